From an optimization exercise on the open Yosys and OpenROAD flow, aimed at small area; shortcuts taken in it are not production practice.
Only simulation tests tie the RTL to the original design; equivalence was not proved.
Runs are listed by start time; runs that overlapped did not see each other's results, and the first one shown may already differ from the original design.
Not every run is shown, and edits may drop behaviour that the tests do not exercise.
No activity file was given, so power comes from the tool's default toggle rates.

--- flow/run.sh ---
#!/bin/bash
# synth_recipe.tcl (not shown) runs the flow's synth.tcl, then flattens the netlist and writes it again
# the make line also repeats each setting of config.mk as NAME=value (left out here)
make -C /OpenROAD-flow-scripts/flow DESIGN_CONFIG=/design/flow/config.mk WORK_HOME=/design/flow/orfs CLKGATE_MAP_FILE= SYNTH_SCRIPT=/design/flow/synth_recipe.tcl finish
--- flow/config.mk ---
export PLATFORM = sky130hd
export DESIGN_NAME = decode_stage_pipe
export DESIGN_NICKNAME = decode_stage_pipe
export VERILOG_FILES = /design/flow/design.v
export SDC_FILE = /design/flow/constraint.sdc
export NUM_CORES = 4
export LEC_CHECK = 0
export CAP_MARGIN = 20
export CORE_MARGIN = 2
export CORE_UTILIZATION = 40
export SLEW_MARGIN = 20
--- flow/constraint.sdc ---
create_clock -name core_clock -period 5.0 [get_ports {clock}]
set_input_delay 1.0000 -clock core_clock [delete_from_list [all_inputs] [get_ports {clock}]]
set_output_delay 1.0000 -clock core_clock [all_outputs]
set_load 0.01 [all_outputs]
--- flow/design.v ---
module controller (
   input  logic [5:0]  op,
   input  logic [5:0]  func,
   output logic        regdst,
   output logic        alusrc,
   output logic        expand,
   output logic [10:0] ctrl
);
   localparam int CTRL_REGWRITE   = 10;
   localparam int CTRL_BRANCH     = 9;
   localparam int CTRL_MEMREAD    = 8;
   localparam int CTRL_MEMWRITE   = 7;
   localparam int CTRL_MEMTOREG   = 6;
   localparam int CTRL_JR         = 5;
   localparam int CTRL_MEM_SIGNED = 4;
   localparam int CTRL_MEMLEN_HI  = 3;
   localparam int CTRL_MEMLEN_LO  = 2;
   localparam int CTRL_LINK       = 1;
   localparam int CTRL_J          = 0;
   localparam logic [5:0] OP_RTYPE = 6'h00;
   localparam logic [5:0] OP_J     = 6'h02;
   localparam logic [5:0] OP_JAL   = 6'h03;
   localparam logic [5:0] OP_BEQ   = 6'h04;
   localparam logic [5:0] OP_BNE   = 6'h05;
   localparam logic [5:0] OP_ADDI  = 6'h08;
   localparam logic [5:0] OP_ADDIU = 6'h09;
   localparam logic [5:0] OP_ANDI  = 6'h0C;
   localparam logic [5:0] OP_ORI   = 6'h0D;
   localparam logic [5:0] OP_LB    = 6'h20;
   localparam logic [5:0] OP_LH    = 6'h21;
   localparam logic [5:0] OP_LW    = 6'h23;
   localparam logic [5:0] OP_LBU   = 6'h24;
   localparam logic [5:0] OP_LHU   = 6'h25;
   localparam logic [5:0] OP_SB    = 6'h28;
   localparam logic [5:0] OP_SH    = 6'h29;
   localparam logic [5:0] OP_SW    = 6'h2B;
   localparam logic [5:0] FUNC_JR  = 6'h08;
   localparam logic [1:0] MEM_BYTE = 2'b00;
   localparam logic [1:0] MEM_HALF = 2'b01;
   localparam logic [1:0] MEM_WORD = 2'b10;
   logic [1:0] mem_len;
   always_comb begin
      case (op)
         OP_LH, OP_LHU, OP_SH: mem_len = MEM_HALF;
         OP_LW, OP_SW:         mem_len = MEM_WORD;
         default:              mem_len = MEM_BYTE;
      endcase
   end
   always_comb begin
      regdst = 1'b0;
      alusrc = 1'b0;
      expand = 1'b0;
      ctrl   = '0;
      case (op)
         OP_RTYPE: begin
            if (func == FUNC_JR) begin
               ctrl[CTRL_JR] = 1'b1;
            end else begin
               regdst              = 1'b1;
               ctrl[CTRL_REGWRITE] = 1'b1;
            end
         end
         OP_J: begin
            ctrl[CTRL_J] = 1'b1;
         end
         OP_JAL: begin
            ctrl[CTRL_REGWRITE] = 1'b1;
            ctrl[CTRL_LINK]     = 1'b1;
            ctrl[CTRL_J]        = 1'b1;
         end
         OP_BEQ, OP_BNE: begin
            expand            = 1'b1;
            ctrl[CTRL_BRANCH] = 1'b1;
         end
         OP_ADDI, OP_ADDIU: begin
            alusrc              = 1'b1;
            expand              = 1'b1;
            ctrl[CTRL_REGWRITE] = 1'b1;
         end
         OP_ANDI, OP_ORI: begin
            alusrc              = 1'b1;
            ctrl[CTRL_REGWRITE] = 1'b1;
         end
         OP_LB, OP_LH, OP_LW, OP_LBU, OP_LHU: begin
            alusrc                            = 1'b1;
            expand                            = 1'b1;
            ctrl[CTRL_REGWRITE]               = 1'b1;
            ctrl[CTRL_MEMREAD]                = 1'b1;
            ctrl[CTRL_MEMTOREG]               = 1'b1;
            ctrl[CTRL_MEM_SIGNED]             = (op == OP_LB) || (op == OP_LH) || (op == OP_LW);
            ctrl[CTRL_MEMLEN_HI:CTRL_MEMLEN_LO] = mem_len;
         end
         OP_SB, OP_SH, OP_SW: begin
            alusrc                            = 1'b1;
            expand                            = 1'b1;
            ctrl[CTRL_MEMWRITE]               = 1'b1;
            ctrl[CTRL_MEMLEN_HI:CTRL_MEMLEN_LO] = mem_len;
         end
         default: begin
         end
      endcase
   end
endmodule
module regfile_bypass #(
   parameter int XLEN      = 32,
   parameter int REG_COUNT = 32,
   parameter int RA        = 5
)(
   input  logic            clock,
   input  logic            reset,
   input  logic [RA-1:0]   ra_1,
   input  logic [RA-1:0]   ra_2,
   output logic [XLEN-1:0] rd_1,
   output logic [XLEN-1:0] rd_2,
   input  logic            we,
   input  logic [RA-1:0]   wa,
   input  logic [XLEN-1:0] wd
);
   logic [XLEN-1:0] regs [REG_COUNT];
   always_comb begin
      rd_1 = '0;
      if (ra_1 == '0) begin
         rd_1 = '0;
      end else if (we && (wa == ra_1)) begin
         rd_1 = wd;
      end else if (int'(ra_1) < REG_COUNT) begin
         rd_1 = regs[ra_1];
      end
   end
   always_comb begin
      rd_2 = '0;
      if (ra_2 == '0) begin
         rd_2 = '0;
      end else if (we && (wa == ra_2)) begin
         rd_2 = wd;
      end else if (int'(ra_2) < REG_COUNT) begin
         rd_2 = regs[ra_2];
      end
   end
   always_ff @(posedge clock) begin
      if (!reset) begin
         for (int i = 0; i < REG_COUNT; i++) begin
            regs[i] <= '0;
         end
      end else if (we && (wa != '0)) begin
         regs[wa] <= wd;
      end
   end
endmodule
module decode_stage_pipe (
   input  logic        clock,
   input  logic        reset,
   input  logic        id_valid,
   output logic        id_ready,
   input  logic [5:0]  op,
   input  logic [5:0]  func,
   input  logic [4:0]  rs,
   input  logic [4:0]  rt,
   input  logic [4:0]  rd,
   input  logic [15:0] imm,
   input  logic        wb_en,
   input  logic [4:0]  wb_addr,
   input  logic [31:0] wb_data,
   input  logic        flush,
   input  logic        ex_ready,
   output logic        ex_valid,
   output logic [31:0] ex_alu_data_1,
   output logic [31:0] ex_alu_data_2,
   output logic [31:0] ex_reg_data_2,
   output logic [31:0] ex_expand_imm,
   output logic [4:0]  ex_rw,
   output logic [10:0] ex_ctrl
);
   localparam int            XLEN      = 32;
   localparam int            REG_COUNT = 32;
   localparam int            RA        = 5;
   localparam int            CTRL_W    = 11;
   localparam logic [RA-1:0] LINK_ADDR = 5'd31;
   localparam int CTRL_REGWRITE = 10;
   localparam int CTRL_MEMREAD  = 8;
   localparam int CTRL_LINK     = 1;
   logic              regdst;
   logic              alusrc;
   logic              expand;
   logic [CTRL_W-1:0] dec_ctrl;
   logic [XLEN-1:0]   rs_data;
   logic [XLEN-1:0]   rt_data;
   logic [XLEN-1:0]   expand_imm;
   logic [XLEN-1:0]   alu_data_2;
   logic [RA-1:0]     rw;
   logic [CTRL_W-1:0] ctrl;
   logic              advance;
   logic              hz;
   logic              accept;
   logic              ex_valid_q;
   logic [XLEN-1:0]   ex_alu_data_1_q;
   logic [XLEN-1:0]   ex_alu_data_2_q;
   logic [XLEN-1:0]   ex_reg_data_2_q;
   logic [XLEN-1:0]   ex_expand_imm_q;
   logic [RA-1:0]     ex_rw_q;
   logic [CTRL_W-1:0] ex_ctrl_q;
   controller u_ctrl (
      .op     (op),
      .func   (func),
      .regdst (regdst),
      .alusrc (alusrc),
      .expand (expand),
      .ctrl   (dec_ctrl)
   );
   regfile_bypass #(
      .XLEN      (XLEN),
      .REG_COUNT (REG_COUNT),
      .RA        (RA)
   ) u_rf (
      .clock (clock),
      .reset (reset),
      .ra_1  (rs),
      .ra_2  (rt),
      .rd_1  (rs_data),
      .rd_2  (rt_data),
      .we    (wb_en),
      .wa    (wb_addr),
      .wd    (wb_data)
   );
   assign rw         = regdst ? rd : (dec_ctrl[CTRL_LINK] ? LINK_ADDR : rt);
   assign expand_imm = expand ? {{(XLEN-16){imm[15]}}, imm}
                              : {{(XLEN-16){1'b0}}, imm};
   assign alu_data_2 = alusrc ? expand_imm : rt_data;
   always_comb begin
      ctrl = dec_ctrl;
      if (rw == '0) begin
         ctrl[CTRL_REGWRITE] = 1'b0;
      end
   end
   assign hz = ex_valid_q && ex_ctrl_q[CTRL_MEMREAD] && (ex_rw_q != '0) &&
               ((ex_rw_q == rs) || (ex_rw_q == rt));
   assign advance  = !ex_valid_q || ex_ready;
   assign id_ready = reset && (flush || (advance && !hz));
   assign accept   = id_valid && id_ready && !flush;
   always_ff @(posedge clock) begin
      if (!reset) begin
         ex_valid_q      <= 1'b0;
         ex_alu_data_1_q <= '0;
         ex_alu_data_2_q <= '0;
         ex_reg_data_2_q <= '0;
         ex_expand_imm_q <= '0;
         ex_rw_q         <= '0;
         ex_ctrl_q       <= '0;
      end else if (flush) begin
         ex_valid_q <= 1'b0;
         ex_ctrl_q  <= '0;
      end else if (advance) begin
         if (accept) begin
            ex_valid_q      <= 1'b1;
            ex_alu_data_1_q <= rs_data;
            ex_alu_data_2_q <= alu_data_2;
            ex_reg_data_2_q <= rt_data;
            ex_expand_imm_q <= expand_imm;
            ex_rw_q         <= rw;
            ex_ctrl_q       <= ctrl;
         end else begin
            ex_valid_q <= 1'b0;
            ex_ctrl_q  <= '0;
         end
      end
   end
   assign ex_valid      = ex_valid_q;
   assign ex_alu_data_1 = ex_alu_data_1_q;
   assign ex_alu_data_2 = ex_alu_data_2_q;
   assign ex_reg_data_2 = ex_reg_data_2_q;
   assign ex_expand_imm = ex_expand_imm_q;
   assign ex_rw         = ex_rw_q;
   assign ex_ctrl       = ex_ctrl_q;
endmodule
==> impl_metrics.py, run 1 <==
metrics = {
    "synthesis": {
        "synth_cell_type_count": 60,
        "synth_edf_count": 1024,
        "avgSynthCellArea_um2": 13.0,
        "synth_top_area_share_pct": 50.8,
        "synth.most_common_cell": "edfxtp_1",
        "netlist_instances": 4635,
        "synth-async-reset-ratio_pct": 0,
        "ys_warn_count": 3,
        "synth_area_leaders": "edfxtp_1 (51%), and2_1 (10%), mux2i_1 (9.2%), mux4_2 (9.1%), dfxtp_1 (4.3%)",
        "syn_area_mm2": 0.0605,
        "synth_commonest_cells": "edfxtp_1 (1,024), and2_1 (996), mux2i_1 (553)",
        "synth_ff_type": "edfxtp_1",
        "ys_seq_area_share_pct": 55.1,
        "synth-seq-cells": 1153,
        "synth_largest_area_cell": "edfxtp_1",
    },
    "power_and_ir_drop": {
        "clkPwrFrac_pct": 39.9,
        "power_uw": 24100,
        "intPower_uw": 17700,
        "combPwrFrac_pct": 13.2,
        "power_leakage_uw": 0.0254,
        "p_switching_uw": 6400,
        "switching_share_pct": 26.6,
        "cellPowerDensity_mw_per_mm2": 341,
        "ir_drop_mv": 0.301,
        "power_frac_seq_pct": 46.9,
    },
    "clocking": {
        "post_cts_buffers": 0,
        "cts_max_level": 4,
        "cts_root_buffer": "clkbuf_16",
        "cts_sinks": 1153,
        "clk_latency_ps": 790,
        "path_clk_slew_ps": 60,
        "cts_resized": 0,
        "cts_max_path_buffers": 3,
        "cts.hold.buffers_added": 0,
        "cts_tree": "built",
        "cts_buffers": 131,
    },
    "sta": {
        "relSlewSlack_pct": 19.2,
        "hold_slack_ps": 456,
        "finClkSkew_ps": 25.1,
        "period_needed_ps": 4700,
        "tightest_slew_ps": 1200,
        "final.setup.tns_ps": 0,
        "timing.fmax_ghz": 0.213,
        "finalSetupViolCount": 0,
        "period_share_pct": 94.1,
        "drv_slew": 0,
        "hold_violations": 0,
        "rsz0062_at_grt": "no",
    },
    "drt": {
        "drtIter0Drc": 6941,
        "drc_errors": 0,
        "wl_per_cell_um": 35.1,
        "firstDrtPassIters": 7,
        "final_antenna_net_count": 0,
        "vias": 44000,
        "drt_wl_total_um": 243000,
        "via_per_inst": 6.36,
    },
    "hold_path": {
        "hold_path.class": "reg2reg",
    },
    "place": {
        "dp_hpwl_um": 158000,
        "port_buffers": 231,
        "dp_cells": 6668,
        "place_congestion": 0.942,
    },
    "grt": {
        "use_met3_pct": 8.42,
        "antenna_found_initial": 27,
        "grt_pass1_wl_um": 334000,
        "track_usage_pct": 31.1,
        "overflow": 0,
        "gr-usage-met1_pct": 42.3,
        "globalRoute.busiestLayer": "met2",
        "grt_util_met2_pct": 46.3,
        "grt_max_degree": 114,
        "grt_pass1_vias": 42100,
    },
    "worst_setup_path": {
        "start_kind": "input port",
        "critPathCaptureType": "primary output",
        "critPathArrivalTime_ps": 3700,
        "path_max_fanout": 2,
        "crit_type": "in2out",
        "required_ps": 4000,
    },
    "die": {
        "dieArea_mm2": 0.154,
        "rows": 142,
        "pin_count": 232,
        "core_area_mm2": 0.150,
        "start_util_pct": 40.3,
        "die_x_um": 393,
        "dieHeight_um": 393,
    },
    "layout": {
        "fillers": 13200,
        "final_cell_count_no_fill": 6921,
        "drive_gt1_share_pct": 17.5,
        "area_growth_pct": 16.9,
        "final_nets": 4871,
    },
    "run": {
        "max_cap_viol_count": 0,
    },
    "run_status": {
        "status": "complete, no violations",
    },
}
cells by family after synthesis:
kind of cell | count (synthesis) | share of synthesized area, %
xor+xnor | 20 | 0.290
compound gates | 728 | 8.31
other cells | 1 | 0.00620
simple gates | 1369 | 13.3
flops | 1153 | 55.1
buf+inv | 508 | 3.61
mux | 856 | 19.4
critical path, cell delays in order:
cell and delay (ps):
clkdlybuf4s50_1 640, xor2_1 240, nor3_1 720, buf_4 230
a22oi_1 80, o21ai_1 200, a21oi_1 100, clkdlybuf4s50_1 490
per-stage QoR:
stage,instance area (um2),util [%],worst slack (ps)
global route,70700,47.1,324
global placement,66500,44.3,351
finish,70700,47.1,296
CTS,70700,47.1,359
floorplan,60600,-,258
detailed placement,66500,44.3,364
layout by cell type (no fill, tap or decap), types with 66 or more instances in the layout:
cell             instances
a21oi_1                172
a22o_1                  66
a22oi_1                153
and2_1                 996
buf_4                  213
clkbuf_16              137
clkdlybuf4s50_1        218
dfxtp_1                129
edfxtp_1              1024
mux2i_1                553
mux4_2                 245
nand2_1                 83
nand3_1                109
o22ai_1                 83
sequential cells by signal, indices dropped and copies added, names as in the netlist:
| register | cells |
|---|---|
| ex_alu_data_1_q | 32 |
| ex_alu_data_2_q | 32 |
| ex_ctrl_q | 10 |
| ex_expand_imm_q | 17 |
| ex_reg_data_2_q | 32 |
| ex_rw_q | 5 |
| ex_valid_q | 1 |
| u_rf.regs | 1024 |
final timing paths:
path | startpoint | to | slack, ps | cells after the start
worst max register to register | ex_rw_q[4] | ex_alu_data_1_q[14] | 1560 | 10
worst min register to register | ex_expand_imm_q[4] | ex_expand_imm_q[4] | 460 | 2
worst max-delay path | rs[4] | id_ready | 300 | 8
worst min-delay path | ex_expand_imm_q[4] | ex_expand_imm_q[4] | 460 | 2
power groups by stage:
stage               registers [uW]  clock network, uW  logic [uW]
finish                       11300               9600        3170
global route                 11300               9980        3250
CTS                          11300               9640        3090
detailed placement           11500                  0        3080
global placement             11500                  0        3080
floorplan                    11400                  0        1680
per-layer routing:
layer	vias to the layer above	share of wire, %
met4	18	4.6
met5	-	0.056
li1	17900	-
met1	22500	39
met3	551	12
met2	3093	44
cell type report:
class                      count  area, um2  area share (%)
tap                         2016       2520            3.57
sequential                  1153      33300            47.2
clock inverter                56        499           0.706
inverter                       5       21.3          0.0301
antenna                       17       42.5          0.0602
timing repair buffer         489       4780            6.77
multi-input combinational   3005      25800            36.5
clock buffer                 180       3680            5.21
==> run 2, diff against run 1 <==
==> flow/design.v (replaced) <==
module controller (
   input  logic [5:0] op,
   input  logic [5:0] func,
   output logic       regdst,
   output logic       link,
   output logic       alusrc,
   output logic       expand,
   output logic [8:0] cbits
);
   always_comb begin
      regdst = 1'b0;
      link   = 1'b0;
      alusrc = 1'b0;
      expand = 1'b0;
      cbits  = '0;
      case (op)
         6'h00: begin
            if (func == 6'h08) begin
               cbits[4] = 1'b1;
            end else begin
               regdst   = 1'b1;
               cbits[8] = 1'b1;
            end
         end
         6'h02: cbits[0] = 1'b1;
         6'h03: begin
            link     = 1'b1;
            cbits[8] = 1'b1;
            cbits[0] = 1'b1;
         end
         6'h04, 6'h05: begin
            expand   = 1'b1;
            cbits[7] = 1'b1;
         end
         6'h08, 6'h09: begin
            alusrc   = 1'b1;
            expand   = 1'b1;
            cbits[8] = 1'b1;
         end
         6'h0C, 6'h0D: begin
            alusrc   = 1'b1;
            cbits[8] = 1'b1;
         end
         6'h20, 6'h21, 6'h23, 6'h24, 6'h25: begin
            alusrc     = 1'b1;
            expand     = 1'b1;
            cbits[8]   = 1'b1;
            cbits[6]   = 1'b1;
            cbits[3]   = !op[2];
            cbits[2:1] = {op[1] & op[0], !op[1] & op[0]};
         end
         6'h28, 6'h29, 6'h2B: begin
            alusrc     = 1'b1;
            expand     = 1'b1;
            cbits[5]   = 1'b1;
            cbits[2:1] = {op[1] & op[0], !op[1] & op[0]};
         end
         default: begin
         end
      endcase
   end
endmodule
module regfile_bypass (
   input  logic [4:0]    ra,
   input  logic          we,
   input  logic [4:0]    wa,
   input  logic [31:0]   wd,
   input  logic [1023:32] regs_flat,
   output logic [31:0]   rd
);
   logic        byp;
   logic [31:0] sel;
   assign byp = we && (wa == ra) && (ra != '0);
   always_comb begin
      sel[0] = byp;
      for (int i = 1; i < 32; i++) begin
         sel[i] = (ra == 5'(i)) && !byp;
      end
   end
   for (genvar b = 0; b < 32; b++) begin : g_bit
      logic [31:0] col;
      assign col[0] = wd[b];
      for (genvar i = 1; i < 32; i++) begin : g_col
         assign col[i] = regs_flat[32*i + b];
      end
      rf_read_bit u_bit (
         .sel (sel),
         .d   (col),
         .y   (rd[b])
      );
   end
endmodule
module rf_read_bit (
   input  logic [31:0] sel,
   input  logic [31:0] d,
   output logic        y
);
   logic [10:0] n;
   for (genvar k = 0; k < 10; k++) begin : g_aoi
      rf_aoi222 u_aoi (
         .a0 (sel[3*k]),   .b0 (d[3*k]),
         .a1 (sel[3*k+1]), .b1 (d[3*k+1]),
         .a2 (sel[3*k+2]), .b2 (d[3*k+2]),
         .y  (n[k])
      );
   end
   rf_aoi22 u_aoi_last (
      .a0 (sel[30]), .b0 (d[30]),
      .a1 (sel[31]), .b1 (d[31]),
      .y  (n[10])
   );
   assign y = !(&n);
endmodule
module rf_aoi222 (
   input  logic a0, b0, a1, b1, a2, b2,
   output logic y
);
   assign y = !((a0 && b0) || (a1 && b1) || (a2 && b2));
endmodule
module rf_aoi22 (
   input  logic a0, b0, a1, b1,
   output logic y
);
   assign y = !((a0 && b0) || (a1 && b1));
endmodule
module decode_stage_pipe (
   input  logic        clock,
   input  logic        reset,
   input  logic        id_valid,
   output logic        id_ready,
   input  logic [5:0]  op,
   input  logic [5:0]  func,
   input  logic [4:0]  rs,
   input  logic [4:0]  rt,
   input  logic [4:0]  rd,
   input  logic [15:0] imm,
   input  logic        wb_en,
   input  logic [4:0]  wb_addr,
   input  logic [31:0] wb_data,
   input  logic        flush,
   input  logic        ex_ready,
   output logic        ex_valid,
   output logic [31:0] ex_alu_data_1,
   output logic [31:0] ex_alu_data_2,
   output logic [31:0] ex_reg_data_2,
   output logic [31:0] ex_expand_imm,
   output logic [4:0]  ex_rw,
   output logic [10:0] ex_ctrl
);
   logic        regdst;
   logic        link;
   logic        alusrc;
   logic        expand;
   logic [8:0]  cbits;
   logic [31:0] rs_data;
   logic [31:0] rt_data;
   logic [4:0]  rw;
   logic        advance;
   logic        hz;
   logic        rw_nz;
   logic [31:0]    regs [1:31];
   logic [31:1]    rf_we;
   logic [31:0]    rf_wd;
   logic [1023:32] regs_flat;
   always_comb begin
      for (int i = 1; i < 32; i++) begin
         rf_we[i] = !reset || (wb_en && (wb_addr == 5'(i)));
         regs_flat[32*i +: 32] = regs[i];
      end
   end
   assign rf_wd = reset ? wb_data : '0;
   always_ff @(posedge clock) begin
      for (int i = 1; i < 32; i++) begin
         if (rf_we[i]) regs[i] <= rf_wd;
      end
   end
   regfile_bypass u_rd1 (
      .ra        (rs),
      .we        (wb_en),
      .wa        (wb_addr),
      .wd        (wb_data),
      .regs_flat (regs_flat),
      .rd        (rs_data)
   );
   regfile_bypass u_rd2 (
      .ra        (rt),
      .we        (wb_en),
      .wa        (wb_addr),
      .wd        (wb_data),
      .regs_flat (regs_flat),
      .rd        (rt_data)
   );
   controller u_ctrl (
      .op     (op),
      .func   (func),
      .regdst (regdst),
      .link   (link),
      .alusrc (alusrc),
      .expand (expand),
      .cbits  (cbits)
   );
   logic        ex_valid_q;
   logic [31:0] ex_a1_q;
   logic [31:0] ex_rt_q;
   logic [15:0] ex_imm_q;
   logic        ex_sign_q;
   logic        ex_alusrc_q;
   logic [4:0]  ex_rw_q;
   logic [8:0]  ex_c_q;
   assign rw = regdst ? rd : (link ? 5'd31 : rt);
   assign rw_nz    = (ex_rw_q != '0);
   assign hz       = ex_valid_q && ex_c_q[6] && rw_nz &&
                     ((ex_rw_q == rs) || (ex_rw_q == rt));
   assign advance  = !ex_valid_q || ex_ready;
   assign id_ready = reset && (flush || (advance && !hz));
   always_ff @(posedge clock) begin
      if (!reset || flush) begin
         ex_valid_q <= 1'b0;
      end else if (advance) begin
         ex_valid_q <= id_valid && !hz;
      end
   end
   always_ff @(posedge clock) begin
      if (advance) begin
         ex_a1_q     <= rs_data;
         ex_rt_q     <= rt_data;
         ex_imm_q    <= imm;
         ex_sign_q   <= expand && imm[15];
         ex_alusrc_q <= alusrc;
         ex_rw_q     <= rw;
         ex_c_q      <= cbits;
      end
   end
   logic [31:0] ext_imm;
   assign ext_imm = {{16{ex_sign_q}}, ex_imm_q};
   assign ex_valid      = ex_valid_q;
   assign ex_alu_data_1 = ex_a1_q;
   assign ex_alu_data_2 = ex_alusrc_q ? ext_imm : ex_rt_q;
   assign ex_reg_data_2 = ex_rt_q;
   assign ex_expand_imm = ext_imm;
   assign ex_rw         = ex_rw_q;
   logic v;
   assign v = ex_valid_q;
   assign ex_ctrl[10] = v && ex_c_q[8] && rw_nz;
   assign ex_ctrl[9]  = v && ex_c_q[7];
   assign ex_ctrl[8]  = v && ex_c_q[6];
   assign ex_ctrl[7]  = v && ex_c_q[5];
   assign ex_ctrl[6]  = v && ex_c_q[6];
   assign ex_ctrl[5]  = v && ex_c_q[4];
   assign ex_ctrl[4]  = v && ex_c_q[3];
   assign ex_ctrl[3]  = v && ex_c_q[2];
   assign ex_ctrl[2]  = v && ex_c_q[1];
   assign ex_ctrl[1]  = v && ex_c_q[0] && ex_c_q[8];
   assign ex_ctrl[0]  = v && ex_c_q[0];
endmodule
--- a/flow/config.mk
+++ b/flow/config.mk
@@ -11 +11,2 @@
 export SLEW_MARGIN = 20
+export SYNTH_HIERARCHICAL = 1
==> impl_metrics.py, run 2 <==
metrics = {
    "drt": {
        "drc_errors": 0,
        "firstDrtPassIters": 13,
        "vias": 33500,
        "wl_per_cell_um": 39.2,
        "drt_wl_total_um": 174000,
        "final_antenna_net_count": 0,
        "drtIter0Drc": 9150,
        "via_per_inst": 7.54,
    },
    "die": {
        "core_area_mm2": 0.109,
        "dieArea_mm2": 0.113,
        "pin_count": 232,
        "die_x_um": 336,
        "rows": 121,
        "start_util_pct": 40.4,
        "dieHeight_um": 336,
    },
    "power_and_ir_drop": {
        "combPwrFrac_pct": 9.4,
        "power_leakage_uw": 0.0175,
        "power_frac_seq_pct": 52.9,
        "clkPwrFrac_pct": 37.7,
        "power_uw": 21800,
        "switching_share_pct": 24.4,
        "intPower_uw": 16500,
        "ir_drop_mv": 0.342,
        "p_switching_uw": 5320,
        "cellPowerDensity_mw_per_mm2": 401,
    },
    "sta": {
        "rsz0062_at_grt": "no",
        "tightest_slew_ps": 1300,
        "period_needed_ps": 4170,
        "finClkSkew_ps": 27.5,
        "finalSetupViolCount": 0,
        "hold_violations": 0,
        "final.setup.tns_ps": 0,
        "worst_slack_ps": 833,
        "period_share_pct": 83.3,
        "drv_slew": 0,
        "relSlewSlack_pct": 13.1,
        "timing.fmax_ghz": 0.240,
    },
    "synthesis": {
        "synth-async-reset-ratio_pct": 0,
        "synth-seq-cells": 1089,
        "avgSynthCellArea_um2": 17.8,
        "synth_ff_type": "edfxtp_1",
        "synth_cell_type_count": 50,
        "synth_edf_count": 1088,
        "synth_commonest_cells": "edfxtp_1 (1,088), a222oi_1 (640), nand4_1 (129)",
        "synth_area_leaders": "edfxtp_1 (74%), a222oi_1 (15%), nand4_1 (1.8%), a22oi_2 (1.8%), or3_1 (0.94%)",
        "synth_largest_area_cell": "edfxtp_1",
        "netlist_instances": 2470,
        "synth.most_common_cell": "edfxtp_1",
        "ys_warn_count": 10,
        "syn_area_mm2": 0.0440,
        "synth_top_area_share_pct": 74.2,
        "ys_seq_area_share_pct": 74.3,
    },
    "clocking": {
        "cts_root_buffer": "clkbuf_16",
        "clk_latency_ps": 720,
        "cts.hold.buffers_added": 0,
        "cts_max_level": 3,
        "cts_sinks": 1089,
        "cts_resized": 0,
        "post_cts_buffers": 0,
        "cts_max_path_buffers": 3,
        "path_clk_slew_ps": 60,
        "cts_tree": "built",
        "cts_buffers": 109,
    },
    "layout": {
        "reg.largest.list": "regs (992), ex_a1_q (32), ex_rt_q (32)",
        "area_growth_pct": 23.6,
        "final_nets": 3023,
        "largest_reg_flops": 992,
        "final_core_util_pct": 49.9,
        "largest-register": "regs",
        "drive_gt1_share_pct": 17.2,
        "final_cell_count_no_fill": 4444,
        "final_common_cell": "edfxtp_1",
        "layout_common_cells": "edfxtp_1 (1,088), a222oi_1 (640), clkdlybuf4s50_1 (230), nand4_1 (129), buf_4 (127)",
    },
    "worst_setup_path": {
        "critPathCaptureType": "primary output",
        "crit_type": "in2out",
        "rrSetupSlack_ps": 3070,
        "critPathArrivalTime_ps": 3170,
        "reg2reg_to": "ex_rt_q[13]",
        "path_max_fanout": 13,
        "required_ps": 4000,
        "r2r_start": "regs[18][13]",
        "r2r_cells": 3,
        "start_kind": "input port",
    },
    "grt": {
        "overflow": 0,
        "antenna_found_initial": 5,
        "grt_pass1_vias": 31900,
        "grt_pass1_wl_um": 238000,
        "track_usage_pct": 29.8,
        "grt_max_degree": 99,
    },
    "place": {
        "dp_slack_ps": 447,
        "dp_hpwl_um": 108000,
        "dp_cells": 4233,
        "port_buffers": 231,
        "place_congestion": 0.937,
    },
    "hold_path": {
        "hold_end": "ex_rt_q[20]",
        "min_path_cells": 3,
        "hold_path.class": "reg2reg",
        "min-delay-start": "regs[4][20]",
    },
    "run": {
        "max_cap_viol_count": 0,
    },
    "run_status": {
        "status": "complete, no violations",
    },
}
run 2: critical path, stage by stage:
cell and delay [ps]:
clkdlybuf4s50_1 840, buf_4 240, xnor2_1 120, nand3_1 90, o22ai_1 250, a21oi_1 130
clkdlybuf4s50_1 490
run 2: cell families (layout without fill, tap and decap cells):
family / Yosys count / in the layout / share of synthesized area, %
flip-flops: 1089 / 1089 / 74.3
AO/OA/AOI/OAI: 832 / 832 / 18.1
AND/OR/NAND/NOR: 436 / 436 / 5.82
buffers and inverters: 76 / 633 / 0.947
XOR/XNOR: 19 / 19 / 0.378
multiplexers: 18 / 18 / 0.458
other: 0 / 3 / 0
run 2: how the worst max path moves through the flow:
| stage | startpoint | end | slack [ps] | cells past startpoint |
|---|---|---|---|---|
| after floorplan | ex_ready | id_ready | 90 | 3 |
| after global placement | wb_addr[1] | ex_a1_q[11] | 420 | 9 |
| after detailed placement | wb_addr[2] | ex_a1_q[23] | 450 | 9 |
| after CTS | rs[4] | id_ready | 840 | 7 |
| after global routing | rs[4] | id_ready | 740 | 7 |
| final | rs[4] | id_ready | 830 | 7 |
run 2: per-module statistics from Yosys (local to each module, per instance):
| module | copies in the design | flops+latches |
|---|---|---|
| rf_read_bit | 64 | 0 |
| controller | 1 | 0 |
| decode_stage_pipe | 1 | 1089 |
| regfile_bypass | 2 | 0 |
| rf_aoi22 | 64 | 0 |
| rf_aoi222 | 640 | 0 |
run 2: power groups by stage:
stage | registers [uW] | logic [uW] | clock network [uW]
2_1_floorplan | 11600 | 753 | 0
3_3_place_gp | 11700 | 1970 | 0
3_5_place_dp | 11700 | 1990 | 0
4_1_cts | 11500 | 2000 | 8280
5_1_grt | 11600 | 2110 | 8630
6_report | 11500 | 2050 | 8240
run 2: per-stage QoR:
stage / hold slack, ps / instance area (um2)
CTS: 666 / 54300
detailed placement: 665 / 50700
global route: 711 / 54400
finish: 671 / 54400
floorplan: 620 / 44000
global placement: 647 / 50600
run 2: metal layers:
metal / global-route usage (%) / routed length [um] / up-vias
li1: - / - / 12800
met1: 38.5 / 60700 / 16600
met2: 45.0 / 76400 / 3382
met3: 9.41 / 26800 / 658
met4: 15.7 / 10200 / 2
met5: 0 / 20 / -
run 2: cell type report:
class | count | area (um2)
fillers | 8839 | 54600
clock buffers | 126 | 2810
clock inverters | 75 | 753
multi-input cells | 1305 | 12000
flip-flops and latches | 1089 | 32700
repair buffers | 411 | 4280
well taps | 1414 | 1770
inverters | 21 | 78.8
diodes | 3 | 7.51
==> run 3, diff against run 2 <==
--- a/flow/design.v
+++ b/flow/design.v
@@ -7,3 +7,3 @@
    output logic       expand,
-   output logic [8:0] cbits
+   output logic [4:0] code
 );
@@ -14,3 +14,3 @@
       expand = 1'b0;
-      cbits  = '0;
+      code   = '0;
       case (op)
@@ -18,40 +18,39 @@
             if (func == 6'h08) begin
-               cbits[4] = 1'b1;
+               code[2] = 1'b1;
             end else begin
-               regdst   = 1'b1;
-               cbits[8] = 1'b1;
+               regdst  = 1'b1;
+               code[1] = 1'b1;
             end
          end
-         6'h02: cbits[0] = 1'b1;
+         6'h02: code[0] = 1'b1;
          6'h03: begin
-            link     = 1'b1;
-            cbits[8] = 1'b1;
-            cbits[0] = 1'b1;
+            link      = 1'b1;
+            code[1:0] = 2'b11;
          end
          6'h04, 6'h05: begin
-            expand   = 1'b1;
-            cbits[7] = 1'b1;
+            expand  = 1'b1;
+            code[3] = 1'b1;
          end
          6'h08, 6'h09: begin
-            alusrc   = 1'b1;
-            expand   = 1'b1;
-            cbits[8] = 1'b1;
+            alusrc  = 1'b1;
+            expand  = 1'b1;
+            code[1] = 1'b1;
          end
          6'h0C, 6'h0D: begin
-            alusrc   = 1'b1;
-            cbits[8] = 1'b1;
+            alusrc  = 1'b1;
+            code[1] = 1'b1;
          end
          6'h20, 6'h21, 6'h23, 6'h24, 6'h25: begin
-            alusrc     = 1'b1;
-            expand     = 1'b1;
-            cbits[8]   = 1'b1;
-            cbits[6]   = 1'b1;
-            cbits[3]   = !op[2];
-            cbits[2:1] = {op[1] & op[0], !op[1] & op[0]};
+            alusrc    = 1'b1;
+            expand    = 1'b1;
+            code[4]   = 1'b1;
+            code[2]   = !op[2];
+            code[1:0] = {op[1] & op[0], !op[1] & op[0]};
          end
          6'h28, 6'h29, 6'h2B: begin
-            alusrc     = 1'b1;
-            expand     = 1'b1;
-            cbits[5]   = 1'b1;
-            cbits[2:1] = {op[1] & op[0], !op[1] & op[0]};
+            alusrc    = 1'b1;
+            expand    = 1'b1;
+            code[4]   = 1'b1;
+            code[3]   = 1'b1;
+            code[1:0] = {op[1] & op[0], !op[1] & op[0]};
          end
@@ -71,10 +70,6 @@
    logic        byp;
-   logic [31:0] sel;
+   logic [31:0] sel_lo, sel_hi;
    assign byp = we && (wa == ra) && (ra != '0);
-   always_comb begin
-      sel[0] = byp;
-      for (int i = 1; i < 32; i++) begin
-         sel[i] = (ra == 5'(i)) && !byp;
-      end
-   end
+   rf_sel_dec u_dec_lo (.ra (ra), .byp (byp), .sel (sel_lo));
+   rf_sel_dec u_dec_hi (.ra (ra), .byp (byp), .sel (sel_hi));
    for (genvar b = 0; b < 32; b++) begin : g_bit
@@ -86,3 +81,3 @@
       rf_read_bit u_bit (
-         .sel (sel),
+         .sel (b < 16 ? sel_lo : sel_hi),
          .d   (col),
@@ -124,2 +119,14 @@
    assign y = !((a0 && b0) || (a1 && b1));
+endmodule
+module rf_sel_dec (
+   input  logic [4:0]  ra,
+   input  logic        byp,
+   output logic [31:0] sel
+);
+   always_comb begin
+      sel[0] = byp;
+      for (int i = 1; i < 32; i++) begin
+         sel[i] = (ra == 5'(i)) && !byp;
+      end
+   end
 endmodule
@@ -153,3 +160,3 @@
    logic        expand;
-   logic [8:0]  cbits;
+   logic [4:0]  code;
    logic [31:0] rs_data;
@@ -161,8 +168,9 @@
    logic [31:0]    regs [1:31];
-   logic [31:1]    rf_we;
+   logic [31:1]    rf_we_lo, rf_we_hi;
    logic [31:0]    rf_wd;
    logic [1023:32] regs_flat;
-   always_comb begin
-      for (int i = 1; i < 32; i++) begin
-         rf_we[i] = !reset || (wb_en && (wb_addr == 5'(i)));
+   rf_we_dec u_we_lo (.reset (reset), .we (wb_en), .wa (wb_addr), .wen (rf_we_lo));
+   rf_we_dec u_we_hi (.reset (reset), .we (wb_en), .wa (wb_addr), .wen (rf_we_hi));
+   always_comb begin
+      for (int i = 1; i < 32; i++) begin
          regs_flat[32*i +: 32] = regs[i];
@@ -173,3 +181,4 @@
       for (int i = 1; i < 32; i++) begin
-         if (rf_we[i]) regs[i] <= rf_wd;
+         if (rf_we_lo[i]) regs[i][15:0]  <= rf_wd[15:0];
+         if (rf_we_hi[i]) regs[i][31:16] <= rf_wd[31:16];
       end
@@ -199,3 +208,3 @@
       .expand (expand),
-      .cbits  (cbits)
+      .code   (code)
    );
@@ -208,6 +217,6 @@
    logic [4:0]  ex_rw_q;
-   logic [8:0]  ex_c_q;
+   logic [4:0]  ex_c_q;
    assign rw = regdst ? rd : (link ? 5'd31 : rt);
    assign rw_nz    = (ex_rw_q != '0);
-   assign hz       = ex_valid_q && ex_c_q[6] && rw_nz &&
+   assign hz       = ex_valid_q && ex_c_q[4] && !ex_c_q[3] && rw_nz &&
                      ((ex_rw_q == rs) || (ex_rw_q == rt));
@@ -230,3 +239,3 @@
          ex_rw_q     <= rw;
-         ex_c_q      <= cbits;
+         ex_c_q      <= code;
       end
@@ -241,15 +250,28 @@
    assign ex_rw         = ex_rw_q;
-   logic v;
+   logic v, m;
    assign v = ex_valid_q;
-   assign ex_ctrl[10] = v && ex_c_q[8] && rw_nz;
-   assign ex_ctrl[9]  = v && ex_c_q[7];
-   assign ex_ctrl[8]  = v && ex_c_q[6];
-   assign ex_ctrl[7]  = v && ex_c_q[5];
-   assign ex_ctrl[6]  = v && ex_c_q[6];
-   assign ex_ctrl[5]  = v && ex_c_q[4];
-   assign ex_ctrl[4]  = v && ex_c_q[3];
-   assign ex_ctrl[3]  = v && ex_c_q[2];
-   assign ex_ctrl[2]  = v && ex_c_q[1];
-   assign ex_ctrl[1]  = v && ex_c_q[0] && ex_c_q[8];
-   assign ex_ctrl[0]  = v && ex_c_q[0];
-endmodule
+   assign m = ex_c_q[4];
+   assign ex_ctrl[10] = v && rw_nz && (m ? !ex_c_q[3] : ex_c_q[1]);
+   assign ex_ctrl[9]  = v && !m && ex_c_q[3];
+   assign ex_ctrl[8]  = v && m && !ex_c_q[3];
+   assign ex_ctrl[7]  = v && m && ex_c_q[3];
+   assign ex_ctrl[6]  = v && m && !ex_c_q[3];
+   assign ex_ctrl[5]  = v && !m && ex_c_q[2];
+   assign ex_ctrl[4]  = v && m && ex_c_q[2];
+   assign ex_ctrl[3]  = v && m && ex_c_q[1];
+   assign ex_ctrl[2]  = v && m && ex_c_q[0];
+   assign ex_ctrl[1]  = v && !m && ex_c_q[1] && ex_c_q[0];
+   assign ex_ctrl[0]  = v && !m && ex_c_q[0];
+endmodule
+module rf_we_dec (
+   input  logic        reset,
+   input  logic        we,
+   input  logic [4:0]  wa,
+   output logic [31:1] wen
+);
+   always_comb begin
+      for (int i = 1; i < 32; i++) begin
+         wen[i] = !reset || (we && (wa == 5'(i)));
+      end
+   end
+endmodule
==> flow/flow/run.sh (new file) <==
#!/bin/bash
# Own flow: the standard layout (standard.sh) with two changes to how it is made:
#  - the port buffers that buffer_ports inserts are buf_1 cells;
#  - CTS does not add dummy loads.
# Each step's full output goes to ORFS's own logs under orfs/logs; make's output to make.log.
set -euo pipefail
cat >> config.mk <<'EOC'
export BUFFER_PORTS_ARGS = -buffer_cell sky130_fd_sc_hd__buf_1
export CTS_ARGS = -sink_clustering_enable -repair_clock_nets -dont_use_dummy_load -buf_list {sky130_fd_sc_hd__clkbuf_8} -sink_clustering_size 16 -sink_clustering_max_diameter 80
EOC
bash standard.sh > make.log 2>&1
==> flow/standard.sh (new file) <==
#!/bin/bash
# synth_recipe.tcl (not shown) runs the flow's synth.tcl, then flattens the netlist and writes it again
# the make line also repeats each setting of config.mk as NAME=value (left out here)
make -C /OpenROAD-flow-scripts/flow DESIGN_CONFIG=/design/flow/config.mk WORK_HOME=/design/flow/orfs CLKGATE_MAP_FILE= SYNTH_SCRIPT=/design/flow/synth_recipe.tcl "${@:-finish}"
--- a/flow/config.mk
+++ b/flow/config.mk
@@ -9,4 +9,9 @@
 export CORE_MARGIN = 2
-export CORE_UTILIZATION = 40
+export CORE_UTILIZATION = 55
+export CTS_BUF_LIST = sky130_fd_sc_hd__clkbuf_8
+export CTS_CLUSTER_DIAMETER = 80
+export CTS_CLUSTER_SIZE = 16
 export SLEW_MARGIN = 20
 export SYNTH_HIERARCHICAL = 1
+export BUFFER_PORTS_ARGS = -buffer_cell sky130_fd_sc_hd__buf_1
+export CTS_ARGS = -sink_clustering_enable -repair_clock_nets -dont_use_dummy_load -buf_list {sky130_fd_sc_hd__clkbuf_8} -sink_clustering_size 16 -sink_clustering_max_diameter 80
removed: flow/run.sh
==> impl_metrics.py, run 3 <==
metrics = {
    "sta": {
        "final.setup.tns_ps": 0,
        "period_needed_ps": 4180,
        "finClkSkew_ps": 50.0,
        "drv_slew": 0,
        "hold_violations": 0,
        "finalSetupViolCount": 0,
        "worst_slack_ps": 817,
        "tightest_slew_ps": 1190,
        "rsz0062_at_grt": "no",
        "period_share_pct": 83.7,
        "timing.fmax_ghz": 0.239,
        "hold_slack_ps": 425,
        "relSlewSlack_pct": 20.1,
    },
    "synthesis": {
        "synth_largest_area_cell": "edfxtp_1",
        "synth-async-reset-ratio_pct": 0,
        "syn_area_mm2": 0.0444,
        "synth_ff_type": "edfxtp_1",
        "synth_top_area_share_pct": 73.2,
        "synth_edf_count": 1084,
        "ys_warn_count": 11,
        "synth_area_leaders": "edfxtp_1 (73%), a222oi_1 (14%), nand4_1 (1.8%), a22oi_2 (1.8%), nor2_1 (0.92%)",
        "synth.most_common_cell": "edfxtp_1",
        "synth_commonest_cells": "edfxtp_1 (1,084), a222oi_1 (640), nand4_1 (131)",
        "netlist_instances": 2566,
        "avgSynthCellArea_um2": 17.3,
        "synth_cell_type_count": 51,
        "synth-seq-cells": 1085,
        "ys_seq_area_share_pct": 73.3,
    },
    "clocking": {
        "path_clk_slew_ps": 100,
        "post_cts_buffers": 0,
        "cts.hold.buffers_added": 0,
        "cts_tree": "built",
        "cts_buffers": 77,
        "cts_root_buffer": "clkbuf_8",
        "clk_latency_ps": 740,
        "cts_max_level": 3,
        "cts_resized": 0,
        "cts_sinks": 1085,
        "cts_max_path_buffers": 3,
    },
    "worst_setup_path": {
        "r2r_cells": 5,
        "path_max_fanout": 17,
        "critPathArrivalTime_ps": 4660,
        "crit_type": "in2reg",
        "critPathCaptureType": "flip-flop",
        "required_ps": 5480,
        "r2r_start": "ex_valid_q",
        "rrSetupSlack_ps": 2650,
        "start_kind": "input port",
        "reg2reg_to": "ex_valid_q",
    },
    "drt": {
        "drt_wl_total_um": 169000,
        "final_antenna_net_count": 0,
        "via_per_inst": 8.10,
        "wl_per_cell_um": 41.2,
        "firstDrtPassIters": 14,
        "drtIter0Drc": 8366,
        "vias": 33200,
        "drc_errors": 0,
    },
    "place": {
        "port_buffers": 231,
        "dp_slack_ps": 253,
        "dp_hpwl_um": 107000,
        "place_congestion": 0.976,
        "dp_cells": 4015,
    },
    "run_status": {
        "status": "complete, no violations",
    },
    "hold_path": {
        "min-delay-start": "imm[2]",
        "hold_end": "ex_imm_q[2]",
        "hold_path.class": "in2reg",
        "min_path_cells": 1,
    },
    "die": {
        "start_util_pct": 55.4,
        "dieHeight_um": 288,
        "dieArea_mm2": 0.0831,
        "core_area_mm2": 0.0803,
        "die_x_um": 288,
        "pin_count": 232,
        "rows": 104,
    },
    "power_and_ir_drop": {
        "cellPowerDensity_mw_per_mm2": 351,
        "combPwrFrac_pct": 10.1,
        "switching_share_pct": 26.0,
        "clkPwrFrac_pct": 23.7,
        "power_frac_seq_pct": 66.2,
        "intPower_uw": 12800,
        "power_leakage_uw": 0.0158,
        "ir_drop_mv": 0.276,
        "p_switching_uw": 4510,
    },
    "layout": {
        "final_nets": 3120,
        "drive_gt1_share_pct": 16.4,
        "largest_reg_flops": 992,
        "area_growth_pct": 11.3,
        "multi_input_area_mm2": 0.0119,
        "final_core_util_pct": 61.6,
        "seqCellArea_mm2": 0.0326,
        "final_cell_count_no_fill": 4097,
        "reg.largest.list": "regs (992), ex_a1_q (32), ex_rt_q (32)",
        "fillers": 5908,
        "final_common_cell": "edfxtp_1",
        "layout_common_cells": "edfxtp_1 (1,084), a222oi_1 (640), buf_1 (228), buf_4 (210), nand4_1 (131)",
        "largest-register": "regs",
    },
    "grt": {
        "antenna_found_initial": 9,
        "grt_pass1_vias": 31900,
        "track_usage_pct": 39.8,
        "grt_max_degree": 62,
        "grt_pass1_wl_um": 231000,
        "overflow": 0,
    },
    "run": {
        "max_cap_viol_count": 0,
    },
}
[run 3: layout make-up]
class	instances	area share, %
clock buffers	77	2.14
well taps	1060	2.68
inverters	18	0.137
repair buffers	445	5.11
diodes	5	0.0253
flip-flops and latches	1085	65.9
multi-input cells	1407	24.0
[run 3: stage by stage]
stage	area, um2	total power [uW]
final	49500	17400
after global routing	49400	17800
after CTS	49400	17300
after detailed placement	48400	13400
after global placement	48300	13300
after floorplan	44400	12300
[run 3: worst max-delay path by stage]
stage	to	from	slack, ps
final	ex_a1_q[31]	wb_addr[1]	820
after global routing	ex_a1_q[19]	wb_addr[3]	780
after CTS	ex_a1_q[19]	wb_addr[1]	1040
after detailed placement	ex_a1_q[19]	wb_addr[1]	250
after global placement	ex_a1_q[19]	wb_addr[3]	240
after floorplan	id_ready	ex_ready	180
[run 3: routing by layer]
layer | GRT usage (%) | up-vias | part of all wire [%]
li1 | - | 13000 | -
met1 | 48.5 | 16400 | 32
met2 | 63.2 | 3086 | 46
met3 | 8.70 | 614 | 13
met4 | 28.9 | 4 | 8.7
met5 | 0 | - | 0.012
[run 3: cell families (layout without fill, tap and decap cells)]
group                  Yosys count  after routing  share of synthesized area (%)
AO/OA/AOI/OAI                  808            808                           17.5
multiplexers                    16             16                          0.405
flip-flops                    1085           1085                           73.3
XOR/XNOR                        18             18                          0.355
other                            0              5                              0
AND/OR/NAND/NOR                565            565                           7.55
buffers and inverters           74            540                          0.915
[run 3: per-module statistics from Yosys (local to each module, per instance)]
module,copies in the design,flip-flops and latches,cell area [um2],cells inside
regfile_bypass,2,0,70.1,10
rf_sel_dec,4,0,287,50
rf_aoi222,640,0,10.0,1
rf_aoi22,64,0,12.5,1
rf_we_dec,2,0,292,50
rf_read_bit,64,0,23.8,4
decode_stage_pipe,1,1085,33600,1246
controller,1,0,250,40
[run 3: worst max-delay path, stage by stage]
cell and delay (ps):
buf_1 240, buf_4 290, xor2_1 90, nor3_1 180, and4_2 560, buf_4 300, nand4bb_1 250, nor2_1 270
buf_4 260, a222oi_1 460, nand4_1 320, or3_1 440
[run 3: power groups by stage]
stage / logic (uW) / registers, uW / clock network, uW
after floorplan: 762 / 11500 / 0
after detailed placement: 1700 / 11700 / 0
after global placement: 1670 / 11600 / 0
after global routing: 1800 / 11600 / 4420
final: 1750 / 11500 / 4110
after CTS: 1700 / 11500 / 4130
==> run 4, diff against run 3 <==
==> flow/run.sh (new file) <==
#!/bin/bash
# synth_recipe.tcl (not shown) runs the flow's synth.tcl, then flattens the netlist and writes it again
# the make line also repeats each setting of config.mk as NAME=value (left out here)
make -C /OpenROAD-flow-scripts/flow DESIGN_CONFIG=/design/flow/config.mk WORK_HOME=/design/flow/orfs CLKGATE_MAP_FILE= SYNTH_SCRIPT=/design/flow/synth_recipe.tcl finish
--- a/flow/config.mk
+++ b/flow/config.mk
@@ -15,3 +15 @@
 export SYNTH_HIERARCHICAL = 1
-export BUFFER_PORTS_ARGS = -buffer_cell sky130_fd_sc_hd__buf_1
-export CTS_ARGS = -sink_clustering_enable -repair_clock_nets -dont_use_dummy_load -buf_list {sky130_fd_sc_hd__clkbuf_8} -sink_clustering_size 16 -sink_clustering_max_diameter 80
removed: flow/flow/run.sh
removed: flow/standard.sh
==> impl_metrics.py, run 4 <==
metrics = {
    "run_status": {
        "status": "complete, no violations",
    },
    "synthesis": {
        "synth-seq-cells": 1085,
        "synth-async-reset-ratio_pct": 0,
        "synth_cell_type_count": 51,
        "avgSynthCellArea_um2": 17.3,
        "synth_top_area_share_pct": 73.2,
        "synth_commonest_cells": "edfxtp_1 (1,084), a222oi_1 (640), nand4_1 (131)",
        "synth_largest_area_cell": "edfxtp_1",
        "synth_area_leaders": "edfxtp_1 (73%), a222oi_1 (14%), nand4_1 (1.8%), a22oi_2 (1.8%), nor2_1 (0.92%)",
        "ys_seq_area_share_pct": 73.3,
        "synth.most_common_cell": "edfxtp_1",
        "netlist_instances": 2566,
        "synth_ff_type": "edfxtp_1",
        "ys_warn_count": 11,
        "synth_edf_count": 1084,
        "syn_area_mm2": 0.0444,
    },
    "sta": {
        "rsz0062_at_grt": "no",
        "finClkSkew_ps": 39.7,
        "timing.fmax_ghz": 0.217,
        "final.setup.tns_ps": 0,
        "period_needed_ps": 4620,
        "period_share_pct": 92.3,
        "hold_violations": 0,
        "finalSetupViolCount": 0,
        "relSlewSlack_pct": 16.2,
        "drv_slew": 0,
        "tightest_slew_ps": 1250,
        "worst_slack_ps": 384,
    },
    "grt": {
        "grt_max_degree": 50,
        "antenna_found_initial": 8,
        "grt_pass1_vias": 32200,
        "overflow": 0,
        "track_usage_pct": 38.3,
        "grt_pass1_wl_um": 225000,
    },
    "power_and_ir_drop": {
        "ir_drop_mv": 0.304,
        "intPower_uw": 13200,
        "power_uw": 17600,
        "cellPowerDensity_mw_per_mm2": 346,
        "power_leakage_uw": 0.0165,
        "p_switching_uw": 4460,
        "power_frac_seq_pct": 65.0,
        "switching_share_pct": 25.3,
        "clkPwrFrac_pct": 23.5,
        "combPwrFrac_pct": 11.4,
    },
    "clocking": {
        "cts_max_level": 3,
        "cts_sinks": 1085,
        "clk_latency_ps": 740,
        "cts_buffers": 77,
        "cts.hold.buffers_added": 0,
        "cts_root_buffer": "clkbuf_8",
        "cts_tree": "built",
        "post_cts_buffers": 0,
        "cts_max_path_buffers": 3,
        "path_clk_slew_ps": 100,
        "cts_resized": 0,
    },
    "layout": {
        "largest-register": "regs",
        "reg.largest.list": "regs (992), ex_a1_q (32), ex_rt_q (32)",
        "final_common_cell": "edfxtp_1",
        "multi_input_area_mm2": 0.0118,
        "layout_common_cells": "edfxtp_1 (1,084), a222oi_1 (640), clkdlybuf4s50_1 (230), buf_4 (229), nand4_1 (131)",
        "seqCellArea_mm2": 0.0326,
        "final_nets": 3136,
        "fillers": 5761,
        "largest_reg_flops": 992,
        "final_cell_count_no_fill": 4132,
        "area_growth_pct": 14.8,
        "drive_gt1_share_pct": 16.3,
    },
    "die": {
        "pin_count": 232,
        "dieHeight_um": 288,
        "rows": 104,
        "die_x_um": 288,
        "core_area_mm2": 0.0803,
        "start_util_pct": 55.4,
        "dieArea_mm2": 0.0831,
    },
    "place": {
        "dp_hpwl_um": 101000,
        "dp_slack_ps": 19.5,
        "dp_cells": 4030,
        "place_congestion": 0.945,
        "port_buffers": 231,
    },
    "worst_setup_path": {
        "required_ps": 5600,
        "critPathArrivalTime_ps": 5210,
        "path_max_fanout": 18,
        "start_kind": "input port",
        "critPathCaptureType": "flip-flop",
        "crit_type": "in2reg",
    },
    "drt": {
        "via_per_inst": 7.98,
        "drc_errors": 0,
        "vias": 33000,
        "drtIter0Drc": 8748,
        "final_antenna_net_count": 0,
        "firstDrtPassIters": 14,
        "drt_wl_total_um": 163000,
        "wl_per_cell_um": 39.4,
    },
    "hold_path": {
        "hold_path.class": "in2reg",
    },
    "run": {
        "max_cap_viol_count": 0,
    },
}
[run 4: cell type report]
cell class | instances | share of cell area [%]
Timing Repair Buffer | 461 | 7.94
Clock inverter | 13 | 0.137
Clock buffer | 78 | 2.10
Antenna cell | 10 | 0.0491
Multi-Input combinational cell | 1407 | 23.2
Inverter | 18 | 0.132
Tap cell | 1060 | 2.60
Sequential cell | 1085 | 63.8
[run 4: worst max-delay path: stages]
cell and delay, ps:
clkdlybuf4s50_1 530, nor4_1 820, o21ai_0 180, and4_2 410
or4_1 620, nor2_1 930, buf_4 370, a222oi_1 120
nand4_1 90, or3_1 120
[run 4: through the flow]
step / hold WS (ps) / cell area [um2] / utilization [%]
floorplan: 620 / 44400 / -
global placement: 644 / 49800 / 62.0
detailed placement: 657 / 49800 / 62.0
CTS: 564 / 51000 / 63.5
global route: 604 / 51000 / 63.5
finish: 617 / 51000 / 63.5
[run 4: cell families after synthesis]
group,after synthesis,synth area share [%]
AO/OA/AOI/OAI,808,17.5
XOR/XNOR,18,0.355
buffers and inverters,74,0.915
flip-flops,1085,73.3
multiplexers,16,0.405
AND/OR/NAND/NOR,565,7.55
[run 4: Yosys stat by module (local to each module, per instance), a selection]
module | flops+latches | cells inside | copies in the design
regfile_bypass | 0 | 10 | 2
controller | 0 | 40 | 1
rf_sel_dec | 0 | 50 | 4
rf_we_dec | 0 | 50 | 2
rf_aoi222 | 0 | 1 | 640
rf_read_bit | 0 | 4 | 64
[run 4: worst paths after layout]
kind / startpoint / to / slack, ps / depth (start not counted)
worst min register to register: regs[25][14] / ex_rt_q[14] / 680 / 3
worst max-delay path: wb_addr[2] / ex_rt_q[12] / 380 / 10
worst min-delay path: reset / ex_valid_q / 620 / 3
worst max register to register: ex_valid_q / ex_valid_q / 2570 / 6
[run 4: power groups by stage]
stage               registers, uW  clock network (uW)  logic [uW]
floorplan                   11500                   0         762
global placement            11600                   0        1940
detailed placement          11600                   0        1960
CTS                         11400                4180        1970
global route                11500                4490        2080
finish                      11500                4150        2020
[run 4: metal layers]
layer  wire length [um]  global-route usage [%]
met5                 26                       0
met4              12400                    25.2
met3              22200                    8.79
met2              76100                    61.7
met1              52200                    46.8
==> run 5, diff against run 4 <==
==> flow/flow/run.sh (new file) <==
#!/bin/bash
# Own flow: the standard layout (standard.sh) with these changes to how it is made:
#  - the port buffers that buffer_ports inserts are buf_1 cells;
#  - CTS does not add dummy loads;
#  - after global routing, cells off the critical paths are downsized (RECOVER_POWER).
# Each step's full output goes to ORFS's own logs under orfs/logs; make's output to make.log.
set -euo pipefail
cat >> config.mk <<'EOC'
export BUFFER_PORTS_ARGS = -buffer_cell sky130_fd_sc_hd__buf_1
export CTS_ARGS = -sink_clustering_enable -repair_clock_nets -dont_use_dummy_load -buf_list {sky130_fd_sc_hd__clkbuf_8} -sink_clustering_size 16 -sink_clustering_max_diameter 80
export RECOVER_POWER = 100
EOC
bash standard.sh > make.log 2>&1
==> flow/standard.sh (new file) <==
#!/bin/bash
# synth_recipe.tcl (not shown) runs the flow's synth.tcl, then flattens the netlist and writes it again
# the make line also repeats each setting of config.mk as NAME=value (left out here)
make -C /OpenROAD-flow-scripts/flow DESIGN_CONFIG=/design/flow/config.mk WORK_HOME=/design/flow/orfs CLKGATE_MAP_FILE= SYNTH_SCRIPT=/design/flow/synth_recipe.tcl "${@:-finish}"
--- a/flow/config.mk
+++ b/flow/config.mk
@@ -15 +15,4 @@
 export SYNTH_HIERARCHICAL = 1
+export BUFFER_PORTS_ARGS = -buffer_cell sky130_fd_sc_hd__buf_1
+export CTS_ARGS = -sink_clustering_enable -repair_clock_nets -dont_use_dummy_load -buf_list {sky130_fd_sc_hd__clkbuf_8} -sink_clustering_size 16 -sink_clustering_max_diameter 80
+export RECOVER_POWER = 100
removed: flow/run.sh
==> impl_metrics.py, run 5 <==
metrics = {
    "drt": {
        "firstDrtPassIters": 13,
        "drtIter0Drc": 8403,
        "drt_wl_total_um": 169000,
        "wl_per_cell_um": 41.3,
        "vias": 33200,
        "via_per_inst": 8.10,
        "drc_errors": 0,
        "final_antenna_net_count": 0,
    },
    "synthesis": {
        "synth.most_common_cell": "edfxtp_1",
        "synth-async-reset-ratio_pct": 0,
        "synth_commonest_cells": "edfxtp_1 (1,084), a222oi_1 (640), nand4_1 (131)",
        "synth_xor_area_share_pct": 0.355,
        "synth_area_leaders": "edfxtp_1 (73%), a222oi_1 (14%), nand4_1 (1.8%), a22oi_2 (1.8%), nor2_1 (0.92%)",
        "ys_seq_area_share_pct": 73.3,
        "synth_cell_type_count": 51,
        "synth_compound_area_share_pct": 17.5,
        "synth_largest_area_cell": "edfxtp_1",
        "synthMuxAreaShare_pct": 0.405,
        "synth_ff_type": "edfxtp_1",
        "netlist_instances": 2566,
        "synth_simple_gate_area_share_pct": 7.55,
        "ys_warn_count": 11,
        "syn_area_mm2": 0.0444,
        "synth_comb_area_leader": "compound AO/OA/AOI/OAI gates",
        "synth_top_area_share_pct": 73.2,
        "avgSynthCellArea_um2": 17.3,
        "synthAdderAreaFrac_pct": 0,
        "synth_edf_count": 1084,
        "synth-seq-cells": 1085,
    },
    "sta": {
        "final.setup.tns_ps": 0,
        "timing.fmax_ghz": 0.217,
        "period_share_pct": 92.1,
        "period_needed_ps": 4600,
        "finalSetupViolCount": 0,
        "finClkSkew_ps": 49.9,
        "relSlewSlack_pct": -132,
        "tightest_slew_ps": 3440,
        "rsz0062_at_grt": "no",
        "drv_slew": 1478,
        "hold_violations": 0,
    },
    "die": {
        "die_x_um": 288,
        "start_util_pct": 55.4,
        "pin_count": 232,
        "dieHeight_um": 288,
        "core_area_mm2": 0.0803,
        "rows": 104,
        "dieArea_mm2": 0.0831,
    },
    "layout": {
        "final_core_util_pct": 61.0,
        "final_area_mm2": 0.0489,
        "final_nets": 3120,
        "drive_gt1_share_pct": 11.9,
        "reg.largest.list": "regs (992), ex_a1_q (32), ex_rt_q (32)",
        "layout_common_cells": "edfxtp_1 (1,084), a222oi_1 (640), buf_1 (222), buf_4 (135), nand4_1 (131)",
        "area_growth_pct": 10.1,
        "final_common_cell": "edfxtp_1",
        "largest_reg_flops": 992,
        "largest-register": "regs",
    },
    "clocking": {
        "cts.hold.buffers_added": 0,
        "cts_root_buffer": "clkbuf_8",
        "path_clk_slew_ps": 100,
        "cts_sinks": 1085,
        "cts_resized": 0,
        "cts_max_level": 3,
        "post_cts_buffers": 0,
        "cts_tree": "built",
        "cts_max_path_buffers": 3,
        "cts_buffers": 77,
        "clk_latency_ps": 730,
    },
    "worst_setup_path": {
        "crit_type": "in2reg",
        "path_max_fanout": 17,
        "start_kind": "input port",
        "critPathArrivalTime_ps": 5080,
        "required_ps": 5480,
        "critPathCaptureType": "flip-flop",
    },
    "grt": {
        "grt_pass1_vias": 31900,
        "grt_max_degree": 62,
        "grt_pass1_wl_um": 231000,
        "track_usage_pct": 39.8,
        "antenna_found_initial": 9,
        "overflow": 0,
    },
    "power_and_ir_drop": {
        "ir_drop_mv": 0.273,
        "combPwrFrac_pct": 9.8,
        "p_switching_uw": 4510,
        "clkPwrFrac_pct": 23.7,
        "switching_share_pct": 26.0,
        "power_frac_seq_pct": 66.5,
        "cellPowerDensity_mw_per_mm2": 354,
        "power_leakage_uw": 0.0154,
        "intPower_uw": 12800,
    },
    "hold_path": {
        "hold_path.class": "in2reg",
    },
    "place": {
        "dp_hpwl_um": 107000,
        "place_congestion": 0.976,
        "post_dp_cell_area_mm2": 0.0484,
        "port_buffers": 231,
    },
    "run_status": {
        "status": "failed layout checks",
        "so_faults": "max-capacitance violations, max-slew violations",
    },
    "run": {
        "max_cap_viol_count": 57,
    },
}
## run 5: final cells by class
type / instances / area (um2)
Sequential cell: 1085 / 32600
Fill cell: 6030 / 31300
Multi-Input combinational cell: 1407 / 11700
Timing Repair Buffer: 445 / 2230
Tap cell: 1060 / 1330
Clock buffer: 77 / 1060
Inverter: 18 / 67.6
Antenna cell: 3 / 7.51
## run 5: path summary, 6_finish.rpt
kind                            slack, ps  depth (start not counted)     endpoint   startpoint
worst max-delay path                  400                         10  ex_a1_q[19]   wb_addr[0]
worst min-delay path                  420                          1  ex_imm_q[2]       imm[2]
worst max register to register       1830                          5   ex_valid_q   ex_valid_q
worst min register to register        680                          3   ex_a1_q[7]  regs[25][7]
## run 5: metrics by stage
step	instances	setup slack, ps	total power [uW]	hold WS (ps)
6_report	4095	396	17300	421
5_1_grt	4093	406	17800	406
4_1_cts	4092	1040	17300	379
3_5_place_dp	4015	253	13400	649
3_3_place_gp	4014	241	13300	654
2_1_floorplan	2566	175	12300	620
## run 5: cells by family (layout without fill, tap and decap cells)
logic type	after synthesis	count (layout)
AO/OA/AOI/OAI	808	808
XOR/XNOR	18	18
buffers and inverters	74	540
flip-flops	1085	1085
multiplexers	16	16
other	0	3
AND/OR/NAND/NOR	565	565
## run 5: modules after synthesis, one instance, submodules excluded
module             cell area, um2  flops+latches  times used
decode_stage_pipe           33600           1085           1
rf_we_dec                     292              0           2
rf_sel_dec                    287              0           4
controller                    250              0           1
regfile_bypass               70.1              0           2
rf_read_bit                  23.8              0          64
rf_aoi22                     12.5              0          64
rf_aoi222                    10.0              0         640
## run 5: power groups by stage
stage	Sequential (uW)	Combinational [uW]	Clock (uW)
CTS	11500	1700	4130
detailed placement	11700	1700	0
global placement	11600	1670	0
finish	11500	1700	4110
floorplan	11500	762	0
global route	11600	1750	4420
## run 5: routing by layer
metal  vias up  wire (um)  track usage, %
met5         -         21               0
met4         4      14600            28.9
met3       618      21100            8.70
met2      3055      78400            63.2
met1     16400      55000            48.5
li1      13100          -               -
## run 5: critical path, cell delays in order
cell	delay [ps]
clkbuf_1	310
clkbuf_1	640
xnor2_1	180
and4_2	530
nand4bb_1	280
nor3_2	50
clkbuf_2	410
a222oi_1	630
nand4_1	530
or3_1	510
==> run 6, diff against run 5 <==
--- a/flow/design.v
+++ b/flow/design.v
@@ -62,17 +62,19 @@
 module regfile_bypass (
-   input  logic [4:0]    ra,
-   input  logic          we,
-   input  logic [4:0]    wa,
-   input  logic [31:0]   wd,
+   input  logic [4:0]     ra,
+   input  logic           adv,
+   input  logic           we,
+   input  logic [4:0]     wa,
+   input  logic [31:0]    wd,
+   input  logic [31:0]    q,
    input  logic [1023:32] regs_flat,
-   output logic [31:0]   rd
+   output logic [31:0]    rd
 );
    logic        byp;
-   logic [31:0] sel_lo, sel_hi;
+   logic [32:0] sel_lo, sel_hi;
    assign byp = we && (wa == ra) && (ra != '0);
-   rf_sel_dec u_dec_lo (.ra (ra), .byp (byp), .sel (sel_lo));
-   rf_sel_dec u_dec_hi (.ra (ra), .byp (byp), .sel (sel_hi));
+   rf_sel_dec u_dec_lo (.ra (ra), .adv (adv), .byp (byp), .sel (sel_lo));
+   rf_sel_dec u_dec_hi (.ra (ra), .adv (adv), .byp (byp), .sel (sel_hi));
    for (genvar b = 0; b < 32; b++) begin : g_bit
-      logic [31:0] col;
-      assign col[0] = wd[b];
+      logic [32:0] col;
+      assign col[0]  = wd[b];
       for (genvar i = 1; i < 32; i++) begin : g_col
@@ -80,2 +82,3 @@
       end
+      assign col[32] = q[b];
       rf_read_bit u_bit (
@@ -88,4 +91,4 @@
 module rf_read_bit (
-   input  logic [31:0] sel,
-   input  logic [31:0] d,
+   input  logic [32:0] sel,
+   input  logic [32:0] d,
    output logic        y
@@ -93,3 +96,3 @@
    logic [10:0] n;
-   for (genvar k = 0; k < 10; k++) begin : g_aoi
+   for (genvar k = 0; k < 11; k++) begin : g_aoi
       rf_aoi222 u_aoi (
@@ -101,7 +104,2 @@
    end
-   rf_aoi22 u_aoi_last (
-      .a0 (sel[30]), .b0 (d[30]),
-      .a1 (sel[31]), .b1 (d[31]),
-      .y  (n[10])
-   );
    assign y = !(&n);
@@ -114,18 +112,14 @@
 endmodule
-module rf_aoi22 (
-   input  logic a0, b0, a1, b1,
-   output logic y
-);
-   assign y = !((a0 && b0) || (a1 && b1));
-endmodule
 module rf_sel_dec (
    input  logic [4:0]  ra,
+   input  logic        adv,
    input  logic        byp,
-   output logic [31:0] sel
-);
-   always_comb begin
-      sel[0] = byp;
-      for (int i = 1; i < 32; i++) begin
-         sel[i] = (ra == 5'(i)) && !byp;
-      end
+   output logic [32:0] sel
+);
+   always_comb begin
+      sel[0] = adv && byp;
+      for (int i = 1; i < 32; i++) begin
+         sel[i] = adv && (ra == 5'(i)) && !byp;
+      end
+      sel[32] = !adv;
    end
@@ -167,2 +161,10 @@
    logic        rw_nz;
+   logic        ex_valid_q;
+   logic [31:0] ex_a1_q;
+   logic [31:0] ex_rt_q;
+   logic [15:0] ex_imm_q;
+   logic        ex_sign_q;
+   logic        ex_alusrc_q;
+   logic [4:0]  ex_rw_q;
+   logic [4:0]  ex_c_q;
    logic [31:0]    regs [1:31];
@@ -187,2 +189,3 @@
       .ra        (rs),
+      .adv       (advance),
       .we        (wb_en),
@@ -190,2 +193,3 @@
       .wd        (wb_data),
+      .q         (ex_a1_q),
       .regs_flat (regs_flat),
@@ -195,2 +199,3 @@
       .ra        (rt),
+      .adv       (advance),
       .we        (wb_en),
@@ -198,2 +203,3 @@
       .wd        (wb_data),
+      .q         (ex_rt_q),
       .regs_flat (regs_flat),
@@ -210,10 +216,2 @@
    );
-   logic        ex_valid_q;
-   logic [31:0] ex_a1_q;
-   logic [31:0] ex_rt_q;
-   logic [15:0] ex_imm_q;
-   logic        ex_sign_q;
-   logic        ex_alusrc_q;
-   logic [4:0]  ex_rw_q;
-   logic [4:0]  ex_c_q;
    assign rw = regdst ? rd : (link ? 5'd31 : rt);
@@ -232,5 +230,7 @@
    always_ff @(posedge clock) begin
+      ex_a1_q <= rs_data;
+      ex_rt_q <= rt_data;
+   end
+   always_ff @(posedge clock) begin
       if (advance) begin
-         ex_a1_q     <= rs_data;
-         ex_rt_q     <= rt_data;
          ex_imm_q    <= imm;
==> flow/flow/run.sh (replaced) <==
#!/bin/bash
# Own flow: the standard layout (standard.sh) with two changes to how it is made:
#  - the port buffers that buffer_ports inserts are buf_1 cells;
#  - CTS does not add dummy loads.
# Each step's full output goes to ORFS's own logs under orfs/logs; make's output to make.log.
set -euo pipefail
cat >> config.mk <<'EOC'
export BUFFER_PORTS_ARGS = -buffer_cell sky130_fd_sc_hd__buf_1
export CTS_ARGS = -sink_clustering_enable -repair_clock_nets -dont_use_dummy_load -buf_list {sky130_fd_sc_hd__clkbuf_8} -sink_clustering_size 16 -sink_clustering_max_diameter 80
EOC
bash standard.sh > make.log 2>&1
--- a/flow/config.mk
+++ b/flow/config.mk
@@ -17,2 +17 @@
 export CTS_ARGS = -sink_clustering_enable -repair_clock_nets -dont_use_dummy_load -buf_list {sky130_fd_sc_hd__clkbuf_8} -sink_clustering_size 16 -sink_clustering_max_diameter 80
-export RECOVER_POWER = 100
==> impl_metrics.py, run 6 <==
metrics = {
    "layout": {
        "largest-register": "regs",
        "final_nets": 3105,
        "largest_reg_flops": 992,
        "drive_gt1_share_pct": 15.8,
        "area_growth_pct": 12.0,
        "fillers": 5855,
        "reg.largest.list": "regs (992), ex_a1_q (32), ex_rt_q (32)",
        "layout_common_cells": "edfxtp_1 (1,020), a222oi_1 (704), buf_1 (226), buf_4 (208), nand4_1 (131)",
        "final_core_util_pct": 62.2,
        "final_cell_count_no_fill": 4071,
        "final_common_cell": "edfxtp_1",
        "final_area_mm2": 0.0490,
    },
    "synthesis": {
        "synth_compound_area_share_pct": 17.4,
        "synth_simple_gate_area_share_pct": 7.85,
        "synth_comb_area_leader": "compound AO/OA/AOI/OAI gates",
        "synth_edf_count": 1020,
        "synth-async-reset-ratio_pct": 0,
        "synth_largest_area_cell": "edfxtp_1",
        "synthAdderAreaFrac_pct": 0,
        "ys_seq_area_share_pct": 72.9,
        "avgSynthCellArea_um2": 17.0,
        "synth-seq-cells": 1085,
        "synth_xor_area_share_pct": 0.360,
        "synthMuxAreaShare_pct": 0.411,
        "syn_area_mm2": 0.0438,
        "synth_cell_type_count": 49,
        "ys_warn_count": 11,
        "synth.most_common_cell": "edfxtp_1",
        "netlist_instances": 2574,
        "synth_top_area_share_pct": 69.9,
        "synth_ff_type": "edfxtp_1",
        "synth_area_leaders": "edfxtp_1 (70%), a222oi_1 (16%), dfxtp_1 (3.0%), nand4_1 (1.9%), or3_1 (0.93%)",
        "synth_commonest_cells": "edfxtp_1 (1,020), a222oi_1 (704), nand4_1 (131)",
    },
    "die": {
        "dieHeight_um": 286,
        "start_util_pct": 55.5,
        "pin_count": 232,
        "die_x_um": 286,
        "core_area_mm2": 0.0789,
        "rows": 103,
        "dieArea_mm2": 0.0819,
    },
    "power_and_ir_drop": {
        "power_leakage_uw": 0.0157,
        "ir_drop_mv": 0.274,
        "cellPowerDensity_mw_per_mm2": 353,
    },
    "grt": {
        "overflow": 0,
        "grt_max_degree": 62,
        "grt_pass1_wl_um": 224000,
        "track_usage_pct": 38.3,
        "grt_pass1_vias": 31300,
        "antenna_found_initial": 6,
    },
    "sta": {
        "finalSetupViolCount": 0,
        "final.setup.tns_ps": 0,
        "relSlewSlack_pct": 12.4,
        "rsz0062_at_grt": "no",
        "hold_violations": 0,
        "finClkSkew_ps": 64.3,
        "timing.fmax_ghz": 0.254,
        "period_needed_ps": 3930,
        "hold_slack_ps": 415,
        "period_share_pct": 78.7,
        "drv_slew": 0,
        "tightest_slew_ps": 1310,
    },
    "worst_setup_path": {
        "path_buf_inv": 3,
        "cp_top_family": "simple AND/OR/NAND/NOR gates",
        "crit_top_cell": "buf_4",
        "required_ps": 5600,
        "path_cells": "buf_1 -> xor2_1 -> nor3_1 -> and4_1 -> nand3b_1 -> buf_4 -> nor4_2 -> buf_4 -> a222oi_1 -> nand4_1 -> or3_1",
        "critPathCaptureType": "flip-flop",
        "crit_type": "in2reg",
        "worst_path_max_delay_cell": "nand4_1",
        "start_kind": "input port",
        "max_stage_delay_ps": 500,
        "critPathArrivalTime_ps": 4530,
        "path_max_fanout": 16,
    },
    "drt": {
        "final_antenna_net_count": 0,
        "drc_errors": 0,
        "drt_wl_total_um": 161000,
        "drtIter0Drc": 8321,
        "firstDrtPassIters": 12,
        "via_per_inst": 8.13,
        "wl_per_cell_um": 39.6,
        "vias": 33100,
    },
    "clocking": {
        "clk_latency_ps": 750,
        "cts_tree": "built",
        "cts_root_buffer": "clkbuf_8",
        "cts_buffers": 78,
        "cts_max_path_buffers": 3,
        "cts.hold.buffers_added": 0,
        "path_clk_slew_ps": 110,
        "cts_max_level": 3,
        "cts_resized": 0,
        "cts_sinks": 1085,
        "post_cts_buffers": 0,
    },
    "run": {
        "max_cap_viol_count": 0,
    },
    "place": {
        "dp_cells": 3987,
        "place_congestion": 0.975,
        "dp_hpwl_um": 105000,
        "port_buffers": 231,
        "post_dp_cell_area_mm2": 0.0479,
    },
    "hold_path": {
        "hold_path.class": "in2reg",
    },
    "run_status": {
        "status": "complete, no violations",
    },
}
[run 6: changes by cell type in the layout (fill, tap and decap cells not counted), moves of 63 or more]
cell	delta
a222oi_1	+64
a22oi_2	-64
buf_4	+73
clkbuf_1	-81
dfxtp_1	+64
edfxtp_1	-64
nor2_1	-81
o21ai_0	-63
[run 6: Yosys stat by module (local to each module, per instance)]
module             flip-flops and latches  area (um2)
regfile_bypass                          0        70.1
rf_read_bit                             0        23.8
rf_aoi222                               0        10.0
rf_we_dec                               0         292
rf_sel_dec                              0         328
decode_stage_pipe                    1085       33000
controller                              0         250
[run 6: kinds of logic after synthesis]
| family | count (synthesis) |
|---|---|
| flops | 1085 |
| mux | 16 |
| buf+inv | 98 |
| simple gates | 549 |
| compound gates | 808 |
| xor+xnor | 18 |
[run 6: path summary, 6_finish.rpt]
| path | from | to | slack, ps | cells past startpoint |
|---|---|---|---|---|
| worst min register to register | regs[25][16] | ex_rt_q[16] | 590 | 3 |
| worst min-delay path | imm[0] | ex_imm_q[0] | 410 | 1 |
| worst max-delay path | wb_addr[3] | ex_rt_q[0] | 1070 | 11 |
| worst max register to register | ex_valid_q | ex_rt_q[0] | 1480 | 8 |
[run 6: report_power, final]
group | switching, uW | internal, uW
Sequential | 574 | 10900
Clock | 2720 | 1400
Combinational | 1260 | 505
[run 6: worst reg2reg max path: cells and delay by family (launching register included)]
family                 cells  cell delay (ps)
DFF                        1              500
AOI/OAI and AO/OA          1              500
buffers and inverters      2              610
and+or+nand+nor            5             1800
[run 6: through the flow]
| stage | total power, uW | worst slack, ps |
|---|---|---|
| floorplan | 12200 | 686 |
| detailed placement | 13300 | 443 |
| finish | 17300 | 1070 |
| global placement | 13200 | 438 |
| global route | 17800 | 1000 |
| CTS | 17300 | 1190 |
[run 6: per-layer routing]
layer | global-route usage (%) | vias to the layer above | part of all wire (%)
met1 | 48.3 | 16400 | 33
met5 | 1.22 | - | 0.10
met2 | 60.9 | 2999 | 46
met3 | 8.16 | 541 | 13
met4 | 23.6 | 6 | 7.5
li1 | - | 13100 | -
[run 6: cell type report]
class	instances	area (um2)	share of cell area, %
inverter	22	82.6	0.168
clock buffer	78	1070	2.19
multi-input combinational	1391	12200	24.8
timing repair buffer	441	2470	5.03
antenna	4	10.0	0.0204
tap	1050	1310	2.68
sequential	1085	31900	65.1
==> run 7, diff against run 6 <==
--- a/flow/design.v
+++ b/flow/design.v
@@ -170,9 +170,8 @@
    logic [31:0]    regs [1:31];
-   logic [31:1]    rf_we_lo, rf_we_hi;
+   logic [31:1]    rf_we;
    logic [31:0]    rf_wd;
    logic [1023:32] regs_flat;
-   rf_we_dec u_we_lo (.reset (reset), .we (wb_en), .wa (wb_addr), .wen (rf_we_lo));
-   rf_we_dec u_we_hi (.reset (reset), .we (wb_en), .wa (wb_addr), .wen (rf_we_hi));
    always_comb begin
       for (int i = 1; i < 32; i++) begin
+         rf_we[i] = !reset || (wb_en && (wb_addr == 5'(i)));
          regs_flat[32*i +: 32] = regs[i];
@@ -183,4 +182,3 @@
       for (int i = 1; i < 32; i++) begin
-         if (rf_we_lo[i]) regs[i][15:0]  <= rf_wd[15:0];
-         if (rf_we_hi[i]) regs[i][31:16] <= rf_wd[31:16];
+         if (rf_we[i]) regs[i] <= rf_wd;
       end
@@ -265,13 +263 @@
 endmodule
-module rf_we_dec (
-   input  logic        reset,
-   input  logic        we,
-   input  logic [4:0]  wa,
-   output logic [31:1] wen
-);
-   always_comb begin
-      for (int i = 1; i < 32; i++) begin
-         wen[i] = !reset || (we && (wa == 5'(i)));
-      end
-   end
-endmodule
==> impl_metrics.py, run 7 <==
metrics = {
    "hold_path": {
        "min-delay-start": "imm[7]",
        "hold_end": "ex_imm_q[7]",
        "min_path_cells": 1,
        "hold_path.class": "in2reg",
    },
    "sta": {
        "hold_slack_ps": 414,
        "period_needed_ps": 4020,
        "final.setup.tns_ps": 0,
        "rsz0062_at_grt": "no",
        "relSlewSlack_pct": 18.0,
        "tightest_slew_ps": 1230,
        "drv_slew": 0,
        "finClkSkew_ps": 84.1,
        "hold_violations": 0,
        "period_share_pct": 80.4,
        "worst_slack_ps": 980,
        "finalSetupViolCount": 0,
        "timing.fmax_ghz": 0.249,
    },
    "worst_setup_path": {
        "rrSetupSlack_ps": 1260,
        "path_buf_inv": 3,
        "critPathArrivalTime_ps": 4580,
        "r2r_cells": 8,
        "cp_top_family": "simple AND/OR/NAND/NOR gates",
        "start_kind": "input port",
        "required_ps": 5560,
        "reg2reg_to": "ex_a1_q[4]",
        "max_stage_delay_ps": 540,
        "r2r_start": "ex_valid_q",
        "path_max_fanout": 16,
        "crit_type": "in2reg",
        "worst_path_max_delay_cell": "nand4_1",
        "critPathCaptureType": "flip-flop",
        "crit_top_cell": "buf_4",
        "path_cells": "clkbuf_2 -> xor2_1 -> nor3_1 -> and4_1 -> nand3b_1 -> buf_4 -> nor4_2 -> buf_4 -> a222oi_1 -> nand4_1 -> or3_1",
    },
    "grt": {
        "overflow": 0,
        "grt_pass1_wl_um": 227000,
        "track_usage_pct": 39.1,
        "grt_max_degree": 49,
        "grt_pass1_vias": 31600,
        "antenna_found_initial": 16,
    },
    "drt": {
        "final_antenna_net_count": 0,
        "firstDrtPassIters": 14,
        "drc_errors": 0,
        "drtIter0Drc": 8397,
        "wl_per_cell_um": 40.7,
        "drt_wl_total_um": 163000,
        "via_per_inst": 8.24,
        "vias": 33000,
    },
    "layout": {
        "final_cell_count_no_fill": 4003,
        "reg.largest.list": "regs (992), ex_a1_q (32), ex_rt_q (32)",
        "final_nets": 3028,
        "seqCellArea_mm2": 0.0319,
        "largest_reg_flops": 992,
        "final_common_cell": "edfxtp_1",
        "layout_common_cells": "edfxtp_1 (1,020), a222oi_1 (704), buf_1 (227), buf_4 (174), nand4_1 (130)",
        "fillers": 5791,
        "area_growth_pct": 12.1,
        "largest-register": "regs",
        "drive_gt1_share_pct": 15.9,
        "multi_input_area_mm2": 0.0120,
    },
    "synthesis": {
        "synth_cell_type_count": 47,
        "synth_commonest_cells": "edfxtp_1 (1,020), a222oi_1 (704), nand4_1 (130)",
        "ys_warn_count": 10,
        "avgSynthCellArea_um2": 17.2,
        "synth-async-reset-ratio_pct": 0,
        "synth_area_leaders": "edfxtp_1 (70%), a222oi_1 (16%), dfxtp_1 (3.0%), nand4_1 (1.9%), or3_1 (0.94%)",
        "netlist_instances": 2525,
        "synth-seq-cells": 1085,
        "ys_seq_area_share_pct": 73.4,
        "synth_edf_count": 1020,
        "synth_ff_type": "edfxtp_1",
        "synth_top_area_share_pct": 70.5,
        "synth_largest_area_cell": "edfxtp_1",
        "syn_area_mm2": 0.0435,
        "synth.most_common_cell": "edfxtp_1",
    },
    "place": {
        "dp_slack_ps": 389,
        "place_congestion": 1.05,
        "port_buffers": 231,
        "dp_hpwl_um": 102000,
        "dp_cells": 3912,
    },
    "run_status": {
        "status": "complete, no violations",
    },
    "die": {
        "dieHeight_um": 285,
        "pin_count": 232,
        "rows": 103,
        "dieArea_mm2": 0.0813,
        "core_area_mm2": 0.0786,
        "start_util_pct": 55.3,
        "die_x_um": 285,
    },
    "run": {
        "max_cap_viol_count": 0,
    },
    "clocking": {
        "cts.hold.buffers_added": 0,
        "cts_root_buffer": "clkbuf_8",
        "cts_resized": 0,
        "clk_latency_ps": 740,
        "post_cts_buffers": 0,
        "cts_max_path_buffers": 3,
        "path_clk_slew_ps": 100,
        "cts_sinks": 1085,
        "cts_tree": "built",
        "cts_buffers": 78,
        "cts_max_level": 3,
    },
    "power_and_ir_drop": {
        "ir_drop_mv": 0.233,
        "power_leakage_uw": 0.0155,
        "cellPowerDensity_mw_per_mm2": 355,
    },
}
## run 7: changes by cell type after synthesis, moves of 4 or more
cell,delta
o21ai_0,-26
or2_2,-4
nand2b_1,-6
nand4b_1,-6
nand3_1,+4
nand4bb_1,-6
o21ai_1,-5
## run 7: stage by stage
| stage | cell area [um2] | power [uW] | util (%) |
|---|---|---|---|
| 6_report | 48700 | 17300 | 62.0 |
| 5_1_grt | 48700 | 17800 | 62.0 |
| 4_1_cts | 48700 | 17200 | 61.9 |
| 3_5_place_dp | 47600 | 13300 | 60.6 |
| 3_3_place_gp | 47600 | 13200 | 60.5 |
| 2_1_floorplan | 43500 | 12200 | - |
## run 7: worst reg2reg max path: stages, from the launching register on
cell and delay [ps]:
dfxtp_1 400, nand2b_2 410, buf_4 420, or3b_1 570, nor3_2 950, buf_4 310
a222oi_1 130, nand4_1 400, or3_1 180
## run 7: logic make-up after synthesis
| family | after synthesis | share of synthesized area (%) |
|---|---|---|
| multiplexers | 16 | 0.414 |
| buffers and inverters | 96 | 1.10 |
| AND/OR/NAND/NOR | 533 | 7.53 |
| XOR/XNOR | 18 | 0.363 |
| AO/OA/AOI/OAI | 777 | 17.1 |
| flip-flops | 1085 | 73.4 |
## run 7: metal layers
metal	up-vias	GRT usage, %	wire length [um]
met5	-	0	59
met3	602	8.74	22200
met1	16200	48.9	52800
met2	3224	62.5	76000
met4	10	24.2	12000
li1	12900	-	-
## run 7: final cells by class
cell class / count / share of cell area (%)
Tap cell: 1050 / 2.70
Timing Repair Buffer: 411 / 4.72
Sequential cell: 1085 / 65.5
Multi-Input combinational cell: 1344 / 24.6
Inverter: 22 / 0.169
Clock buffer: 78 / 2.20
Antenna cell: 13 / 0.0667
## run 7: where the power goes
part | total [uW] | switching (uW) | internal [uW] | leakage (uW)
clock network | 4110 | 2710 | 1400 | 0.000561
logic | 1750 | 1260 | 489 | 0.00448
registers | 11400 | 581 | 10900 | 0.0104
## run 7: how the worst max path moves through the flow
stage,startpoint,to,depth (start not counted)
3_3_place_gp,wb_addr[0],ex_rt_q[17],10
6_report,rt[1],ex_rt_q[11],11
2_1_floorplan,ex_ready,ex_a1_q[0],7
4_1_cts,rt[1],ex_rt_q[11],11
5_1_grt,rt[1],ex_rt_q[11],11
3_5_place_dp,rt[1],ex_rt_q[4],11
## run 7: Yosys stat by module (local to each module, per instance)
module / times used / area [um2] / cells inside
rf_aoi222: 704 / 10.0 / 1
rf_read_bit: 64 / 23.8 / 4
rf_sel_dec: 4 / 328 / 52
controller: 1 / 250 / 40
regfile_bypass: 2 / 70.1 / 10
decode_stage_pipe: 1 / 33200 / 1297
==> run 8, diff against run 7 <==
--- a/flow/design.v
+++ b/flow/design.v
@@ -72,6 +72,5 @@
    logic        byp;
-   logic [32:0] sel_lo, sel_hi;
+   logic [32:0] sel;
    assign byp = we && (wa == ra) && (ra != '0);
-   rf_sel_dec u_dec_lo (.ra (ra), .adv (adv), .byp (byp), .sel (sel_lo));
-   rf_sel_dec u_dec_hi (.ra (ra), .adv (adv), .byp (byp), .sel (sel_hi));
+   rf_sel_dec u_dec (.ra (ra), .adv (adv), .byp (byp), .sel (sel));
    for (genvar b = 0; b < 32; b++) begin : g_bit
@@ -84,3 +83,3 @@
       rf_read_bit u_bit (
-         .sel (b < 16 ? sel_lo : sel_hi),
+         .sel (sel),
          .d   (col),
==> impl_metrics.py, run 8 <==
metrics = {
    "run_status": {
        "status": "complete, no violations",
    },
    "die": {
        "pin_count": 232,
        "start_util_pct": 55.5,
        "core_area_mm2": 0.0772,
        "dieHeight_um": 283,
        "rows": 102,
        "dieArea_mm2": 0.0801,
        "die_x_um": 283,
    },
    "synthesis": {
        "synth_area_leaders": "edfxtp_1 (72%), a222oi_1 (16%), dfxtp_1 (3.0%), nand4_1 (1.9%), or3_1 (0.95%)",
        "synth_ff_type": "edfxtp_1",
        "ys_warn_count": 10,
        "synth.most_common_cell": "edfxtp_1",
        "syn_area_mm2": 0.0428,
        "synth_largest_area_cell": "edfxtp_1",
        "synth_commonest_cells": "edfxtp_1 (1,020), a222oi_1 (704), nand4_1 (130)",
        "avgSynthCellArea_um2": 17.7,
        "synth-seq-cells": 1085,
        "synth_cell_type_count": 47,
        "synth_top_area_share_pct": 71.5,
        "synth-async-reset-ratio_pct": 0,
        "ys_seq_area_share_pct": 74.6,
        "netlist_instances": 2421,
        "synth_edf_count": 1020,
    },
    "worst_setup_path": {
        "r2r_cells": 8,
        "critPathArrivalTime_ps": 4670,
        "crit_type": "in2reg",
        "reg2reg_to": "ex_rt_q[10]",
        "path_max_fanout": 20,
        "crit_start": "wb_addr[2]",
        "start_kind": "input port",
        "crit_end": "ex_rt_q[10]",
        "r2r_start": "ex_valid_q",
        "critPathCaptureType": "flip-flop",
        "required_ps": 5660,
        "rrSetupSlack_ps": 1520,
    },
    "clocking": {
        "cts_max_path_buffers": 3,
        "cts_tree": "built",
        "cts_root_buffer": "clkbuf_8",
        "path_clk_slew_ps": 100,
        "cts_max_level": 3,
        "clk_latency_ps": 710,
        "cts_resized": 0,
        "post_cts_buffers": 0,
        "cts_buffers": 78,
        "cts.hold.buffers_added": 0,
        "cts_sinks": 1085,
    },
    "drt": {
        "vias": 32000,
        "drc_errors": 0,
        "via_per_inst": 8.30,
        "drt_wl_total_um": 160000,
        "wl_per_cell_um": 41.5,
        "drtIter0Drc": 9089,
        "firstDrtPassIters": 11,
        "final_antenna_net_count": 0,
    },
    "place": {
        "dp_hpwl_um": 93200,
        "port_buffers": 231,
        "place_congestion": 1.01,
    },
    "hold_path": {
        "hold_path.class": "in2reg",
    },
    "sta": {
        "finalSetupViolCount": 0,
        "timing.fmax_ghz": 0.250,
        "period_share_pct": 80.1,
        "final.setup.tns_ps": 0,
        "rsz0062_at_grt": "no",
        "finClkSkew_ps": 42.7,
        "drv_slew": 0,
        "period_needed_ps": 4010,
        "hold_violations": 0,
        "tightest_slew_ps": 1270,
        "relSlewSlack_pct": 15.2,
    },
    "grt": {
        "track_usage_pct": 38.7,
        "overflow": 0,
        "antenna_found_initial": 3,
        "grt_pass1_wl_um": 221000,
        "grt_max_degree": 51,
        "grt_pass1_vias": 30400,
    },
    "power_and_ir_drop": {
        "cellPowerDensity_mw_per_mm2": 362,
        "ir_drop_mv": 0.264,
        "power_uw": 17200,
        "power_leakage_uw": 0.0151,
    },
    "layout": {
        "fillers": 5740,
        "area_growth_pct": 11.3,
        "largest-register": "regs",
        "layout_common_cells": "edfxtp_1 (1,020), a222oi_1 (704), buf_1 (230), buf_4 (132), nand4_1 (130)",
        "final_core_util_pct": 61.7,
        "largest_reg_flops": 992,
        "reg.largest.list": "regs (992), ex_a1_q (32), ex_rt_q (32)",
        "drive_gt1_share_pct": 12.4,
        "final_nets": 2897,
        "final_common_cell": "edfxtp_1",
    },
    "run": {
        "max_cap_viol_count": 0,
    },
}
[run 8: changes by cell type after synthesis, sizes merged, moves of 4 or more]
cell    previous run  this run
nor3              98        50
nor4              31        17
clkbuf            38        26
buf               36        28
nand2b            20        12
nand2             26        22
[run 8: critical path: stages]
cell      delay (ps)
buf_1            190
nor4_1           280
o21ai_0          120
and4_1           210
or3b_1           550
buf_4            280
nor3_4           810
buf_4            500
a222oi_1         160
nand4_1          370
or3_1            180
[run 8: where the power goes]
group | total [uW] | switching [uW] | internal (uW)
combinational | 1660 | 1200 | 461
clock | 4110 | 2710 | 1400
sequential | 11500 | 602 | 10900
[run 8: stage by stage]
step | cell area (um2) | std cells | hold WS (ps) | worst slack, ps
floorplan | 42900 | 2421 | 544 | 106
global route | 47600 | 3851 | 432 | 970
CTS | 47600 | 3849 | 418 | 1180
detailed placement | 46500 | 3771 | 569 | 458
finish | 47700 | 3859 | 450 | 993
global placement | 46500 | 3771 | 560 | 432
[run 8: per-layer routing]
metal  routed length, um  vias up  global-route usage [%]
met2               71200     3213                    58.1
met1               54300    15900                    50.9
li1                    -    12500                       -
met3               23100      502                    9.63
met5                   0        -                       0
met4               11700        0                    24.8
[run 8: worst min-delay path by stage]
stage / slack [ps] / cells after the start / endpoint / startpoint
finish: 450 / 1 / ex_imm_q[7] / imm[7]
CTS: 420 / 1 / ex_imm_q[7] / imm[7]
detailed placement: 570 / 3 / ex_a1_q[31] / regs[25][31]
floorplan: 540 / 3 / ex_a1_q[0] / regs[25][0]
global placement: 560 / 3 / ex_a1_q[1] / regs[25][1]
global route: 430 / 1 / ex_imm_q[2] / imm[2]
[run 8: modules after synthesis (local to each module, per instance)]
module             times used  cells inside  flip-flops and latches
decode_stage_pipe           1          1297                    1085
rf_sel_dec                  2            52                       0
controller                  1            40                       0
regfile_bypass              2            10                       0
rf_read_bit                64             4                       0
rf_aoi222                 704             1                       0
[run 8: cell type report]
class / instances / area (um2) / share of cell area [%]
Timing Repair Buffer: 364 / 1880 / 3.95
Clock buffer: 78 / 1070 / 2.25
Antenna cell: 10 / 25.0 / 0.0525
Inverter: 20 / 75.1 / 0.158
Sequential cell: 1085 / 31900 / 67.0
Multi-Input combinational cell: 1262 / 11400 / 23.9
Tap cell: 1040 / 1300 / 2.73
[run 8: logic make-up after synthesis]
group / synth area share (%)
AOI/OAI and AO/OA: 17.4
xor gates and xnor gates: 0.368
buffers and inverters: 0.874
DFF: 74.6
muxes: 0.421
and+or+nand+nor: 6.36
==> run 9, diff against run 8 <==
--- a/flow/config.mk
+++ b/flow/config.mk
@@ -9,3 +9,3 @@
 export CORE_MARGIN = 2
-export CORE_UTILIZATION = 55
+export CORE_UTILIZATION = 65
 export CTS_BUF_LIST = sky130_fd_sc_hd__clkbuf_8
==> impl_metrics.py, run 9 <==
metrics = {
    "worst_setup_path": {
        "r2r_start": "ex_valid_q",
        "max_stage_delay_ps": 1050,
        "crit_type": "in2reg",
        "critPathArrivalTime_ps": 4530,
        "required_ps": 5640,
        "start_kind": "input port",
        "worst_path_max_delay_cell": "nor4_4",
        "path_cells": "buf_1 -> nor4_1 -> o21ai_0 -> and4_1 -> or3b_1 -> nor4_4 -> buf_4 -> a222oi_1 -> nand4_1 -> or3_1",
        "r2r_cells": 8,
        "reg2reg_to": "ex_rt_q[6]",
        "critPathCaptureType": "flip-flop",
        "rrSetupSlack_ps": 1650,
        "path_max_fanout": 23,
        "cp_top_family": "simple AND/OR/NAND/NOR gates",
        "path_buf_inv": 2,
        "crit_start": "wb_addr[0]",
    },
    "sta": {
        "drv_slew": 0,
        "rsz0062_at_grt": "no",
        "tightest_slew_ps": 1270,
        "period_share_pct": 77.9,
        "period_needed_ps": 3900,
        "timing.fmax_ghz": 0.257,
        "relSlewSlack_pct": 14.6,
        "finClkSkew_ps": 85.3,
        "finalSetupViolCount": 0,
        "hold_violations": 0,
        "final.setup.tns_ps": 0,
    },
    "synthesis": {
        "syn_area_mm2": 0.0428,
        "synth_cell_type_count": 47,
        "synth_largest_area_cell": "edfxtp_1",
        "ys_warn_count": 10,
        "synth-async-reset-ratio_pct": 0,
        "ys_seq_area_share_pct": 74.6,
        "synth_edf_count": 1020,
        "synth_ff_type": "edfxtp_1",
        "synth_area_leaders": "edfxtp_1 (72%), a222oi_1 (16%), dfxtp_1 (3.0%), nand4_1 (1.9%), or3_1 (0.95%)",
        "synth-seq-cells": 1085,
        "synth_commonest_cells": "edfxtp_1 (1,020), a222oi_1 (704), nand4_1 (130)",
        "netlist_instances": 2421,
        "synth_top_area_share_pct": 71.5,
        "synth.most_common_cell": "edfxtp_1",
        "avgSynthCellArea_um2": 17.7,
    },
    "grt": {
        "grt_max_degree": 42,
        "grt_pass1_wl_um": 217000,
        "antenna_found_initial": 1,
        "grt_pass1_vias": 31200,
        "overflow": 0,
        "track_usage_pct": 45.9,
    },
    "layout": {
        "layout_common_cells": "edfxtp_1 (1,020), a222oi_1 (704), buf_1 (230), nand4_1 (130), buf_4 (118)",
        "final_common_cell": "edfxtp_1",
        "largest-register": "regs",
        "drive_gt1_share_pct": 12.0,
        "area_growth_pct": 10.9,
        "final_nets": 2892,
        "final_core_util_pct": 72.5,
        "fillers": 4092,
        "reg.largest.list": "regs (992), ex_a1_q (32), ex_rt_q (32)",
        "largest_reg_flops": 992,
    },
    "drt": {
        "drc_errors": 0,
        "final_antenna_net_count": 0,
        "wl_per_cell_um": 43.3,
        "drtIter0Drc": 10500,
        "drt_wl_total_um": 159000,
        "vias": 32800,
        "firstDrtPassIters": 14,
        "via_per_inst": 8.92,
    },
    "die": {
        "dieHeight_um": 261,
        "start_util_pct": 65.4,
        "core_area_mm2": 0.0655,
        "pin_count": 232,
        "dieArea_mm2": 0.0679,
        "die_x_um": 261,
        "rows": 94,
    },
    "clocking": {
        "cts_max_level": 3,
        "path_clk_slew_ps": 100,
        "cts_resized": 0,
        "cts_max_path_buffers": 3,
        "cts_tree": "built",
        "cts_sinks": 1085,
        "cts.hold.buffers_added": 0,
        "cts_root_buffer": "clkbuf_8",
        "clk_latency_ps": 710,
        "cts_buffers": 78,
        "post_cts_buffers": 0,
    },
    "power_and_ir_drop": {
        "power_frac_seq_pct": 66.7,
        "cellPowerDensity_mw_per_mm2": 362,
        "combPwrFrac_pct": 9.8,
        "clkPwrFrac_pct": 23.5,
        "intPower_uw": 12700,
        "ir_drop_mv": 0.280,
        "switching_share_pct": 26.0,
        "p_switching_uw": 4470,
        "power_leakage_uw": 0.0151,
    },
    "hold_path": {
        "min_path_cells": 1,
        "min-delay-start": "imm[2]",
        "hold_path.class": "in2reg",
        "hold_end": "ex_imm_q[2]",
    },
    "place": {
        "dp_hpwl_um": 90500,
        "port_buffers": 231,
        "place_congestion": 1.07,
    },
    "run_status": {
        "status": "complete, no violations",
    },
    "run": {
        "max_cap_viol_count": 0,
    },
}
==> run 9: cell types whose count changed in the layout (fill, tap and decap cells not counted), sizes merged <==
cell	change
diode	-5
buf	-5
==> run 9: cells by family after synthesis <==
group,synth area share (%)
AOI/OAI and AO/OA,17.4
xor gates and xnor gates,0.368
buffers and inverters,0.874
DFF,74.6
muxes,0.421
and+or+nand+nor,6.36
==> run 9: cell type report <==
class | instances | area, um2 | share of cell area [%]
sequential | 1085 | 31900 | 67.3
multi-input combinational | 1262 | 11400 | 24.0
timing repair buffer | 359 | 1930 | 4.07
tap | 864 | 1080 | 2.28
clock buffer | 78 | 1070 | 2.26
inverter | 20 | 75.1 | 0.158
antenna | 5 | 12.5 | 0.0264
==> run 9: metrics by stage <==
stage | hold WS (ps) | instances | worst slack, ps | power (uW) | area (um2)
CTS | 425 | 3664 | 1350 | 17000 | 47400
global placement | 563 | 3586 | 637 | 13100 | 46300
detailed placement | 573 | 3586 | 641 | 13200 | 46300
finish | 458 | 3673 | 1100 | 17200 | 47500
global route | 433 | 3668 | 1170 | 17500 | 47500
floorplan | 544 | 2421 | 106 | 12200 | 42900
==> run 9: worst max-delay path by stage <==
stage / to / slack (ps) / cells after the start
2_1_floorplan: ex_a1_q[0] / 110 / 7
3_3_place_gp: ex_rt_q[19] / 640 / 11
3_5_place_dp: ex_a1_q[15] / 640 / 10
4_1_cts: ex_a1_q[15] / 1350 / 10
5_1_grt: ex_a1_q[8] / 1170 / 11
6_report: ex_a1_q[9] / 1100 / 10
==> run 9: modules after synthesis (local to each module, per instance) <==
| module | cell area (um2) | cells |
|---|---|---|
| rf_read_bit | 23.8 | 4 |
| controller | 250 | 40 |
| decode_stage_pipe | 33200 | 1297 |
| rf_aoi222 | 10.0 | 1 |
| regfile_bypass | 70.1 | 10 |
| rf_sel_dec | 328 | 52 |
==> run 9: metal layers <==
layer | track usage [%] | wire, um | up-vias
li1 | - | - | 12400
met1 | 58.7 | 47400 | 15600
met2 | 65.9 | 67700 | 3942
met3 | 13.9 | 28400 | 784
met4 | 36.3 | 15300 | 2
met5 | 0 | 11 | -
==> run 9: power groups by stage <==
stage	sequential, uW	combinational (uW)	clock (uW)
2_1_floorplan	11500	745	0
3_3_place_gp	11600	1580	0
3_5_place_dp	11600	1600	0
4_1_cts	11400	1610	4030
5_1_grt	11500	1720	4320
6_report	11500	1680	4050
==> run 9: worst register-to-register path, cell delays in order, from the launching register on <==
cell	delay [ps]
dfxtp_1	490
nand2b_2	190
or3b_1	380
buf_4	260
nor3_2	60
buf_4	350
a222oi_1	580
nand4_1	470
or3_1	510
==> run 10, diff against run 9 <==
==> flow/run.sh (new file) <==
#!/bin/bash
# synth_recipe.tcl (not shown) runs the flow's synth.tcl, then flattens the netlist and writes it again
# the make line also repeats each setting of config.mk as NAME=value (left out here)
make -C /OpenROAD-flow-scripts/flow DESIGN_CONFIG=/design/flow/config.mk WORK_HOME=/design/flow/orfs CLKGATE_MAP_FILE= SYNTH_SCRIPT=/design/flow/synth_recipe.tcl finish
==> flow/config.mk (replaced) <==
export PLATFORM = sky130hd
export DESIGN_NAME = decode_stage_pipe
export DESIGN_NICKNAME = decode_stage_pipe
export VERILOG_FILES = /design/flow/design.v
export SDC_FILE = /design/flow/constraint.sdc
export NUM_CORES = 4
export LEC_CHECK = 0
export CAP_MARGIN = 20
export CORE_MARGIN = 2
export CORE_UTILIZATION = 55
export CTS_BUF_LIST = sky130_fd_sc_hd__clkbuf_8
export CTS_CLUSTER_DIAMETER = 60
export CTS_CLUSTER_SIZE = 14
export SLEW_MARGIN = 20
export SYNTH_HIERARCHICAL = 1
removed: flow/flow/run.sh
removed: flow/standard.sh
==> impl_metrics.py, run 10 <==
metrics = {
    "run_status": {
        "status": "complete, no violations",
    },
    "place": {
        "dp_hpwl_um": 95200,
        "port_buffers": 231,
        "place_congestion": 0.940,
        "post_dp_cell_area_mm2": 0.0481,
    },
    "clocking": {
        "clk_latency_ps": 760,
        "cts_max_level": 3,
        "cts_tree": "built",
        "cts_max_path_buffers": 3,
        "cts_resized": 0,
        "cts_root_buffer": "clkbuf_8",
        "post_cts_buffers": 0,
        "cts_buffers": 93,
        "cts.hold.buffers_added": 0,
        "path_clk_slew_ps": 100,
        "cts_sinks": 1085,
    },
    "sta": {
        "rsz0062_at_grt": "no",
        "period_share_pct": 82.5,
        "finClkSkew_ps": 34.0,
        "period_needed_ps": 4120,
        "tightest_slew_ps": 1210,
        "timing.fmax_ghz": 0.243,
        "final.setup.tns_ps": 0,
        "drv_slew": 0,
        "hold_violations": 0,
        "finalSetupViolCount": 0,
        "relSlewSlack_pct": 19.0,
    },
    "drt": {
        "firstDrtPassIters": 14,
        "drtIter0Drc": 9097,
        "drt_wl_total_um": 165000,
        "drc_errors": 0,
        "vias": 32600,
        "wl_per_cell_um": 41.6,
        "final_antenna_net_count": 0,
        "via_per_inst": 8.25,
    },
    "layout": {
        "reg.largest.list": "regs (992), ex_a1_q (32), ex_rt_q (32)",
        "largest-register": "regs",
        "largest_reg_flops": 992,
        "final_common_cell": "edfxtp_1",
        "area_growth_pct": 16.6,
        "final_nets": 2916,
        "drive_gt1_share_pct": 13.2,
        "fillers": 5435,
        "multi_input_area_mm2": 0.0114,
        "seqCellArea_mm2": 0.0319,
        "layout_common_cells": "edfxtp_1 (1,020), a222oi_1 (704), clkdlybuf4s50_1 (230), nand4_1 (130), buf_4 (128)",
        "final_area_mm2": 0.0499,
    },
    "die": {
        "core_area_mm2": 0.0772,
        "pin_count": 232,
        "rows": 102,
        "dieHeight_um": 283,
        "dieArea_mm2": 0.0801,
        "start_util_pct": 55.5,
        "die_x_um": 283,
    },
    "synthesis": {
        "avgSynthCellArea_um2": 17.7,
        "ys_warn_count": 10,
        "synth_cell_type_count": 47,
        "synth_largest_area_cell": "edfxtp_1",
        "synth-seq-cells": 1085,
        "synth_area_leaders": "edfxtp_1 (72%), a222oi_1 (16%), dfxtp_1 (3.0%), nand4_1 (1.9%), or3_1 (0.95%)",
        "synth-async-reset-ratio_pct": 0,
        "netlist_instances": 2421,
        "syn_area_mm2": 0.0428,
        "synth_top_area_share_pct": 71.5,
        "synth_commonest_cells": "edfxtp_1 (1,020), a222oi_1 (704), nand4_1 (130)",
        "synth.most_common_cell": "edfxtp_1",
        "synth_edf_count": 1020,
        "synth_ff_type": "edfxtp_1",
        "ys_seq_area_share_pct": 74.6,
    },
    "worst_setup_path": {
        "max_stage_delay_ps": 980,
        "path_cells": "clkdlybuf4s50_1 -> nor4_1 -> o21ai_0 -> and4_1 -> or3b_1 -> buf_12 -> nor3_4 -> buf_4 -> a222oi_1 -> nand3_1 -> or3_1",
        "start_kind": "input port",
        "path_max_fanout": 17,
        "worst_path_max_delay_cell": "nor3_4",
        "critPathCaptureType": "flip-flop",
        "critPathArrivalTime_ps": 4830,
        "crit_type": "in2reg",
        "required_ps": 5710,
    },
    "power_and_ir_drop": {
        "cellPowerDensity_mw_per_mm2": 372,
        "combPwrFrac_pct": 10.7,
        "intPower_uw": 13700,
        "power_leakage_uw": 0.0163,
        "power_frac_seq_pct": 61.8,
        "clkPwrFrac_pct": 27.5,
        "p_switching_uw": 4900,
        "switching_share_pct": 26.4,
        "ir_drop_mv": 0.238,
    },
    "grt": {
        "grt_pass1_wl_um": 227000,
        "antenna_found_initial": 4,
        "track_usage_pct": 39.8,
        "grt_pass1_vias": 31000,
        "overflow": 0,
        "grt_max_degree": 39,
    },
    "run": {
        "max_cap_viol_count": 0,
    },
    "hold_path": {
        "hold_path.class": "reg2reg",
    },
}
run 10: cell types whose count changed in the layout (fill, tap and decap cells not counted), sizes merged, moves of 5 or more:
cell,previous run,this run
clkbuf,79,95
bufinv,0,5
buf,358,138
clkinvlp,0,6
inv,20,81
clkinv,0,5
clkdlybuf4s50,0,230
run 10: area by class of cell:
| cell class | instances | area share (%) |
|---|---|---|
| multi-input cells | 1262 | 22.8 |
| clock buffers | 95 | 2.62 |
| inverters | 20 | 0.150 |
| flip-flops and latches | 1085 | 63.9 |
| repair buffers | 368 | 6.92 |
| well taps | 1040 | 2.61 |
| clock inverters | 77 | 0.975 |
| diodes | 6 | 0.0301 |
run 10: layer usage:
layer / GRT usage (%) / wire [um] / share of wire (%) / up-vias
li1: - / - / - / 12600
met1: 51.3 / 53200 / 32 / 16000
met2: 59.1 / 72300 / 44 / 3428
met3: 9.57 / 25000 / 15 / 607
met4: 29.2 / 14000 / 8.5 / 0
met5: 0 / 0 / 0 / -
run 10: path summary, 6_finish.rpt:
path,depth (start not counted),end,slack (ps),startpoint
worst max-delay path,11,ex_a1_q[18],880,wb_addr[0]
worst min-delay path,3,ex_rt_q[13],590,regs[25][13]
worst max register to register,9,ex_a1_q[23],1680,ex_valid_q
worst min register to register,3,ex_rt_q[13],590,regs[25][13]
run 10: per-module statistics from Yosys (local to each module, per instance):
module	flip-flops and latches	cells	cell area, um2	times used
regfile_bypass	0	10	70.1	2
rf_aoi222	0	1	10.0	704
decode_stage_pipe	1085	1297	33200	1
rf_sel_dec	0	52	328	2
rf_read_bit	0	4	23.8	64
controller	0	40	250	1
run 10: cells by family (layout without fill, tap and decap cells):
logic type	Yosys count	in the layout	synth area share, %
other	0	6	0
buffers and inverters	74	560	0.874
flip-flops	1085	1085	74.6
multiplexers	16	16	0.421
XOR/XNOR	18	18	0.368
AND/OR/NAND/NOR	451	451	6.36
AO/OA/AOI/OAI	777	777	17.4
run 10: stage by stage:
| stage | hold slack [ps] | utilization [%] | worst slack [ps] | power [uW] | std cells |
|---|---|---|---|---|---|
| 2_1_floorplan | 544 | - | 106 | 12200 | 2421 |
| 3_3_place_gp | 562 | 62.3 | 318 | 13500 | 3773 |
| 3_5_place_dp | 570 | 62.3 | 258 | 13600 | 3773 |
| 4_1_cts | 580 | 64.6 | 458 | 18500 | 3945 |
| 5_1_grt | 628 | 64.7 | 845 | 19000 | 3948 |
| 6_report | 590 | 64.7 | 877 | 18600 | 3953 |
run 10: power by group through the flow:
stage | Clock (uW) | Sequential (uW) | Combinational, uW
after detailed placement | 0 | 11600 | 1920
final | 5110 | 11500 | 1990
after global placement | 0 | 11600 | 1900
after global routing | 5470 | 11500 | 2040
after CTS | 5110 | 11400 | 1930
after floorplan | 0 | 11500 | 745
run 10: critical path: cells and delay by family:
family	cells	cell delay, ps
AOI/OAI and AO/OA	2	250
buffers and inverters	3	1260
and+or+nand+nor	6	2290

[port drivers added, routing unchanged]
The flow's constraints put no driver on any port. The routed layouts listed below were extracted and timed again, unchanged, in two steps.
Step 1 assumes that a clkbuf_16 drives the clock port and a buf_2 every other input.
Step 2 adds t to the input delays and takes it off the output delays; t is the mean of the earliest and latest rising clock arrival at the registers after step 1. Input paths then give back, and output paths get back, about the clock's delay inside the block.
a / b / c = no drivers / after step 1 / after step 2; a / b = the first two.
run	t, ns	slack for setup (ns)	worst setup path after step 2	clock arrival spread, ns	worst data-port slew with drivers (ns)
run 1	0.861	0.296 / 0.264 / 0.264	input to output	0.029 / 0.029	0.19
run 2	0.774	0.833 / 0.804 / 0.280	input to register	0.033 / 0.033	0.08
run 3	0.780	0.817 / 0.840 / 0.059	input to register	0.053 / 0.053	0.10
run 4	0.784	0.384 / 0.424 / -0.359	input to register	0.043 / 0.043	0.09
run 5	0.782	0.396 / 0.441 / -0.341	input to register	0.059 / 0.059	0.09
run 6	0.778	1.066 / 1.049 / 0.271	input to register	0.075 / 0.075	0.12
run 7	0.765	0.980 / 0.968 / 0.203	input to register	0.092 / 0.092	0.15
run 8	0.774	0.993 / 1.041 / 0.266	input to register	0.063 / 0.063	0.11
run 9	0.736	1.105 / 1.141 / 0.406	input to register	0.104 / 0.105	0.08
run 10	0.802	0.877 / 0.913 / 0.110	input to register	0.046 / 0.047	0.07
The setup slack of run 6, which loses most, moves by -0.017 ns with the drivers and by -0.795 ns with both steps.
